From an optimization exercise on the open Yosys and OpenROAD flow, aimed at small area, a short achievable clock period and few clock cycles per item; shortcuts taken in it are not production practice. At most, simulation tests tie the RTL to the original design; equivalence was not proved. Runs are listed by start time; runs that overlapped did not see each other's results, and the first one shown may already differ from the original design. The series may have gaps, and a smaller design here may also do less where the tests do not look. The RTL of runs 3 to 5 was laid out without a check of its function. Power figures rest on the tool's default switching activity, not on a simulated workload.

--- flow/run.sh ---
#!/bin/bash
# synth_recipe.tcl (not shown) runs the flow's synth.tcl, then flattens the netlist and writes it again
# the make line also repeats each setting of config.mk as NAME=value (left out here)
make -C /OpenROAD-flow-scripts/flow DESIGN_CONFIG=/design/flow/config.mk WORK_HOME=/design/flow/orfs CLKGATE_MAP_FILE= SYNTH_SCRIPT=/design/flow/synth_recipe.tcl finish
--- flow/config.mk ---
export PLATFORM = sky130hd
export DESIGN_NAME = sorted_active_error_table_core
export DESIGN_NICKNAME = sorted_active_error_table_core
export VERILOG_FILES = /design/flow/design.v
export SDC_FILE = /design/flow/constraint.sdc
export NUM_CORES = 4
export LEC_CHECK = 0
export CAP_MARGIN = 20
export CORE_MARGIN = 2
export CORE_UTILIZATION = 40
export SLEW_MARGIN = 20
--- flow/constraint.sdc ---
create_clock -name core_clock -period 7.0 [get_ports {clk_i}]
set_input_delay 1.4000 -clock core_clock [delete_from_list [all_inputs] [get_ports {clk_i}]]
set_output_delay 1.4000 -clock core_clock [all_outputs]
set_load 0.01 [all_outputs]
--- flow/design.v ---
`default_nettype none
package saet_pkg;
  localparam int unsigned Depth     = 16;
  localparam int unsigned CodeWidth = 16;
  localparam int unsigned OpWidth   = 3;
  localparam int unsigned IdxWidth  = 4;
  localparam int unsigned CntWidth  = 5;
  typedef logic [CodeWidth-1:0] code_t;
  typedef logic [OpWidth-1:0]   op_t;
  typedef logic [IdxWidth-1:0]  idx_t;
  typedef logic [CntWidth-1:0]  cnt_t;
  localparam op_t OpSave   = 3'd0;
  localparam op_t OpDelete = 3'd1;
  localparam op_t OpFind   = 3'd2;
  localparam op_t OpClear  = 3'd3;
  localparam op_t OpRead   = 3'd4;
  typedef struct packed {
    logic capture;    
    logic execute;    
  } saet_cmd_t;
endpackage
`default_nettype wire
`default_nettype none
module saet_ctrl (
  input  wire logic                clk_i,
  input  wire logic                rst_ni,
  input  wire logic                in_valid_i,
  output logic                     in_ready_o,
  output logic                     out_valid_o,
  input  wire logic                out_ready_i,
  output saet_pkg::saet_cmd_t      cmd_o
);
  localparam logic [1:0] StIdle = 2'd0;
  localparam logic [1:0] StExec = 2'd1;
  localparam logic [1:0] StResp = 2'd2;
  logic [1:0] state_q, state_d;
  logic       accept;
  assign in_ready_o  = (state_q == StIdle) || ((state_q == StResp) && out_ready_i);
  assign out_valid_o = (state_q == StResp);
  assign accept      = in_valid_i && in_ready_o;
  assign cmd_o.capture = accept;
  assign cmd_o.execute = (state_q == StExec);
  always_comb begin
    state_d = state_q;
    unique case (state_q)
      StIdle: begin
        if (accept) state_d = StExec;
      end
      StExec: begin
        state_d = StResp;
      end
      StResp: begin
        if (out_ready_i) state_d = accept ? StExec : StIdle;
      end
      default: begin
        state_d = StIdle;
      end
    endcase
  end
  always_ff @(posedge clk_i or negedge rst_ni) begin
    if (!rst_ni) begin
      state_q <= StIdle;
    end else begin
      state_q <= state_d;
    end
  end
endmodule
`default_nettype wire
`default_nettype none
module saet_dp (
  input  wire logic                clk_i,
  input  wire logic                rst_ni,
  input  wire saet_pkg::saet_cmd_t cmd_i,
  input  wire saet_pkg::op_t       operation_i,
  input  wire saet_pkg::code_t     code_i,
  input  wire saet_pkg::idx_t      index_i,
  output logic                     hit_o,
  output saet_pkg::code_t          entry_value_o,
  output saet_pkg::code_t          lowest_code_o,
  output saet_pkg::cnt_t           active_count_o
);
  saet_pkg::op_t   op_q;
  saet_pkg::code_t code_q;
  saet_pkg::idx_t  idx_q;
  saet_pkg::code_t table_q [saet_pkg::Depth];
  saet_pkg::code_t table_d [saet_pkg::Depth];
  saet_pkg::cnt_t  cnt_q, cnt_d;
  logic  hit_q;
  logic [saet_pkg::Depth-1:0] lt;      
  logic [saet_pkg::Depth-1:0] eq;      
  saet_pkg::code_t up_v   [saet_pkg::Depth];     
  saet_pkg::code_t down_v [saet_pkg::Depth];     
  logic  hit_now;
  logic  full;
  logic  ins_ok;
  logic  del_ok;
  always_ff @(posedge clk_i) begin
    if (cmd_i.capture) begin
      op_q   <= operation_i;
      code_q <= code_i;
      idx_q  <= index_i;
    end
  end
  for (genvar i = 0; i < saet_pkg::Depth; i++) begin : g_cmp
    assign lt[i] = (table_q[i] != '0) && (table_q[i] < code_q);
    assign eq[i] = (table_q[i] == code_q);
  end
  assign hit_now = |eq;
  assign full    = (table_q[saet_pkg::Depth-1] != '0);
  assign ins_ok  = (code_q != '0) && !hit_now && (!full || (table_q[saet_pkg::Depth-1] > code_q));
  assign del_ok  = (code_q != '0) && hit_now;
  for (genvar j = 0; j < saet_pkg::Depth; j++) begin : g_shift
    if (j == 0) begin : g_first
      assign up_v[j] = lt[j] ? table_q[j] : code_q;
    end else begin : g_rest
      assign up_v[j] = lt[j] ? table_q[j] : (lt[j-1] ? code_q : table_q[j-1]);
    end
    if (j == saet_pkg::Depth - 1) begin : g_last
      assign down_v[j] = lt[j] ? table_q[j] : '0;
    end else begin : g_inner
      assign down_v[j] = lt[j] ? table_q[j] : table_q[j+1];
    end
  end
  always_comb begin
    for (int k = 0; k < saet_pkg::Depth; k++) table_d[k] = table_q[k];
    cnt_d   = cnt_q;
    unique case (op_q)
      saet_pkg::OpSave: begin
        if (ins_ok) begin
          for (int k = 0; k < saet_pkg::Depth; k++) table_d[k] = up_v[k];
          if (!full) cnt_d = cnt_q + saet_pkg::cnt_t'(1);
        end
      end
      saet_pkg::OpDelete: begin
        if (del_ok) begin
          for (int k = 0; k < saet_pkg::Depth; k++) table_d[k] = down_v[k];
          cnt_d   = cnt_q - saet_pkg::cnt_t'(1);
        end
      end
      saet_pkg::OpClear: begin
        for (int k = 0; k < saet_pkg::Depth; k++) table_d[k] = '0;
        cnt_d = '0;
      end
      default: begin
      end
    endcase
  end
  always_ff @(posedge clk_i or negedge rst_ni) begin
    if (!rst_ni) begin
      for (int k = 0; k < saet_pkg::Depth; k++) table_q[k] <= '0;
      cnt_q <= '0;
    end else if (cmd_i.execute) begin
      for (int k = 0; k < saet_pkg::Depth; k++) table_q[k] <= table_d[k];
      cnt_q   <= cnt_d;
    end
  end
  always_ff @(posedge clk_i) begin
    if (cmd_i.execute) hit_q <= hit_now;
  end
  assign hit_o          = hit_q;
  assign entry_value_o  = table_q[idx_q];
  assign lowest_code_o  = table_q[0];
  assign active_count_o = cnt_q;
endmodule
`default_nettype wire
`default_nettype none
module sorted_active_error_table_core (
  input  wire logic        clk_i,
  input  wire logic        rst_ni,
  input  wire logic        req_valid_i,
  output logic             req_ready_o,
  input  wire logic [2:0]  req_operation_i,
  input  wire logic [15:0] req_code_i,
  input  wire logic [3:0]  req_index_i,
  output logic             rsp_valid_o,
  input  wire logic        rsp_ready_i,
  output logic             rsp_hit_o,
  output logic [15:0]      rsp_entry_value_o,
  output logic [15:0]      rsp_lowest_code_o,
  output logic [4:0]       rsp_active_count_o
);
  saet_pkg::saet_cmd_t cmd;
  saet_ctrl u_ctrl (
    .clk_i      (clk_i),
    .rst_ni     (rst_ni),
    .in_valid_i (req_valid_i),
    .in_ready_o (req_ready_o),
    .out_valid_o(rsp_valid_o),
    .out_ready_i(rsp_ready_i),
    .cmd_o      (cmd)
  );
  saet_dp u_dp (
    .clk_i         (clk_i),
    .rst_ni        (rst_ni),
    .cmd_i         (cmd),
    .operation_i   (req_operation_i),
    .code_i        (req_code_i),
    .index_i       (req_index_i),
    .hit_o         (rsp_hit_o),
    .entry_value_o (rsp_entry_value_o),
    .lowest_code_o (rsp_lowest_code_o),
    .active_count_o(rsp_active_count_o)
  );
endmodule
`default_nettype wire
==> results of run 1 <==
worst min-delay path by stage:
stage                                end  slack, ns  cells after the start
2_1_floorplan  u_dp.cnt_q[2]$_DFFE_PN0P_       0.54                      2
3_3_place_gp   u_dp.cnt_q[3]$_DFFE_PN0P_       0.51                      1
3_5_place_dp   u_dp.cnt_q[3]$_DFFE_PN0P_       0.51                      1
4_1_cts        u_dp.cnt_q[3]$_DFFE_PN0P_       0.52                      1
5_1_grt        u_dp.cnt_q[3]$_DFFE_PN0P_       0.54                      1
6_report       u_dp.cnt_q[3]$_DFFE_PN0P_       0.52                      1
final cells by class:
type                       instances  area (sq um)
fill                            5702         32800
multi-input combinational       2063         16400
sequential                       287          7300
timing repair buffer             162          1470
clock buffer                      57          1150
tap                              782           978
inverter                          43           161
clock inverter                     9           126
antenna                            1          2.50
per-stage QoR:
step | util | std cells
final | 0.456 | 3404
after CTS | 0.456 | 3402
after global routing | 0.456 | 3403
after detailed placement | 0.435 | 3336
after floorplan | - | 2569
after global placement | 0.435 | 3335
sequential cells by signal, indices dropped and copies added (netlist names):
| register | count |
|---|---|
| u_ctrl.state_q | 2 |
| u_dp.cnt_q | 5 |
| u_dp.code_q | 16 |
| u_dp.hit_q | 1 |
| u_dp.idx_q | 4 |
| u_dp.op_q | 3 |
| u_dp.table_q | 256 |
cell usage in the layout (no fill, tap or decap), types with 7 or more instances in the layout:
| master | n |
|---|---|
| a211oi_1 | 14 |
| a21o_1 | 29 |
| a21oi_1 | 139 |
| a21oi_4 | 11 |
| a221oi_1 | 9 |
| a22o_1 | 9 |
| a22oi_1 | 96 |
| a31oi_1 | 16 |
| a41oi_1 | 10 |
| buf_12 | 7 |
| buf_4 | 88 |
| clkbuf_1 | 8 |
| clkbuf_16 | 40 |
| clkbuf_8 | 9 |
| clkdlybuf4s50_1 | 65 |
| dfrtp_1 | 263 |
| edfxtp_1 | 24 |
| ha_1 | 259 |
| inv_1 | 42 |
| mux2_2 | 191 |
| mux2_4 | 50 |
| mux2i_1 | 208 |
| nand2_1 | 199 |
| nand2b_1 | 16 |
| nand3_1 | 18 |
| nand3b_1 | 119 |
| nand4_1 | 82 |
| nor2_1 | 48 |
| nor2_2 | 7 |
| nor2b_1 | 34 |
| nor3_1 | 10 |
| nor4_1 | 89 |
| o211ai_1 | 13 |
| o21ai_0 | 268 |
| o22a_1 | 15 |
| o31ai_1 | 20 |
| or3_1 | 14 |
per-layer routing:
| layer | vias to the layer above | part of all wire |
|---|---|---|
| met4 | 2 | 0.063 |
| met1 | 11601 | 0.40 |
| met2 | 1530 | 0.43 |
| li1 | 9895 | - |
| met3 | 405 | 0.11 |
| met5 | - | 0.000099 |
logic make-up after synthesis:
group / count (synthesis) / synth area share
compound gates: 676 / 0.171
fa+ha+maj: 260 / 0.133
mux: 449 / 0.204
buf+inv: 219 / 0.0394
xor+xnor: 1 / 0.000358
flops: 287 / 0.299
simple gates: 677 / 0.154
worst max-delay path, stage by stage, from the launching register on:
cell and delay, ns:
edfxtp_1 0.73, inv_1 0.57, ha_1 0.47, nand4_1 0.18, nor4_1 0.98, nor4_1 0.10
nand4_1 0.39, nor3_1 0.13, or4b_2 0.65, buf_4 0.27, a21oi_4 0.17, buf_4 0.27
mux2_2 0.37
power by group through the flow:
stage | logic (mW) | clock network (mW) | registers [mW]
detailed placement | 5.57 | 0 | 4.33
global route | 6.22 | 2.14 | 4.41
floorplan | 3.92 | 0 | 3.28
global placement | 5.38 | 0 | 4.33
finish | 5.76 | 2.06 | 4.44
CTS | 5.60 | 2.09 | 4.30
==> qor.csv, run 1 <==
metric,value,unit
clock_latency,0.59,ns
cts.clk_slew.worst_paths,0.06,ns
min_period_over_period,0.780,
pre_cts_ws,1.79,ns
num_vias,23433,
die_w,251,um
syn-num-nets,2856,
synthCells,2569,
startpoint_type,register,
max_freq,183,MHz
cts-htree-levels,2,
hold_class,reg -> reg,
drive_gt1_frac,0.169,
cts_root_buffer,clkbuf_16,
synthFlopType,dfrtp_1,
ant_nets,0,
cts.path.max_buffers,3,
layout.nets,2881,
met2_usage,0.527,
power.total,12.3,mW
cp-endpoint,u_dp.table_q[6][13]$_DFFE_PN0P_,
yosysSeqAreaShare,0.299,
grt_pass1_wl,160,mm
gp_congestion,1.05,
met1_usage,0.459,
grt.total_usage,0.345,
regToRegSetupSlack,1.54,ns
grt-ovfl-total,0,
core,60400,sq um
grtUsageMet3,0.0763,
remaining_drc_errors,0,
hold_buffers,0,
critPathMaxFanout,17,
reg2reg_depth,12,
reg2reg_from,u_dp.code_q[12]$_DFFE_PP_,
num_rows,90,
cp.required,7.44,ns
holdWs,0.518,ns
yosysTopAreaCellShare,0.269,
path_class,reg -> reg,
design.die.area,63100,sq um
p_sw_frac,0.488,
syn_area,24500,sq um
powerDensity,445,nW/um^2
drv_slew,0,
pwr-share-comb,0.469,
synth_edf_count,24,
hold_viol,0,
ys_ff_latch,287,
worstSetupStartpoint,u_dp.code_q[12]$_DFFE_PP_,
port_buffers,66,
areaGrowthSynthToFinish,12.6,%
cts_tree,built,
cts_sinks,287,
tns,0,ns
p_int,6.28,mW
grt_antenna_before_repair,2,
floorplan.initialDensity,0.405,
place_area,26300,sq um
status,no timing/DRC/antenna violations,
ys_async_sr_fraction,0.916,
post_cts_resized,0,
wl_per_cell,32.6,um
seq_power_share,0.362,
cts_inserted_buffers,37,
worstHoldStart,u_dp.cnt_q[3]$_DFFE_PN0P_,
cts_setup_buffers,0,
dp_hpwl,80.0,mm
ir_drop,0.209,mV
synth_most_common_cell,o21ai_0,
pin_count,67,
first_pass_iters,6,
maxCapViolCount,0,
r2r_end,u_dp.table_q[6][13]$_DFFE_PN0P_,
via_per_inst,6.88,
worst_slew_pin_slew,1.20,ns
setup_viol,0,
synth_area_leader_cell,dfrtp_1,
avgSynthCellArea,9.52,sq um
critPathArrivalTime,5.90,ns
clkPwrFrac,0.168,
grt_max_degree,119,
relSlewSlack,0.196,
ys_top_cells_by_count,"268 x o21ai_0, 263 x dfrtp_1, 259 x ha_1",
first_global_vias,22655,
synth_area_leaders,"dfrtp_1 27%, ha_1 13%, mux2_2 8.8%, mux2i_1 8.5%, o21ai_0 5.5%",
grt-busiest-layer,met2,
fp.dieH,251,um
drtIter0Drc,2826,
ys_types,61,
leakage,12.4,nW
crit_path_end_kind,register,
drt_wl_total,111,mm
min_period,5.46,ns
finClkSkew,0.0332,ns
yosysWarnings,6,
p_switching,5.98,mW
setup_slack,1.54,ns
fin_area,27600,sq um
rsz0062_at_grt,false,
Testbench counts, summed over its fixed seeds: cycles 32,008, items 16,000.
==> run 2: changes to the inputs <==
==> flow/design.v (replaced) <==
`default_nettype none
package saet_pkg;
  localparam int unsigned Depth     = 16;
  localparam int unsigned CodeWidth = 16;
  localparam int unsigned OpWidth   = 3;
  localparam int unsigned IdxWidth  = 4;
  localparam int unsigned CntWidth  = 5;
  typedef logic [CodeWidth-1:0] code_t;
  typedef logic [OpWidth-1:0]   op_t;
  typedef logic [IdxWidth-1:0]  idx_t;
  typedef logic [CntWidth-1:0]  cnt_t;
  localparam op_t OpSave   = 3'd0;
  localparam op_t OpDelete = 3'd1;
  localparam op_t OpFind   = 3'd2;
  localparam op_t OpClear  = 3'd3;
  localparam op_t OpRead   = 3'd4;
  typedef struct packed {
    logic capture;    
    logic execute;    
  } saet_cmd_t;
endpackage
`default_nettype wire
`default_nettype none
module saet_ctrl (
  input  wire logic clk_i,
  input  wire logic rst_ni,
  input  wire logic in_valid_i,
  output logic      in_ready_o,
  output logic      out_valid_o,
  input  wire logic out_ready_i,
  output logic      adv_o,
  output logic      s1_valid_o,
  output logic      s2_valid_o
);
  logic v1_q, v2_q, rv_q;
  assign adv_o       = !rv_q || out_ready_i;
  assign in_ready_o  = adv_o;
  assign out_valid_o = rv_q;
  assign s1_valid_o  = v1_q;
  assign s2_valid_o  = v2_q;
  always_ff @(posedge clk_i or negedge rst_ni) begin
    if (!rst_ni) begin
      v1_q <= 1'b0;
      v2_q <= 1'b0;
      rv_q <= 1'b0;
    end else if (adv_o) begin
      v1_q <= in_valid_i;
      v2_q <= v1_q;
      rv_q <= v2_q;
    end
  end
endmodule
`default_nettype wire
`default_nettype none
module saet_dp (
  input  wire logic                clk_i,
  input  wire logic                rst_ni,
  input  wire logic                adv_i,
  input  wire logic                s1_valid_i,
  input  wire logic                s2_valid_i,
  input  wire saet_pkg::op_t       operation_i,
  input  wire saet_pkg::code_t     code_i,
  input  wire saet_pkg::idx_t      index_i,
  output logic                     hit_o,
  output saet_pkg::code_t          entry_value_o,
  output saet_pkg::code_t          lowest_code_o,
  output saet_pkg::cnt_t           active_count_o
);
  localparam int unsigned D = saet_pkg::Depth;
  saet_pkg::code_t table_q [D];
  logic [D-1:0]    live_q;           
  saet_pkg::cnt_t  cnt_q;
  saet_pkg::op_t   op1_q;
  saet_pkg::code_t code1_q;
  saet_pkg::idx_t  idx1_q;
  logic            save2_q, del2_q, clr2_q, zero2_q;
  saet_pkg::code_t code2_q;
  saet_pkg::idx_t  idx2_q;
  logic [D-1:0]    lt2_q;            
  logic            hit2_q;           
  logic            hit_r_q;
  saet_pkg::code_t entry_r_q;
  logic ins, del, clr;
  assign ins = save2_q && !zero2_q && !hit2_q && !lt2_q[D-1];
  assign del = del2_q && !zero2_q && hit2_q;
  assign clr = clr2_q;
  saet_pkg::code_t table_n [D];
  logic [D-1:0]    live_n;
  saet_pkg::cnt_t  cnt_n;
  for (genvar j = 0; j < D; j++) begin : g_upd
    logic at_ins;    
    if (j == 0) begin : g_f
      assign at_ins = 1'b1;
    end else begin : g_r
      assign at_ins = lt2_q[j-1];
    end
    always_comb begin
      table_n[j] = table_q[j];
      if (!lt2_q[j]) begin
        if (ins) begin
          if (at_ins) table_n[j] = code2_q;
          else if (j > 0) table_n[j] = table_q[(j > 0) ? j-1 : 0];
        end else if (del) begin
          if (j < D-1) table_n[j] = table_q[(j < D-1) ? j+1 : j];
        end
      end
    end
  end
  always_comb begin
    live_n = live_q;
    cnt_n  = cnt_q;
    if (ins) begin
      live_n = {live_q[D-2:0], 1'b1};
      if (!live_q[D-1]) cnt_n = cnt_q + saet_pkg::cnt_t'(1);
    end else if (del) begin
      live_n = {1'b0, live_q[D-1:1]};
      cnt_n  = cnt_q - saet_pkg::cnt_t'(1);
    end else if (clr) begin
      live_n = '0;
      cnt_n  = '0;
    end
  end
  always_ff @(posedge clk_i) begin
    if (adv_i && s2_valid_i) begin
      for (int k = 0; k < D; k++) table_q[k] <= table_n[k];
    end
  end
  always_ff @(posedge clk_i or negedge rst_ni) begin
    if (!rst_ni) begin
      live_q <= '0;
      cnt_q  <= '0;
    end else if (adv_i && s2_valid_i) begin
      live_q <= live_n;
      cnt_q  <= cnt_n;
    end
  end
  always_ff @(posedge clk_i) begin
    if (adv_i) begin
      hit_r_q   <= zero2_q ? !live_q[D-1] : hit2_q;
      entry_r_q <= live_n[idx2_q] ? table_n[idx2_q] : '0;
    end
  end
  logic [D-1:0] lt_t, eq_t, lt_n;
  logic         hit_t, hit_n, lt_ab, eq_ab;
  logic         ins_v, del_v, clr_v;
  for (genvar i = 0; i < D; i++) begin : g_cmp
    assign lt_t[i] = live_q[i] && (table_q[i] < code1_q);
    assign eq_t[i] = live_q[i] && (table_q[i] == code1_q);
  end
  assign hit_t = |eq_t;
  assign lt_ab = code2_q < code1_q;
  assign eq_ab = code2_q == code1_q;
  assign ins_v = s2_valid_i && ins;
  assign del_v = s2_valid_i && del;
  assign clr_v = s2_valid_i && clr;
  for (genvar j = 0; j < D; j++) begin : g_adj
    logic at_ins;
    if (j == 0) begin : g_f
      assign at_ins = 1'b1;
    end else begin : g_r
      assign at_ins = lt2_q[j-1];
    end
    always_comb begin
      lt_n[j] = lt_t[j];
      if (clr_v) begin
        lt_n[j] = 1'b0;
      end else if (!lt2_q[j]) begin
        if (ins_v) begin
          if (at_ins) lt_n[j] = lt_ab;
          else if (j > 0) lt_n[j] = lt_t[(j > 0) ? j-1 : 0];
        end else if (del_v) begin
          lt_n[j] = (j < D-1) ? lt_t[(j < D-1) ? j+1 : j] : 1'b0;
        end
      end
    end
  end
  always_comb begin
    hit_n = hit_t;
    if (clr_v)      hit_n = 1'b0;
    else if (ins_v) hit_n = (hit_t && !eq_t[D-1]) || eq_ab;    
    else if (del_v) hit_n = hit_t && !eq_ab;
  end
  always_ff @(posedge clk_i) begin
    if (adv_i) begin
      save2_q <= (op1_q == saet_pkg::OpSave);
      del2_q  <= (op1_q == saet_pkg::OpDelete);
      clr2_q  <= (op1_q == saet_pkg::OpClear);
      zero2_q <= (code1_q == '0);
      code2_q <= code1_q;
      idx2_q  <= idx1_q;
      lt2_q   <= lt_n;
      hit2_q  <= hit_n;
      op1_q   <= operation_i;
      code1_q <= code_i;
      idx1_q  <= index_i;
    end
  end
  assign hit_o          = hit_r_q;
  assign entry_value_o  = entry_r_q;
  assign lowest_code_o  = live_q[0] ? table_q[0] : '0;
  assign active_count_o = cnt_q;
endmodule
`default_nettype wire
`default_nettype none
module sorted_active_error_table_core (
  input  wire logic        clk_i,
  input  wire logic        rst_ni,
  input  wire logic        req_valid_i,
  output logic             req_ready_o,
  input  wire logic [2:0]  req_operation_i,
  input  wire logic [15:0] req_code_i,
  input  wire logic [3:0]  req_index_i,
  output logic             rsp_valid_o,
  input  wire logic        rsp_ready_i,
  output logic             rsp_hit_o,
  output logic [15:0]      rsp_entry_value_o,
  output logic [15:0]      rsp_lowest_code_o,
  output logic [4:0]       rsp_active_count_o
);
  logic adv, s1_valid, s2_valid;
  saet_ctrl u_ctrl (
    .clk_i      (clk_i),
    .rst_ni     (rst_ni),
    .in_valid_i (req_valid_i),
    .in_ready_o (req_ready_o),
    .out_valid_o(rsp_valid_o),
    .out_ready_i(rsp_ready_i),
    .adv_o      (adv),
    .s1_valid_o (s1_valid),
    .s2_valid_o (s2_valid)
  );
  saet_dp u_dp (
    .clk_i         (clk_i),
    .rst_ni        (rst_ni),
    .adv_i         (adv),
    .s1_valid_i    (s1_valid),
    .s2_valid_i    (s2_valid),
    .operation_i   (req_operation_i),
    .code_i        (req_code_i),
    .index_i       (req_index_i),
    .hit_o         (rsp_hit_o),
    .entry_value_o (rsp_entry_value_o),
    .lowest_code_o (rsp_lowest_code_o),
    .active_count_o(rsp_active_count_o)
  );
endmodule
`default_nettype wire
==> run 2 against run 1 <==
Net effect:
- still clean
- hold slack worse by 0.099 ns
- fmax is 22% higher
- register-to-register slack improved by 1.0 ns
- flip-flop and latch count up 74
- final area up 14%
- largest power group unchanged
- highest routed layer unchanged
==> qor.csv, run 2 <==
metric,value,unit
synth_edf_count,337,
core,68900,sq um
regToRegSetupSlack,2.54,ns
syn_area,28000,sq um
syn-num-nets,3073,
relSlewSlack,0.202,
status,no timing/DRC/antenna violations,
drv_slew,0,
cp-endpoint,req_ready_o,
maxCapViolCount,0,
critPathArrivalTime,3.09,ns
min_period_over_period,0.641,
grt.total_usage,0.346,
drive_gt1_frac,0.0773,
finClkSkew,0.0180,ns
die_w,269,um
multi_input_area,16300,sq um
drtIter0Drc,4021,
leakage,12.1,nW
critPathMaxFanout,41,
cp.required,5.60,ns
layout.nets,3082,
place_area,29800,sq um
yosysTopAreaCellShare,0.361,
ys_ff_latch,361,
hold_class,reg -> reg,
grt_antenna_before_repair,3,
ant_nets,0,
synth_most_common_cell,edfxtp_1,
num_vias,25938,
dp_hpwl,88.9,mm
post_cts_resized,0,
cts.path.max_buffers,3,
gp_congestion,1.01,
final_cells,3751,
max_freq,223,MHz
yosysSeqAreaShare,0.383,
fin_util,0.455,
top_register,u_dp.table_q,
cts_tree,built,
ir_drop,0.271,mV
min_period,4.49,ns
power.total,12.2,mW
worstSetupStartpoint,rsp_ready_i,
avgSynthCellArea,10.1,sq um
hold_buffers,0,
powerDensity,388,nW/um^2
fin_area,31400,sq um
port_buffers,66,
cts_root_buffer,clkbuf_16,
remaining_drc_errors,0,
hold_viol,0,
grt_max_degree,167,
setup_viol,0,
cts_sinks,361,
seq_area,10700,sq um
first_global_vias,24821,
pin_count,67,
most-common-layout-cells,"337 x edfxtp_1, 281 x a21oi_1, 274 x ha_1",
clock_latency,0.62,ns
place_inst,3662,
final_common_cell,edfxtp_1,
rsz0062_at_grt,false,
ys_async_sr_fraction,0.0665,
cts-htree-levels,2,
fp.dieH,269,um
crit_path_end_kind,primary output,
synthFlopType,edfxtp_1,
design.die.area,72100,sq um
synth_area_leaders,"edfxtp_1 36%, ha_1 12%, mux2i_1 8.9%, o22a_1 7.7%, a21oi_1 5.1%",
largest_reg_flops,256,
drt_wl_total,127,mm
num_rows,96,
ys_top_cells_by_count,"337 x edfxtp_1, 285 x a21oi_1, 274 x ha_1",
ys_types,75,
cts_setup_buffers,0,
yosysWarnings,4,
grt-ovfl-total,0,
path_class,in -> out,
r2r_end,u_dp.entry_r_q[9]$_SDFFCE_PN0N_,
areaGrowthSynthToFinish,12.0,%
cts.clk_slew.worst_paths,0.06,ns
reg2reg_depth,10,
cts_inserted_buffers,46,
grt_pass1_wl,179,mm
floorplan.initialDensity,0.406,
synth_area_leader_cell,edfxtp_1,
via_per_inst,6.91,
reg2reg_from,u_dp.hit2_q$_SDFFCE_PP0N_,
fillerInstances,6522,
startpoint_type,primary input,
wl_per_cell,33.8,um
synthCells,2772,
worst_slew_pin_slew,1.20,ns
first_pass_iters,9,
run 2: where the power goes:
group	switching, mW	internal (mW)	total, mW
Combinational	3.36	2.06	5.41
Sequential	0.924	3.30	4.22
Clock	1.06	1.45	2.51
Total	5.34	6.81	12.2
run 2: per-stage QoR:
step / hold slack, ns / setup WS (ns) / setup TNS [ns]
detailed placement: 0.407 / 2.37 / 0
global route: 0.428 / 2.46 / 0
CTS: 0.421 / 2.51 / 0
floorplan: 0.400 / -0.329 / -4.47
global placement: 0.404 / 2.41 / 0
finish: 0.420 / 2.51 / 0
run 2: how the worst min path moves through the flow:
| stage | startpoint | to | slack, ns | depth (start not counted) |
|---|---|---|---|---|
| after CTS | u_dp.idx1_q[3]$_DFFE_PN_ | u_dp.idx2_q[3]$_DFFE_PN_ | 0.42 | 0 |
| final | u_dp.idx1_q[3]$_DFFE_PN_ | u_dp.idx2_q[3]$_DFFE_PN_ | 0.42 | 0 |
| after detailed placement | u_dp.idx1_q[3]$_DFFE_PN_ | u_dp.idx2_q[3]$_DFFE_PN_ | 0.41 | 0 |
| after floorplan | u_dp.idx1_q[0]$_DFFE_PN_ | u_dp.idx2_q[0]$_DFFE_PN_ | 0.40 | 0 |
| after global routing | u_dp.idx1_q[3]$_DFFE_PN_ | u_dp.idx2_q[3]$_DFFE_PN_ | 0.43 | 0 |
| after global placement | u_dp.idx1_q[3]$_DFFE_PN_ | u_dp.idx2_q[3]$_DFFE_PN_ | 0.40 | 0 |
run 2: logic make-up (layout without fill, tap and decap cells):
kind of cell,Yosys count,count (layout),share of synthesized area
compound gates,963,963,0.244
mux,257,257,0.0927
flops,361,361,0.383
simple gates,660,660,0.117
other cells,0,1,0
fa+ha+maj,274,274,0.122
buf+inv,257,304,0.0402
run 2: layout make-up:
type / count / area share
multi-input combinational: 2154 / 0.519
sequential: 361 / 0.342
clock inverter: 33 / 0.0107
tap: 931 / 0.0372
inverter: 55 / 0.00670
timing repair buffer: 163 / 0.0460
clock buffer: 53 / 0.0382
antenna: 1 / 0.0000798
run 2: worst max-delay path, stage by stage:
cell and delay [ns]:
clkdlybuf4s50_1 0.46, nand2b_4 0.55, clkdlybuf4s50_1 0.67
run 2: routing by layer:
layer | up-vias | track usage | share of wire
met1 | 12732 | 0.462 | 0.39
met5 | - | 0.00203 | 0.00017
li1 | 10928 | - | -
met2 | 1884 | 0.506 | 0.42
met4 | 4 | 0.214 | 0.071
met3 | 390 | 0.0792 | 0.12
Testbench counts for the RTL of run 2, summed over its fixed seeds: cycles 16,024, items 16,000.
==> run 3: changes to the inputs <==
--- a/flow/design.v
+++ b/flow/design.v
@@ -73,7 +73,7 @@
   saet_pkg::op_t   op1_q;
   saet_pkg::code_t code1_q;
   saet_pkg::idx_t  idx1_q;
-  logic            save2_q, del2_q, clr2_q, zero2_q;
+  logic            ins2_q, del2_q, clr2_q;    
   saet_pkg::code_t code2_q;
   saet_pkg::idx_t  idx2_q;
   logic [D-1:0]    lt2_q;            
@@ -81,30 +81,38 @@
   logic            hit_r_q;
   saet_pkg::code_t entry_r_q;
   logic ins, del, clr;
-  assign ins = save2_q && !zero2_q && !hit2_q && !lt2_q[D-1];
-  assign del = del2_q && !zero2_q && hit2_q;
+  assign ins = ins2_q;
+  assign del = del2_q;
   assign clr = clr2_q;
   saet_pkg::code_t table_n [D];
   logic [D-1:0]    live_n;
   saet_pkg::cnt_t  cnt_n;
+  logic app, ins_a, del_a;
+  assign app   = adv_i;
+  assign ins_a = app && ins;
+  assign del_a = app && del;
   for (genvar j = 0; j < D; j++) begin : g_upd
-    logic at_ins;    
+    logic sel_c, sel_u, sel_d, sel_h;
+    saet_pkg::code_t src_u, src_d;
     if (j == 0) begin : g_f
-      assign at_ins = 1'b1;
+      assign sel_c = ins_a && !lt2_q[j];
+      assign sel_u = 1'b0;
+      assign src_u = '0;
     end else begin : g_r
-      assign at_ins = lt2_q[j-1];
-    end
-    always_comb begin
-      table_n[j] = table_q[j];
-      if (!lt2_q[j]) begin
-        if (ins) begin
-          if (at_ins) table_n[j] = code2_q;
-          else if (j > 0) table_n[j] = table_q[(j > 0) ? j-1 : 0];
-        end else if (del) begin
-          if (j < D-1) table_n[j] = table_q[(j < D-1) ? j+1 : j];
-        end
-      end
-    end
+      assign sel_c = ins_a && !lt2_q[j] && lt2_q[j-1];
+      assign sel_u = ins_a && !lt2_q[j-1];
+      assign src_u = table_q[j-1];
+    end
+    if (j == D-1) begin : g_l
+      assign sel_d = 1'b0;
+      assign src_d = '0;
+    end else begin : g_i
+      assign sel_d = del_a && !lt2_q[j];
+      assign src_d = table_q[j+1];
+    end
+    assign sel_h = !(sel_c || sel_u || sel_d);
+    assign table_n[j] = ({16{sel_h}} & table_q[j]) | ({16{sel_u}} & src_u) |
+                        ({16{sel_d}} & src_d) | ({16{sel_c}} & code2_q);
   end
   always_comb begin
     live_n = live_q;
@@ -121,38 +129,38 @@
     end
   end
   always_ff @(posedge clk_i) begin
-    if (adv_i && s2_valid_i) begin
-      for (int k = 0; k < D; k++) table_q[k] <= table_n[k];
-    end
+    for (int k = 0; k < D; k++) table_q[k] <= table_n[k];
   end
   always_ff @(posedge clk_i or negedge rst_ni) begin
     if (!rst_ni) begin
       live_q <= '0;
       cnt_q  <= '0;
-    end else if (adv_i && s2_valid_i) begin
+    end else if (adv_i) begin
       live_q <= live_n;
       cnt_q  <= cnt_n;
     end
   end
   always_ff @(posedge clk_i) begin
     if (adv_i) begin
-      hit_r_q   <= zero2_q ? !live_q[D-1] : hit2_q;
+      hit_r_q   <= hit2_q;
       entry_r_q <= live_n[idx2_q] ? table_n[idx2_q] : '0;
     end
   end
   logic [D-1:0] lt_t, eq_t, lt_n;
   logic         hit_t, hit_n, lt_ab, eq_ab;
-  logic         ins_v, del_v, clr_v;
+  logic         ins_v, del_v, clr_v, zero1;
+  assign zero1 = (code1_q == '0);
   for (genvar i = 0; i < D; i++) begin : g_cmp
-    assign lt_t[i] = live_q[i] && (table_q[i] < code1_q);
-    assign eq_t[i] = live_q[i] && (table_q[i] == code1_q);
+    logic l, e;
+    saet_cmp u_cmp (.a_i(table_q[i]), .b_i(code1_q), .lt_o(l), .eq_o(e));
+    assign lt_t[i] = live_q[i] && l;
+    assign eq_t[i] = live_q[i] && e;
   end
   assign hit_t = |eq_t;
-  assign lt_ab = code2_q < code1_q;
-  assign eq_ab = code2_q == code1_q;
-  assign ins_v = s2_valid_i && ins;
-  assign del_v = s2_valid_i && del;
-  assign clr_v = s2_valid_i && clr;
+  saet_cmp u_cmp_ab (.a_i(code2_q), .b_i(code1_q), .lt_o(lt_ab), .eq_o(eq_ab));
+  assign ins_v = ins;
+  assign del_v = del;
+  assign clr_v = clr;
   for (genvar j = 0; j < D; j++) begin : g_adj
     logic at_ins;
     if (j == 0) begin : g_f
@@ -182,14 +190,13 @@
   end
   always_ff @(posedge clk_i) begin
     if (adv_i) begin
-      save2_q <= (op1_q == saet_pkg::OpSave);
-      del2_q  <= (op1_q == saet_pkg::OpDelete);
-      clr2_q  <= (op1_q == saet_pkg::OpClear);
-      zero2_q <= (code1_q == '0);
+      ins2_q  <= s1_valid_i && (op1_q == saet_pkg::OpSave) && !zero1 && !hit_n && !lt_n[D-1];
+      del2_q  <= s1_valid_i && (op1_q == saet_pkg::OpDelete) && !zero1 && hit_n;
+      clr2_q  <= s1_valid_i && (op1_q == saet_pkg::OpClear);
       code2_q <= code1_q;
       idx2_q  <= idx1_q;
       lt2_q   <= lt_n;
-      hit2_q  <= hit_n;
+      hit2_q  <= zero1 ? !live_n[D-1] : hit_n;    
       op1_q   <= operation_i;
       code1_q <= code_i;
       idx1_q  <= index_i;
@@ -199,6 +206,34 @@
   assign entry_value_o  = entry_r_q;
   assign lowest_code_o  = live_q[0] ? table_q[0] : '0;
   assign active_count_o = cnt_q;
+endmodule
+`default_nettype wire
+module saet_cmp (
+  input  wire logic [15:0] a_i,
+  input  wire logic [15:0] b_i,
+  output logic             lt_o,
+  output logic             eq_o
+);
+  logic [15:0] l0, e0;
+  logic [7:0]  l1, e1;
+  logic [3:0]  l2, e2;
+  logic [1:0]  l3, e3;
+  assign l0 = ~a_i & b_i;
+  assign e0 = ~(a_i ^ b_i);
+  for (genvar k = 0; k < 8; k++) begin : g1
+    assign l1[k] = l0[2*k+1] | (e0[2*k+1] & l0[2*k]);
+    assign e1[k] = e0[2*k+1] & e0[2*k];
+  end
+  for (genvar k = 0; k < 4; k++) begin : g2
+    assign l2[k] = l1[2*k+1] | (e1[2*k+1] & l1[2*k]);
+    assign e2[k] = e1[2*k+1] & e1[2*k];
+  end
+  for (genvar k = 0; k < 2; k++) begin : g3
+    assign l3[k] = l2[2*k+1] | (e2[2*k+1] & l2[2*k]);
+    assign e3[k] = e2[2*k+1] & e2[2*k];
+  end
+  assign lt_o = l3[1] | (e3[1] & l3[0]);
+  assign eq_o = e3[1] & e3[0];
 endmodule
 `default_nettype wire
 `default_nettype none
==> run 3 against run 2 <==
Net effect:
- final area down 6.2%
- total power up 27%
- die area down 7.0%
- setup slack worse by 0.73 ns
- via count up 16%
- synthesized cell count up 14%
==> qor.csv, run 3 <==
metric,value,unit
path_class,in -> reg,
ys_types,78,
synth_area_leader_cell,dfxtp_1,
place_inst,3998,
synthCells,3171,
critPathArrivalTime,5.53,ns
grt_pass1_wl,223,mm
top_register,u_dp.table_q,
remaining_drc_errors,0,
fp.dieH,259,um
yosysWarnings,6,
fillerInstances,6360,
cts-htree-levels,2,
floorplan.initialDensity,0.404,
areaGrowthSynthToFinish,13.1,%
synth_most_common_cell,nand2_1,
met1_usage,0.633,
yosysTopAreaCellShare,0.197,
critPathMaxFanout,87,
crit_path_end_kind,register,
min_period_over_period,0.745,
drv_slew,0,
num_vias,30076,
syn-num-nets,3472,
drive_gt1_frac,0.0722,
die_w,259,um
ant_nets,0,
hold_viol,0,
maxCapViolCount,0,
powerDensity,524,nW/um^2
cp.required,7.31,ns
fin_util,0.457,
largest_reg_flops,256,
port_buffers,66,
ir_drop,0.267,mV
max_freq,192,MHz
core,64300,sq um
clock_latency,0.62,ns
setup_viol,0,
dp_hpwl,124,mm
avgSynthCellArea,8.20,sq um
yosysSeqAreaShare,0.312,
synth_area_leaders,"dfxtp_1 20%, ha_1 13%, edfxtp_1 9.2%, nand2_1 5.1%, inv_1 4.3%",
cts.path.max_buffers,3,
cts.clk_slew.worst_paths,0.06,ns
first_global_vias,27523,
worst_slew_pin_slew,1.27,ns
fin_area,29400,sq um
ys_top_cells_by_count,"354 x nand2_1, 300 x inv_1, 274 x ha_1",
grt.total_usage,0.476,
final_cells,4085,
wl_per_cell,40.2,um
status,no timing/DRC/antenna violations,
leakage,12.0,nW
hold_class,reg -> reg,
syn_area,26000,sq um
synthFlopType,dfxtp_1,
tns,0,ns
ys_async_sr_fraction,0.0667,
cts_setup_buffers,0,
drt_wl_total,164,mm
via_per_inst,7.36,
final_common_cell,nand2_1,
pin_count,67,
grt_antenna_before_repair,13,
drtIter0Drc,6214,
rsz0062_at_grt,false,
seq_area,8130,sq um
hold_buffers,0,
first_pass_iters,14,
grt_max_degree,102,
cts_tree,built,
met2_usage,0.663,
layout.nets,3492,
cts_sinks,360,
ys_ff_latch,360,
place_area,27900,sq um
num_rows,93,
grt-busiest-layer,met2,
synth_edf_count,80,
min_period,5.22,ns
relSlewSlack,0.155,
multi_input_area,15900,sq um
cts_inserted_buffers,46,
gp_congestion,1.09,
most-common-layout-cells,"354 x nand2_1, 298 x inv_1, 274 x ha_1",
cts_root_buffer,clkbuf_16,
startpoint_type,primary input,
grtUsageMet3,0.146,
design.die.area,67100,sq um
post_cts_resized,0,
grt-ovfl-total,0,
finClkSkew,0.0191,ns
[run 3: cell count changes in the layout (fill, tap and decap cells not counted), moves of 185 or more]
cell      before  now
edfxtp_1     337   80
o22a_1       246    1
dfxtp_1        0  256
nor2_1       255   70
mux2i_1      248   10
nand2_1       82  354
inv_1         53  298
[run 3: per-layer routing]
layer | vias to the layer above | part of all wire
li1 | 12250 | -
met1 | 14703 | 0.39
met2 | 2525 | 0.39
met3 | 584 | 0.14
met4 | 14 | 0.080
met5 | - | 0.00069
[run 3: final cells by class]
class                      count  area share
sequential                   360       0.276
multi-input combinational   2286       0.542
antenna                        3    0.000255
inverter                     302      0.0388
timing repair buffer         195      0.0562
clock buffer                  65      0.0439
clock inverter                19     0.00634
tap                          855      0.0364
[run 3: worst max-delay path: stages]
cell	delay, ns
clkdlybuf4s50_1	0.50
nor2b_4	0.12
buf_12	0.24
or4_1	0.87
a222oi_1	0.58
nand2_1	0.27
a22o_1	0.26
nor4_1	1.04
nor3_1	0.11
[run 3: final timing paths]
check / cells past startpoint / from / endpoint / slack (ns)
worst max-delay path: 9 / rsp_ready_i / u_dp.entry_r_q[11]$_SDFFCE_PN0N_ / 1.78
worst min-delay path: 0 / u_dp.idx1_q[2]$_DFFE_PN_ / u_dp.idx2_q[2]$_DFFE_PN_ / 0.42
worst max register to register: 10 / u_dp.code1_q[4]$_DFFE_PN_ / u_dp.hit2_q$_DFFE_PN_ / 2.20
worst min register to register: 0 / u_dp.idx1_q[2]$_DFFE_PN_ / u_dp.idx2_q[2]$_DFFE_PN_ / 0.42
max in group asynchronous: 2 / rst_ni / u_dp.live_q[2]$_DFFE_PN0N_ / 5.55
min in group asynchronous: 2 / rst_ni / u_dp.live_q[15]$_DFFE_PN0N_ / 1.15
[run 3: power breakdown]
part | switching, mW | internal [mW] | leakage (nW)
clock | 1.06 | 1.40 | 0.734
combinational | 5.44 | 2.56 | 7.97
sequential | 1.86 | 3.10 | 3.30
[run 3: per-stage QoR]
stage	power [mW]	hold WS, ns	setup WS, ns
after floorplan	8.37	0.400	0.772
after global placement	12.2	0.403	1.32
after detailed placement	12.4	0.408	1.56
after CTS	14.8	0.421	2.17
after global routing	15.8	0.424	1.84
final	15.4	0.421	1.78
[run 3: kinds of logic after synthesis]
kind of cell | Yosys count | synth area share
xor gates and xnor gates | 1 | 0.000337
AOI/OAI and AO/OA | 873 | 0.250
muxes | 14 | 0.00645
and+or+nand+nor | 1124 | 0.220
buffers and inverters | 525 | 0.0787
adders and majority gates | 274 | 0.132
DFF | 360 | 0.312
==> run 4: changes to the inputs <==
--- a/flow/config.mk
+++ b/flow/config.mk
@@ -8,4 +8,5 @@
 export CAP_MARGIN = 20
 export CORE_MARGIN = 2
 export CORE_UTILIZATION = 40
+export SETUP_SLACK_MARGIN = 4.5
 export SLEW_MARGIN = 20
==> run 4 against run 3 <==
Net effect:
- setup slack better by 1.6 ns
- final area up 21%
- fmax is 43% higher
- critical path depth increased by 4
- combinational power increased by 31%
- largest power group unchanged
==> qor.csv, run 4 <==
metric,value,unit
yosysWarnings,6,
hold_viol,0,
synth.area.mux_share,0.00645,
timing.critical_path.buf_inv,6,
max_freq,274,MHz
cts.clk_slew.worst_paths,0.06,ns
yosysTopAreaCellShare,0.197,
drive_gt1_frac,0.255,
floorplan.initialDensity,0.404,
largest_reg_flops,256,
drv_slew,0,
wl_per_cell,40.5,um
dp_hpwl,123,mm
design.die.area,67100,sq um
critical-path-slowest-cell,a221o_1,
layout.nets,3776,
grt-ovfl-total,0,
grt_antenna_before_repair,14,
core,64300,sq um
synth_comb_area_leader,compound AO/OA/AOI/OAI gates,
die_w,259,um
path_class,in -> reg,
cpLargestDelayFamily,compound AO/OA/AOI/OAI gates,
hold_class,reg -> reg,
leakage,14.4,nW
synth_edf_count,80,
tns,0,ns
grt_max_degree,54,
synthCells,3171,
synthFlopType,dfxtp_1,
remaining_drc_errors,0,
critPathMaxFanout,7,
synth_most_common_cell,nand2_1,
top_register,u_dp.table_q,
ir_drop,0.304,mV
gp_congestion,1.08,
cp.depth,13,
path_cells,"buf_8, nor2b_4, buf_12, buf_12, buf_16, buf_4, buf_12, o41ai_2, nand4_1, a221o_1, a221o_1, nor4_2, nor3_1",
cts_sinks,360,
num_vias,32419,
clock_latency,0.63,ns
syn_area,26000,sq um
pin_count,67,
status,no timing/DRC/antenna violations,
finClkSkew,0.0271,ns
cts-htree-levels,2,
grt_pass1_wl,235,mm
fp.dieH,259,um
cts_inserted_buffers,47,
rsz0062_at_grt,true,
avgSynthCellArea,8.20,sq um
areaGrowthSynthToFinish,36.5,%
crit_path_frequent_cell,buf_12,
port_buffers,66,
final_common_cell,nand2_1,
powerDensity,506,nW/um^2
min_period_over_period,0.521,
reg2reg_depth,10,
hold_buffers,0,
cts_tree,built,
ys_types,78,
first_global_vias,29665,
setup_viol,0,
synth_area_leader_cell,dfxtp_1,
power.total,18.0,mW
hold_path_depth,0,
critPathArrivalTime,4.00,ns
synth_fa_ha_area_frac,0.132,
drtIter0Drc,6054,
most-common-layout-cells,"334 x nand2_1, 287 x inv_1, 268 x buf_4",
synth_compound_area_frac,0.250,
num_rows,93,
yosysSeqAreaShare,0.312,
ys_ff_latch,360,
grt.total_usage,0.501,
ys_top_cells_by_count,"354 x nand2_1, 300 x inv_1, 274 x ha_1",
worst_slew_pin_slew,1.16,ns
crit_path_end_kind,register,
max_stage_delay,0.43,ns
maxCapViolCount,0,
ant_nets,0,
via_per_inst,7.41,
startpoint_type,primary input,
cp.required,7.35,ns
cts_root_buffer,clkbuf_16,
synth_area_leaders,"dfxtp_1 20%, ha_1 13%, edfxtp_1 9.2%, nand2_1 5.1%, inv_1 4.3%",
cts.path.max_buffers,3,
min_period,3.65,ns
synth_xor_xnor_area_share,0.000337,
ys_async_sr_fraction,0.0667,
drt_wl_total,177,mm
syn-num-nets,3472,
relSlewSlack,0.226,
synth-simple-area-share,0.220,
first_pass_iters,13,
run 4: final timing paths:
check | from | endpoint | slack [ns]
max | rsp_ready_i | u_dp.entry_r_q[5]$_SDFFCE_PN0N_ | 3.35
max reg2reg | u_dp.ins2_q$_DFFE_PN_ | u_dp.entry_r_q[6]$_SDFFCE_PN0N_ | 3.48
min | u_dp.hit2_q$_DFFE_PN_ | u_dp.hit_r_q$_DFFE_PN_ | 0.42
min reg2reg | u_dp.hit2_q$_DFFE_PN_ | u_dp.hit_r_q$_DFFE_PN_ | 0.42
min in group asynchronous | rst_ni | u_dp.live_q[3]$_DFFE_PN0N_ | 1.16
max in group asynchronous | rst_ni | u_dp.live_q[0]$_DFFE_PN0N_ | 5.55
run 4: layout make-up:
cell class              count  area, sq um
fillers                  5784        28800
multi-input cells        2289        18500
flip-flops and latches    360         8130
repair buffers            471         4980
clock buffers              65         1360
inverters                 302         1190
well taps                 855         1070
clock inverters            23          150
repair inverters            4         91.3
diodes                      7         17.5
run 4: layer usage:
| metal | track usage | up-vias | wire, um |
|---|---|---|---|
| met3 | 0.191 | 828 | 27100 |
| met4 | 0.383 | 20 | 17200 |
| met1 | 0.623 | 15781 | 63600 |
| li1 | - | 12864 | - |
| met2 | 0.696 | 2926 | 69100 |
| met5 | 0 | - | 169 |
run 4: kinds of logic after synthesis:
family,after synthesis
AOI/OAI and AO/OA,873
xor gates and xnor gates,1
adders and majority gates,274
buffers and inverters,525
DFF,360
muxes,14
and+or+nand+nor,1124
run 4: power breakdown:
group          internal, mW  total, mW  switching [mW]  leakage (nW)
combinational          4.01       10.5            6.52          10.4
clock                  1.39       2.47            1.08         0.749
sequential             3.11       4.95            1.85          3.29
run 4: per-stage QoR:
stage / worst slack (ns) / cell area [sq um] / hold WS [ns] / cells / util
6_report: 3.35 / 35500 / 0.420 / 4376 / 0.552
5_1_grt: 3.39 / 35500 / 0.430 / 4370 / 0.552
4_1_cts: 3.49 / 33100 / 0.423 / 4259 / 0.514
3_5_place_dp: 1.56 / 28500 / 0.407 / 3982 / 0.442
3_3_place_gp: 1.60 / 28500 / 0.408 / 3982 / 0.442
2_1_floorplan: 3.31 / 26900 / 0.400 / 3171 / -
run 4: repair_timing:
action	4_1_cts	5_1_grt
resized for setup	484	276
pin swaps	123	193
setup buffers	176	99
setup endpoints to repair	435	235
cloned	13	11
==> run 5: changes to the inputs <==
==> flow/design.v (replaced) <==
`default_nettype none
package saet_pkg;
  localparam int unsigned Depth     = 16;
  localparam int unsigned CodeWidth = 16;
  localparam int unsigned OpWidth   = 3;
  localparam int unsigned IdxWidth  = 4;
  localparam int unsigned CntWidth  = 5;
  typedef logic [CodeWidth-1:0] code_t;
  typedef logic [OpWidth-1:0]   op_t;
  typedef logic [IdxWidth-1:0]  idx_t;
  typedef logic [CntWidth-1:0]  cnt_t;
  localparam op_t OpSave   = 3'd0;
  localparam op_t OpDelete = 3'd1;
  localparam op_t OpFind   = 3'd2;
  localparam op_t OpClear  = 3'd3;
  localparam op_t OpRead   = 3'd4;
  typedef struct packed {
    logic capture;    
    logic execute;    
  } saet_cmd_t;
endpackage
`default_nettype wire
`default_nettype none
module saet_ctrl (
  input  wire logic clk_i,
  input  wire logic rst_ni,
  input  wire logic in_valid_i,
  output logic      in_ready_o,
  output logic      out_valid_o,
  input  wire logic out_ready_i,
  output logic      adv_o,         
  output logic      res_o,         
  output logic      out_load_o,    
  output logic      out_from_spare_o,
  output logic      s1_valid_o
);
  logic v1_q, v2_q, rv_q, sv_q;
  logic out_free;
  assign adv_o            = !sv_q;
  assign in_ready_o       = !sv_q;
  assign res_o            = !sv_q && v2_q;
  assign out_free         = !rv_q || out_ready_i;
  assign out_load_o       = out_free;
  assign out_from_spare_o = sv_q;
  assign out_valid_o      = rv_q;
  assign s1_valid_o       = v1_q;
  always_ff @(posedge clk_i or negedge rst_ni) begin
    if (!rst_ni) begin
      v1_q <= 1'b0;
      v2_q <= 1'b0;
      rv_q <= 1'b0;
      sv_q <= 1'b0;
    end else begin
      if (!sv_q) begin
        v1_q <= in_valid_i;
        v2_q <= v1_q;
      end
      if (out_free) begin
        rv_q <= sv_q || res_o;
        sv_q <= 1'b0;
      end else if (res_o) begin
        sv_q <= 1'b1;
      end
    end
  end
endmodule
`default_nettype wire
`default_nettype none
module saet_dp (
  input  wire logic                clk_i,
  input  wire logic                rst_ni,
  input  wire logic                adv_i,
  input  wire logic                res_i,
  input  wire logic                out_load_i,
  input  wire logic                out_from_spare_i,
  input  wire logic                s1_valid_i,
  input  wire saet_pkg::op_t       operation_i,
  input  wire saet_pkg::code_t     code_i,
  input  wire saet_pkg::idx_t      index_i,
  output logic                     hit_o,
  output saet_pkg::code_t          entry_value_o,
  output saet_pkg::code_t          lowest_code_o,
  output saet_pkg::cnt_t           active_count_o
);
  localparam int unsigned D = saet_pkg::Depth;
  typedef struct packed {
    logic            hit;
    saet_pkg::code_t entry;
    saet_pkg::code_t lowest;
    saet_pkg::cnt_t  count;
  } rsp_t;
  saet_pkg::code_t table_q [D];
  logic [D-1:0]    live_q;           
  saet_pkg::cnt_t  cnt_q;
  saet_pkg::op_t   op1_q;
  saet_pkg::code_t code1_q;
  saet_pkg::idx_t  idx1_q;
  logic            ins2_q, del2_q, clr2_q;    
  saet_pkg::code_t code2_q;
  saet_pkg::idx_t  idx2_q;
  logic [D-1:0]    lt2_q;            
  logic            hit2_q;           
  rsp_t            out_q, spare_q, rsp_n;
  logic ins_a, del_a;
  assign ins_a = adv_i && ins2_q;
  assign del_a = adv_i && del2_q;
  saet_pkg::code_t table_n [D];
  logic [D-1:0]    live_n;
  saet_pkg::cnt_t  cnt_n;
  for (genvar j = 0; j < D; j++) begin : g_upd
    logic sel_c, sel_u, sel_d, sel_h;
    saet_pkg::code_t src_u, src_d;
    if (j == 0) begin : g_f
      assign sel_c = ins_a && !lt2_q[j];
      assign sel_u = 1'b0;
      assign src_u = '0;
    end else begin : g_r
      assign sel_c = ins_a && !lt2_q[j] && lt2_q[j-1];
      assign sel_u = ins_a && !lt2_q[j-1];
      assign src_u = table_q[j-1];
    end
    if (j == D-1) begin : g_l
      assign sel_d = 1'b0;
      assign src_d = '0;
    end else begin : g_i
      assign sel_d = del_a && !lt2_q[j];
      assign src_d = table_q[j+1];
    end
    assign sel_h = !(sel_c || sel_u || sel_d);
    assign table_n[j] = ({16{sel_h}} & table_q[j]) | ({16{sel_u}} & src_u) |
                        ({16{sel_d}} & src_d) | ({16{sel_c}} & code2_q);
  end
  always_comb begin
    live_n = live_q;
    cnt_n  = cnt_q;
    if (ins2_q) begin
      live_n = {live_q[D-2:0], 1'b1};
      if (!live_q[D-1]) cnt_n = cnt_q + saet_pkg::cnt_t'(1);
    end else if (del2_q) begin
      live_n = {1'b0, live_q[D-1:1]};
      cnt_n  = cnt_q - saet_pkg::cnt_t'(1);
    end else if (clr2_q) begin
      live_n = '0;
      cnt_n  = '0;
    end
  end
  always_ff @(posedge clk_i) begin
    for (int k = 0; k < D; k++) table_q[k] <= table_n[k];
  end
  always_ff @(posedge clk_i or negedge rst_ni) begin
    if (!rst_ni) begin
      live_q <= '0;
      cnt_q  <= '0;
    end else if (adv_i) begin
      live_q <= live_n;
      cnt_q  <= cnt_n;
    end
  end
  logic [D-1:0]    idx_oh, esel;
  logic            ecode;
  saet_pkg::code_t entry_n;
  always_comb begin
    for (int k = 0; k < D; k++) idx_oh[k] = (idx2_q == saet_pkg::idx_t'(k));
    ecode = 1'b0;
    for (int k = 0; k < D; k++) begin
      if (ins2_q) begin
        esel[k] = (idx_oh[k] && lt2_q[k]) || ((k < D-1) && idx_oh[(k < D-1) ? k+1 : k] && !lt2_q[k]);
        if (idx_oh[k] && !lt2_q[k] && (k == 0 || lt2_q[(k > 0) ? k-1 : 0])) ecode = 1'b1;
      end else if (del2_q) begin
        esel[k] = (idx_oh[k] && lt2_q[k]) || ((k > 0) && idx_oh[(k > 0) ? k-1 : k] && !lt2_q[(k > 0) ? k-1 : k]);
      end else begin
        esel[k] = idx_oh[k];
      end
    end
    entry_n = ecode ? code2_q : '0;
    for (int k = 0; k < D; k++) entry_n = entry_n | ({16{esel[k]}} & table_q[k]);
  end
  assign rsp_n.hit    = hit2_q;
  assign rsp_n.entry  = live_n[idx2_q] ? entry_n : '0;
  assign rsp_n.lowest = live_n[0] ? table_n[0] : '0;
  assign rsp_n.count  = cnt_n;
  always_ff @(posedge clk_i) begin
    if (res_i) spare_q <= rsp_n;
    if (out_load_i) out_q <= out_from_spare_i ? spare_q : rsp_n;
  end
  logic [D-1:0] lt_t, eq_t, lt_n;
  logic         hit_t, hit_n, lt_ab, eq_ab, zero1;
  logic         ins_b, del_b, clr_b;
  for (genvar i = 0; i < D; i++) begin : g_cmp
    logic l, e;
    saet_cmp u_cmp (.a_i(table_q[i]), .b_i(code1_q), .lt_o(l), .eq_o(e));
    assign lt_t[i] = live_q[i] && l;
    assign eq_t[i] = live_q[i] && e;
  end
  assign hit_t = |eq_t;
  saet_cmp u_cmp_ab (.a_i(code2_q), .b_i(code1_q), .lt_o(lt_ab), .eq_o(eq_ab));
  assign zero1 = (code1_q == '0);
  for (genvar j = 0; j < D; j++) begin : g_adj
    logic at_ins;
    if (j == 0) begin : g_f
      assign at_ins = 1'b1;
    end else begin : g_r
      assign at_ins = lt2_q[j-1];
    end
    always_comb begin
      lt_n[j] = lt_t[j];
      if (clr2_q) begin
        lt_n[j] = 1'b0;
      end else if (!lt2_q[j]) begin
        if (ins2_q) begin
          if (at_ins) lt_n[j] = lt_ab;
          else if (j > 0) lt_n[j] = lt_t[(j > 0) ? j-1 : 0];
        end else if (del2_q) begin
          lt_n[j] = (j < D-1) ? lt_t[(j < D-1) ? j+1 : j] : 1'b0;
        end
      end
    end
  end
  always_comb begin
    hit_n = hit_t;
    if (clr2_q)      hit_n = 1'b0;
    else if (ins2_q) hit_n = (hit_t && !eq_t[D-1]) || eq_ab;    
    else if (del2_q) hit_n = hit_t && !eq_ab;
  end
  assign ins_b = (op1_q == saet_pkg::OpSave) && !zero1 && !hit_n && !lt_n[D-1];
  assign del_b = (op1_q == saet_pkg::OpDelete) && !zero1 && hit_n;
  assign clr_b = (op1_q == saet_pkg::OpClear);
  always_ff @(posedge clk_i) begin
    if (adv_i) begin
      ins2_q  <= s1_valid_i && ins_b;
      del2_q  <= s1_valid_i && del_b;
      clr2_q  <= s1_valid_i && clr_b;
      code2_q <= code1_q;
      idx2_q  <= idx1_q;
      lt2_q   <= lt_n;
      hit2_q  <= zero1 ? !live_n[D-1] : hit_n;    
      op1_q   <= operation_i;
      code1_q <= code_i;
      idx1_q  <= index_i;
    end
  end
  assign hit_o          = out_q.hit;
  assign entry_value_o  = out_q.entry;
  assign lowest_code_o  = out_q.lowest;
  assign active_count_o = out_q.count;
endmodule
`default_nettype wire
module saet_cmp (
  input  wire logic [15:0] a_i,
  input  wire logic [15:0] b_i,
  output logic             lt_o,
  output logic             eq_o
);
  assign lt_o = a_i < b_i;
  assign eq_o = a_i == b_i;
endmodule
`default_nettype wire
`default_nettype none
module sorted_active_error_table_core (
  input  wire logic        clk_i,
  input  wire logic        rst_ni,
  input  wire logic        req_valid_i,
  output logic             req_ready_o,
  input  wire logic [2:0]  req_operation_i,
  input  wire logic [15:0] req_code_i,
  input  wire logic [3:0]  req_index_i,
  output logic             rsp_valid_o,
  input  wire logic        rsp_ready_i,
  output logic             rsp_hit_o,
  output logic [15:0]      rsp_entry_value_o,
  output logic [15:0]      rsp_lowest_code_o,
  output logic [4:0]       rsp_active_count_o
);
  logic adv, res, out_load, out_from_spare, s1_valid;
  saet_ctrl u_ctrl (
    .clk_i           (clk_i),
    .rst_ni          (rst_ni),
    .in_valid_i      (req_valid_i),
    .in_ready_o      (req_ready_o),
    .out_valid_o     (rsp_valid_o),
    .out_ready_i     (rsp_ready_i),
    .adv_o           (adv),
    .res_o           (res),
    .out_load_o      (out_load),
    .out_from_spare_o(out_from_spare),
    .s1_valid_o      (s1_valid)
  );
  saet_dp u_dp (
    .clk_i           (clk_i),
    .rst_ni          (rst_ni),
    .adv_i           (adv),
    .res_i           (res),
    .out_load_i      (out_load),
    .out_from_spare_i(out_from_spare),
    .s1_valid_i      (s1_valid),
    .operation_i     (req_operation_i),
    .code_i          (req_code_i),
    .index_i         (req_index_i),
    .hit_o           (rsp_hit_o),
    .entry_value_o   (rsp_entry_value_o),
    .lowest_code_o   (rsp_lowest_code_o),
    .active_count_o  (rsp_active_count_o)
  );
endmodule
`default_nettype wire
--- a/flow/config.mk
+++ b/flow/config.mk
@@ -8,5 +8,6 @@
 export CAP_MARGIN = 20
 export CORE_MARGIN = 2
 export CORE_UTILIZATION = 40
-export SETUP_SLACK_MARGIN = 4.5
+export SETUP_SLACK_MARGIN = 4.6
 export SLEW_MARGIN = 20
+export TNS_END_PERCENT = 0
==> run 5 against run 4 <==
Net effect:
- via count shrank 11%
- global-route usage shrank 7.8 points
- hold slack gained 0.020 ns
- non-clock buffer count shrank 213
- largest cell class unchanged
==> qor.csv, run 5 <==
metric,value,unit
relSlewSlack,0.309,
min_period_over_period,0.457,
fin_area,31900,sq um
synth_area_leader_cell,dfxtp_1,
grt.total_usage,0.423,
leakage,13.4,nW
dp_hpwl,105,mm
pin_count,67,
num_rows,94,
m1WireLength,55.1,mm
syn_area,26500,sq um
cts_tree,built,
yosysTopAreaCellShare,0.193,
crit_path_end_kind,register,
largest_reg_flops,256,
grt_max_degree,59,
tns,0,ns
cts-htree-levels,2,
avgSynthCellArea,9.00,sq um
ir_drop,0.289,mV
ys_async_sr_fraction,0.0595,
startpoint_type,register,
cts.path.max_buffers,3,
met3_length,22.4,mm
ys_types,84,
cts_root_buffer,clkbuf_16,
worst_slew_pin_slew,1.03,ns
cts.clk_slew.worst_paths,0.06,ns
cts_inserted_buffers,50,
floorplan.initialDensity,0.404,
synthFlopType,dfxtp_1,
port_buffers,66,
first_pass_iters,14,
cp.required,7.34,ns
most-common-layout-cells,"638 x nand2_1, 274 x ha_1, 256 x dfxtp_1",
yosysWarnings,6,
hold_class,reg -> reg,
drt_wl_total,149,mm
top_register,u_dp.table_q,
setup_slack,3.80,ns
power.total,18.0,mW
setup_viol,0,
min_period,3.20,ns
synth_area_leaders,"dfxtp_1 19%, edfxtp_1 16%, ha_1 13%, nand2_1 9.1%, a222oi_1 8.9%",
wl_met2,58.2,mm
areaGrowthSynthToFinish,20.2,%
path_class,reg -> reg,
drive_gt1_frac,0.152,
design.die.area,68400,sq um
via_per_inst,7.29,
grt_antenna_before_repair,9,
fp.dieH,262,um
drv_slew,0,
powerDensity,565,nW/um^2
syn-num-nets,3249,
top_regs,"u_dp.table_q: 256 flops, u_dp.out_q: 38 flops, u_dp.spare_q: 38 flops",
grt-ovfl-total,0,
final_common_cell,nand2_1,
pre_cts_ws,2.70,ns
cts_sinks,420,
core,65700,sq um
critPathMaxFanout,9,
wl_per_cell,37.4,um
layout.nets,3363,
routed.top_layer,met5,
hold_buffers,0,
die_w,262,um
remaining_drc_errors,0,
clock_latency,0.63,ns
yosysSeqAreaShare,0.374,
status,no timing/DRC/antenna violations,
ant_nets,0,
rsz0062_at_grt,true,
first_global_vias,26646,
place_area,28300,sq um
num_vias,28960,
synthCells,2948,
maxCapViolCount,0,
max_freq,312,MHz
ys_top_cells_by_count,"646 x nand2_1, 274 x ha_1, 256 x dfxtp_1",
ys_ff_latch,420,
drtIter0Drc,6452,
grt_pass1_wl,204,mm
synth_edf_count,139,
synth_most_common_cell,nand2_1,
critPathArrivalTime,3.54,ns
hold_viol,0,
gp_congestion,1.10,
finClkSkew,0.0286,ns
-- run 5: final timing paths --
check | end | slack, ns | cells past startpoint | start
setup / recovery | u_dp.out_q[27]$_DFFE_PN_ | 3.80 | 8 | u_dp.lt2_q[4]$_SDFFCE_PP0N_
hold / removal | u_dp.idx2_q[2]$_DFFE_PN_ | 0.44 | 0 | u_dp.idx1_q[2]$_DFFE_PN_
setup reg to reg | u_dp.out_q[27]$_DFFE_PN_ | 3.80 | 8 | u_dp.lt2_q[4]$_SDFFCE_PP0N_
hold reg to reg | u_dp.idx2_q[2]$_DFFE_PN_ | 0.44 | 0 | u_dp.idx1_q[2]$_DFFE_PN_
max in group asynchronous | u_ctrl.sv_q$_DFFE_PN0P_ | 5.53 | 2 | rst_ni
min in group asynchronous | u_dp.live_q[12]$_DFFE_PN0N_ | 1.17 | 2 | rst_ni
-- run 5: metrics by stage --
step	hold slack [ns]	utilization	cells
after floorplan	0.400	-	2948
final	0.440	0.485	3970
after CTS	0.442	0.480	3951
after detailed placement	0.411	0.430	3781
after global routing	0.439	0.485	3966
after global placement	0.420	0.430	3781
-- run 5: layout make-up --
cell class	count	area (sq um)
fillers	6062	33800
multi-input cells	2262	16400
flip-flops and latches	420	9930
repair buffers	258	2540
clock buffers	68	1440
well taps	864	1080
inverters	68	308
clock inverters	24	178
repair inverters	2	17.5
diodes	4	10.0
-- run 5: critical path: stages, from the launching register on --
cell and delay, ns:
edfxtp_1 0.74, inv_1 0.35, nand4_1 0.38, nand2_4 0.18
buf_4 0.21, a22oi_1 0.31, nand4_1 0.23, nor3_4 0.39
a211oi_2 0.12
-- run 5: where the power goes --
part / leakage, nW / internal, mW / total, mW / switching (mW)
Sequential: 3.87 / 3.77 / 6.12 / 2.35
Clock: 0.813 / 1.48 / 2.61 / 1.13
Combinational: 8.74 / 3.46 / 9.31 / 5.85
Total: 13.4 / 8.71 / 18.0 / 9.33
-- run 5: logic make-up after synthesis --
logic type	synth area share
mux	0.0119
flops	0.374
fa+ha+maj	0.129
xor+xnor	0.00198
compound gates	0.250
buf+inv	0.0415
simple gates	0.192
-- run 5: layer usage --
metal / up-vias / global-route usage
li1: 11832 / -
met4: 12 / 0.292
met1: 13915 / 0.554
met5: - / 0.00556
met2: 2575 / 0.585
met3: 626 / 0.139
-- run 5: repair_timing --
item	4_1_cts	5_1_grt
setup buffers	67	14
gates resized for setup	183	45
pin swaps	29	13
cloned	11	0
endpoints found under the setup margin	391	347
==> run 6: changes to the inputs <==
--- a/flow/design.v
+++ b/flow/design.v
@@ -96,11 +96,14 @@
   saet_pkg::code_t code1_q;
   saet_pkg::idx_t  idx1_q;
   logic            ins2_q, del2_q, clr2_q;    
+  logic            insr2_n_q, delr2_n_q, clrr2_n_q;    
   saet_pkg::code_t code2_q;
   saet_pkg::idx_t  idx2_q;
   logic [D-1:0]    lt2_q;            
   logic            hit2_q;           
-  rsp_t            out_q, spare_q, rsp_n;
+  rsp_t            out_q, rsp_n, rsp_s;
+  logic            spare_hit_q;
+  saet_pkg::code_t spare_entry_q;
   logic ins_a, del_a;
   assign ins_a = adv_i && ins2_q;
   assign del_a = adv_i && del2_q;
@@ -156,32 +159,39 @@
       cnt_q  <= cnt_n;
     end
   end
-  logic [D-1:0]    idx_oh, esel;
+  logic [D-1:0]    idx_oh, sel_n, sel_i, sel_d, esel;
   logic            ecode;
   saet_pkg::code_t entry_n;
   always_comb begin
     for (int k = 0; k < D; k++) idx_oh[k] = (idx2_q == saet_pkg::idx_t'(k));
     ecode = 1'b0;
     for (int k = 0; k < D; k++) begin
-      if (ins2_q) begin
-        esel[k] = (idx_oh[k] && lt2_q[k]) || ((k < D-1) && idx_oh[(k < D-1) ? k+1 : k] && !lt2_q[k]);
-        if (idx_oh[k] && !lt2_q[k] && (k == 0 || lt2_q[(k > 0) ? k-1 : 0])) ecode = 1'b1;
-      end else if (del2_q) begin
-        esel[k] = (idx_oh[k] && lt2_q[k]) || ((k > 0) && idx_oh[(k > 0) ? k-1 : k] && !lt2_q[(k > 0) ? k-1 : k]);
-      end else begin
-        esel[k] = idx_oh[k];
-      end
+      sel_n[k] = idx_oh[k] && live_q[k];
+      sel_i[k] = (idx_oh[k] && lt2_q[k]) ||
+                 ((k < D-1) && idx_oh[(k < D-1) ? k+1 : k] && !lt2_q[k] && live_q[k]);
+      sel_d[k] = (idx_oh[k] && lt2_q[k]) ||
+                 ((k > 0) && idx_oh[(k > 0) ? k-1 : k] && !lt2_q[(k > 0) ? k-1 : k] && live_q[k]);
+      if (idx_oh[k] && !lt2_q[k] && (k == 0 || lt2_q[(k > 0) ? k-1 : 0])) ecode = 1'b1;
     end
+    esel  = !insr2_n_q ? sel_i : (!delr2_n_q ? sel_d : (!clrr2_n_q ? '0 : sel_n));
+    ecode = ecode && !insr2_n_q;
     entry_n = ecode ? code2_q : '0;
     for (int k = 0; k < D; k++) entry_n = entry_n | ({16{esel[k]}} & table_q[k]);
   end
   assign rsp_n.hit    = hit2_q;
-  assign rsp_n.entry  = live_n[idx2_q] ? entry_n : '0;
+  assign rsp_n.entry  = entry_n;
   assign rsp_n.lowest = live_n[0] ? table_n[0] : '0;
   assign rsp_n.count  = cnt_n;
+  assign rsp_s.hit    = spare_hit_q;
+  assign rsp_s.entry  = spare_entry_q;
+  assign rsp_s.lowest = live_q[0] ? table_q[0] : '0;
+  assign rsp_s.count  = cnt_q;
   always_ff @(posedge clk_i) begin
-    if (res_i) spare_q <= rsp_n;
-    if (out_load_i) out_q <= out_from_spare_i ? spare_q : rsp_n;
+    if (res_i) begin
+      spare_hit_q   <= rsp_n.hit;
+      spare_entry_q <= rsp_n.entry;
+    end
+    if (out_load_i) out_q <= out_from_spare_i ? rsp_s : rsp_n;
   end
   logic [D-1:0] lt_t, eq_t, lt_n;
   logic         hit_t, hit_n, lt_ab, eq_ab, zero1;
@@ -230,6 +240,9 @@
       ins2_q  <= s1_valid_i && ins_b;
       del2_q  <= s1_valid_i && del_b;
       clr2_q  <= s1_valid_i && clr_b;
+      insr2_n_q <= !(s1_valid_i && ins_b);
+      delr2_n_q <= !(s1_valid_i && del_b);
+      clrr2_n_q <= !(s1_valid_i && clr_b);
       code2_q <= code1_q;
       idx2_q  <= idx1_q;
       lt2_q   <= lt_n;
==> run 6 against run 5 <==
Net effect:
- highest routed layer is now met4
- die area fell by 4.2%
- utilization increased by 0.53 points
- wire length down 4.6%
- via count decreased by 4.5%
- combinational power down 24%
- still clean on timing, DRC and antenna
- cell count down 2.1%
- clock-buffer cell count fell by 7
- largest cell class unchanged
- total power fell by 14%
- final area shrank 3.2%
- hold slack got worse by 0.025 ns
- critical endpoint unchanged
- clock power barely moved
- largest power group unchanged
==> qor.csv, run 6 <==
metric,value,unit
status,no timing/DRC/antenna violations,
syn_area,25400,sq um
num_vias,27653,
yosysTopAreaCellShare,0.202,
first_pass_iters,17,
grt-ovfl-total,0,
critical-path-slowest-cell,a222oi_1,
dp_hpwl,98.7,mm
syn-num-nets,3135,
synth_area_leader_cell,dfxtp_1,
yosysWarnings,6,
clock_latency,0.63,ns
drive_gt1_frac,0.158,
worstHoldStart,u_dp.idx1_q[1]$_DFFE_PN_,
path_cells,"buf_12, and4_1, o211ai_1, a31oi_4, buf_4, a222oi_1, and3_1, and4_4, a31oi_2",
crit_path_end_kind,register,
cp.required,7.35,ns
rsz0062_at_grt,true,
drtIter0Drc,6061,
grt_max_degree,41,
p_int,7.62,mW
hold_viol,0,
worstSetupStartpoint,u_dp.delr2_n_q$_DFFE_PN_,
min_period,3.19,ns
cts_tree,built,
core,63000,sq um
fp.dieH,256,um
num_rows,92,
hold_buffers,0,
final_cells,3885,
min_period_over_period,0.455,
tns,0,ns
synthCells,2834,
finClkSkew,0.0333,ns
startpoint_type,register,
gp_congestion,1.09,
timing.critical_path.buf_inv,2,
ant_nets,0,
layout.nets,3301,
floorplan.initialDensity,0.403,
p_sw_frac,0.507,
yosysSeqAreaShare,0.369,
critPathArrivalTime,3.54,ns
pin_count,67,
setup_viol,0,
port_buffers,66,
powerDensity,500,nW/um^2
ys_top_cells_by_count,"654 x nand2_1, 274 x ha_1, 256 x dfxtp_1",
relSlewSlack,0.225,
hold_class,reg -> reg,
fin_util,0.491,
grt_pass1_wl,197,mm
cts_sinks,402,
worst_slew_pin_slew,1.16,ns
synth_most_common_cell,nand2_1,
clkPwrFrac,0.169,
areaGrowthSynthToFinish,21.6,%
top_register,u_dp.table_q,
ys_types,85,
cts_root_buffer,clkbuf_16,
avgSynthCellArea,8.96,sq um
ys_ff_latch,402,
max_stage_delay,0.81,ns
top_regs,"u_dp.table_q: 256 flops, u_dp.out_q: 38 flops",
cts.clk_slew.worst_paths,0.06,ns
first_global_vias,25719,
path_class,reg -> reg,
die_w,256,um
ir_drop,0.272,mV
cts.path.max_buffers,3,
seq_power_share,0.373,
place_inst,3673,
via_per_inst,7.12,
cts-htree-levels,2,
cpLargestDelayFamily,compound AO/OA/AOI/OAI gates,
ys_async_sr_fraction,0.0622,
most-common-layout-cells,"650 x nand2_1, 265 x ha_1, 256 x dfxtp_1",
synth_area_leaders,"dfxtp_1 20%, edfxtp_1 14%, ha_1 13%, nand2_1 9.7%, a222oi_1 9.3%",
leakage,13.3,nW
antenna_cells,0,
drt_wl_total,142,mm
critPathMaxFanout,10,
pwr-share-comb,0.458,
remaining_drc_errors,0,
grt_antenna_before_repair,1,
max_freq,314,MHz
grt.total_usage,0.418,
cts_inserted_buffers,48,
drv_slew,0,
reg2reg_from,u_dp.delr2_n_q$_DFFE_PN_,
wl_per_cell,36.5,um
synthFlopType,dfxtp_1,
maxCapViolCount,0,
largest_reg_flops,256,
final_common_cell,nand2_1,
p_switching,7.84,mW
synth_edf_count,121,
design.die.area,65500,sq um
[run 6: kinds of logic after synthesis]
logic type	share of synthesized area
muxes	0.00483
buffers and inverters	0.0404
AOI/OAI and AO/OA	0.252
DFF	0.369
adders and majority gates	0.135
and+or+nand+nor	0.198
[run 6: power groups by stage]
| stage | sequential, mW | combinational, mW | clock, mW |
|---|---|---|---|
| after CTS | 5.55 | 6.75 | 2.62 |
| after detailed placement | 5.67 | 6.06 | 0 |
| final | 5.77 | 7.07 | 2.61 |
| after global placement | 5.69 | 5.85 | 0 |
| after global routing | 5.66 | 7.54 | 2.71 |
| after floorplan | 4.34 | 3.92 | 0 |
[run 6: cell type report]
cell class                      count  area [sq um]
Timing Repair inverter              2          17.5
Multi-Input combinational cell   2184         15700
Timing Repair Buffer              302          2840
Clock inverter                     28           305
Tap cell                          846          1060
Inverter                           60           303
Sequential cell                   402          9390
Fill cell                        5898         32100
Clock buffer                       61          1290
[run 6: layer usage]
layer,vias up,track usage,part of all wire
li1,11441,-,-
met1,13270,0.552,0.37
met2,2389,0.606,0.41
met3,553,0.107,0.14
met4,0,0.269,0.081
met5,-,0,0
[run 6: path summary, 6_finish.rpt]
check	end	cells past startpoint	slack [ns]
min reg2reg	u_dp.idx2_q[1]$_DFFE_PN_	0	0.41
max reg2reg	u_dp.out_q[27]$_DFFE_PN_	9	3.81
max in group asynchronous	u_ctrl.sv_q$_DFFE_PN0P_	2	5.53
max	u_dp.out_q[27]$_DFFE_PN_	9	3.81
min in group asynchronous	u_dp.live_q[3]$_DFFE_PN0P_	2	1.16
min	u_dp.idx2_q[1]$_DFFE_PN_	0	0.41
[run 6: what timing repair did]
action,CTS,global route
cloned,6,0
pin swaps,44,8
setup buffers,108,9
gates resized for setup,236,6
setup endpoints to repair,386,337
[run 6: metrics by stage]
stage	hold WS, ns	power [mW]	setup WS [ns]	cell area (sq um)
6_report	0.414	15.5	3.81	30900
3_5_place_dp	0.406	11.7	2.88	27200
5_1_grt	0.417	15.9	3.85	30900
3_3_place_gp	0.403	11.5	2.85	27200
2_1_floorplan	0.400	8.27	4.28	25400
4_1_cts	0.401	14.9	4.11	30800
Testbench counts for the RTL of run 6, summed over its fixed seeds: cycles 16,024, items 16,000.
==> run 7: changes to the inputs <==
==> flow/flow/run.sh (new file) <==
#!/bin/bash
# The standard layout, with the port buffers made of sky130_fd_sc_hd__buf_2 cells in
# place of the default choice (a clkdlybuf4s50 delay cell). Everything else is unchanged.
set -euo pipefail
bash standard.sh "BUFFER_PORTS_ARGS=-buffer_cell sky130_fd_sc_hd__buf_2" finish > standard_flow.log 2>&1
==> flow/standard.sh (new file) <==
#!/bin/bash
# synth_recipe.tcl (not shown) runs the flow's synth.tcl, then flattens the netlist and writes it again
# the make line also repeats each setting of config.mk as NAME=value (left out here)
make -C /OpenROAD-flow-scripts/flow DESIGN_CONFIG=/design/flow/config.mk WORK_HOME=/design/flow/orfs CLKGATE_MAP_FILE= SYNTH_SCRIPT=/design/flow/synth_recipe.tcl "${@:-finish}"
removed: flow/run.sh
==> run 7 against run 6 <==
Net effect:
- total power up 0.66%
- wire length up 3.2%
- global-route usage up 1.1 points
- synthesized cell count unchanged
- critical endpoint is now u_dp.out_q[29]$_DFFE_PN_
- fmax up 1.6%
- clock power up 3%
- synthesized area unchanged
- die area unchanged
- clock skew up 0.017 ns
- combinational power down 0.7%
==> qor.csv, run 7 <==
metric,value,unit
yosysWarnings,6,
drv_slew,0,
synth_area_leaders,"dfxtp_1 20%, edfxtp_1 14%, ha_1 13%, nand2_1 9.7%, a222oi_1 9.3%",
ys_async_sr_fraction,0.0622,
min_period,3.14,ns
wl_per_cell,37.7,um
ys_ff_latch,402,
status,no timing/DRC/antenna violations,
most-common-layout-cells,"652 x nand2_1, 267 x ha_1, 256 x dfxtp_1",
dp_hpwl,101,mm
pre_cts_ws,2.49,ns
design.die.area,65500,sq um
maxCapViolCount,0,
top_register,u_dp.table_q,
place_area,26900,sq um
final_common_cell,nand2_1,
wl_met2,58.4,mm
areaGrowthSynthToFinish,20.2,%
first_pass_iters,14,
ys_types,85,
yosysTopAreaCellShare,0.202,
grt.total_usage,0.430,
crit_path_end_kind,register,
ant_nets,0,
fin_area,30500,sq um
clock_latency,0.63,ns
die_w,256,um
grt_max_degree,42,
syn_area,25400,sq um
synth_most_common_cell,nand2_1,
grt_antenna_before_repair,3,
routed.top_layer,met5,
port_buffers,66,
ys_top_cells_by_count,"654 x nand2_1, 274 x ha_1, 256 x dfxtp_1",
grt_pass1_wl,201,mm
drt_wl_total,146,mm
avgSynthCellArea,8.96,sq um
num_vias,27854,
fp.dieH,256,um
remaining_drc_errors,0,
synthFlopType,dfxtp_1,
hold_buffers,0,
worst_slew_pin_slew,1.11,ns
met3_length,22.0,mm
critPathArrivalTime,3.46,ns
cp.required,7.32,ns
drive_gt1_frac,0.170,
min_period_over_period,0.448,
synth_edf_count,121,
finClkSkew,0.0508,ns
setup_slack,3.86,ns
synthCells,2834,
critPathMaxFanout,6,
via_per_inst,7.19,
first_global_vias,25775,
tns,0,ns
fin_util,0.485,
fillerInstances,5928,
final_cells,3875,
max_freq,319,MHz
startpoint_type,register,
top_regs,"u_dp.table_q: 256 flops, u_dp.out_q: 38 flops",
path_class,reg -> reg,
cts.clk_slew.worst_paths,0.06,ns
place_inst,3672,
largest_reg_flops,256,
leakage,13.2,nW
cts.path.max_buffers,3,
pin_count,67,
m1WireLength,52.2,mm
power.total,15.6,mW
powerDensity,509,nW/um^2
layout.nets,3289,
cts_sinks,402,
gp_congestion,1.08,
rsz0062_at_grt,true,
synth_area_leader_cell,dfxtp_1,
yosysSeqAreaShare,0.369,
grt-ovfl-total,0,
cts_tree,built,
floorplan.initialDensity,0.403,
cts-htree-levels,2,
hold_class,reg -> reg,
hold_viol,0,
num_rows,92,
setup_viol,0,
ir_drop,0.270,mV
cts_root_buffer,clkbuf_16,
drtIter0Drc,6571,
core,63000,sq um
cts_inserted_buffers,48,
holdWs,0.419,ns
syn-num-nets,3135,
relSlewSlack,0.256,
==> run 7: cell count changes in the layout (fill, tap and decap cells not counted), sizes merged, moves of 3 or more <==
cell	before	now
buf	233	287
dlygate4sd2	37	0
clkbuf	61	70
clkdlybuf4s50	27	0
clkinv	19	16
==> run 7: cell type report <==
type / instances / area [sq um] / area share
antenna: 1 / 2.50 / 0.0000820
clock buffer: 69 / 1430 / 0.0467
clock inverter: 21 / 229 / 0.00750
inverter: 60 / 299 / 0.00979
multi-input combinational: 2184 / 15700 / 0.514
sequential: 402 / 9390 / 0.307
tap: 846 / 1060 / 0.0347
timing repair buffer: 290 / 2420 / 0.0792
timing repair inverter: 2 / 17.5 / 0.000574
==> run 7: power breakdown <==
| part | internal, mW | switching, mW | leakage, nW |
|---|---|---|---|
| Sequential | 3.52 | 2.34 | 3.69 |
| Clock | 1.57 | 1.12 | 0.807 |
| Combinational | 2.50 | 4.52 | 8.69 |
==> run 7: layer usage <==
metal,global-route usage,vias up
met5,0,-
met1,0.542,13269
li1,-,11421
met4,0.305,4
met2,0.613,2555
met3,0.144,605
==> run 7: what timing repair did <==
action                                  CTS  global route
gates cloned                              5             1
resized for setup                       142            32
pin swaps                                35            17
endpoints found under the setup margin  369           383
setup buffers                            90            16
==> run 7: worst paths after layout <==
kind | startpoint | endpoint | slack, ns | cells after the start
max | u_dp.delr2_n_q$_DFFE_PN_ | u_dp.out_q[29]$_DFFE_PN_ | 3.86 | 11
min | u_dp.idx1_q[2]$_DFFE_PN_ | u_dp.idx2_q[2]$_DFFE_PN_ | 0.42 | 0
max reg2reg | u_dp.delr2_n_q$_DFFE_PN_ | u_dp.out_q[29]$_DFFE_PN_ | 3.86 | 11
min reg2reg | u_dp.idx1_q[2]$_DFFE_PN_ | u_dp.idx2_q[2]$_DFFE_PN_ | 0.42 | 0
max in group asynchronous | rst_ni | u_ctrl.sv_q$_DFFE_PN0P_ | 5.62 | 1
min in group asynchronous | rst_ni | u_dp.live_q[2]$_DFFE_PN0P_ | 0.83 | 1
==> run 7: cell families after synthesis <==
logic type      count (synthesis)  synth area share
simple gates                 1103             0.198
compound gates                796             0.252
flops                         402             0.369
fa+ha+maj                     274             0.135
buf+inv                       248            0.0404
mux                            11           0.00483
==> run 7: worst max-delay path, cell delays in order, from the launching register on <==
cell and delay [ns]:
edfxtp_1 0.46, buf_12 0.18, nand4b_1 0.22, buf_4 0.18
o32ai_4 0.08, a211oi_4 0.32, buf_4 0.20, clkbuf_16 0.14
nor2_2 0.07, nor4_1 0.54, and4_1 0.30, a31oi_1 0.11
==> run 8: changes to the inputs <==
--- a/flow/design.v
+++ b/flow/design.v
@@ -34,11 +34,11 @@
   output logic      out_from_spare_o,
   output logic      s1_valid_o
 );
-  logic v1_q, v2_q, rv_q, sv_q;
+  logic v1_q, v2_q, v3_q, rv_q, sv_q;
   logic out_free;
   assign adv_o            = !sv_q;
   assign in_ready_o       = !sv_q;
-  assign res_o            = !sv_q && v2_q;
+  assign res_o            = !sv_q && v3_q;
   assign out_free         = !rv_q || out_ready_i;
   assign out_load_o       = out_free;
   assign out_from_spare_o = sv_q;
@@ -48,12 +48,14 @@
     if (!rst_ni) begin
       v1_q <= 1'b0;
       v2_q <= 1'b0;
+      v3_q <= 1'b0;
       rv_q <= 1'b0;
       sv_q <= 1'b0;
     end else begin
       if (!sv_q) begin
         v1_q <= in_valid_i;
         v2_q <= v1_q;
+        v3_q <= v2_q;
       end
       if (out_free) begin
         rv_q <= sv_q || res_o;
@@ -94,16 +96,16 @@
   saet_pkg::cnt_t  cnt_q;
   saet_pkg::op_t   op1_q;
   saet_pkg::code_t code1_q;
+  saet_pkg::code_t code1_n_q;        
   saet_pkg::idx_t  idx1_q;
   logic            ins2_q, del2_q, clr2_q;    
-  logic            insr2_n_q, delr2_n_q, clrr2_n_q;    
   saet_pkg::code_t code2_q;
   saet_pkg::idx_t  idx2_q;
   logic [D-1:0]    lt2_q;            
   logic            hit2_q;           
-  rsp_t            out_q, rsp_n, rsp_s;
-  logic            spare_hit_q;
-  saet_pkg::code_t spare_entry_q;
+  saet_pkg::idx_t  idx3_q;
+  logic            hit3_q;
+  rsp_t            out_q, spare_q, rsp_n;
   logic ins_a, del_a;
   assign ins_a = adv_i && ins2_q;
   assign del_a = adv_i && del2_q;
@@ -159,46 +161,24 @@
       cnt_q  <= cnt_n;
     end
   end
-  logic [D-1:0]    idx_oh, sel_n, sel_i, sel_d, esel;
-  logic            ecode;
-  saet_pkg::code_t entry_n;
-  always_comb begin
-    for (int k = 0; k < D; k++) idx_oh[k] = (idx2_q == saet_pkg::idx_t'(k));
-    ecode = 1'b0;
-    for (int k = 0; k < D; k++) begin
-      sel_n[k] = idx_oh[k] && live_q[k];
-      sel_i[k] = (idx_oh[k] && lt2_q[k]) ||
-                 ((k < D-1) && idx_oh[(k < D-1) ? k+1 : k] && !lt2_q[k] && live_q[k]);
-      sel_d[k] = (idx_oh[k] && lt2_q[k]) ||
-                 ((k > 0) && idx_oh[(k > 0) ? k-1 : k] && !lt2_q[(k > 0) ? k-1 : k] && live_q[k]);
-      if (idx_oh[k] && !lt2_q[k] && (k == 0 || lt2_q[(k > 0) ? k-1 : 0])) ecode = 1'b1;
-    end
-    esel  = !insr2_n_q ? sel_i : (!delr2_n_q ? sel_d : (!clrr2_n_q ? '0 : sel_n));
-    ecode = ecode && !insr2_n_q;
-    entry_n = ecode ? code2_q : '0;
-    for (int k = 0; k < D; k++) entry_n = entry_n | ({16{esel[k]}} & table_q[k]);
-  end
-  assign rsp_n.hit    = hit2_q;
-  assign rsp_n.entry  = entry_n;
-  assign rsp_n.lowest = live_n[0] ? table_n[0] : '0;
-  assign rsp_n.count  = cnt_n;
-  assign rsp_s.hit    = spare_hit_q;
-  assign rsp_s.entry  = spare_entry_q;
-  assign rsp_s.lowest = live_q[0] ? table_q[0] : '0;
-  assign rsp_s.count  = cnt_q;
+  assign rsp_n.hit    = hit3_q;
+  assign rsp_n.entry  = live_q[idx3_q] ? table_q[idx3_q] : '0;
+  assign rsp_n.lowest = live_q[0] ? table_q[0] : '0;
+  assign rsp_n.count  = cnt_q;
   always_ff @(posedge clk_i) begin
-    if (res_i) begin
-      spare_hit_q   <= rsp_n.hit;
-      spare_entry_q <= rsp_n.entry;
+    if (adv_i) begin
+      idx3_q <= idx2_q;
+      hit3_q <= hit2_q;
     end
-    if (out_load_i) out_q <= out_from_spare_i ? rsp_s : rsp_n;
+    if (res_i) spare_q <= rsp_n;
+    if (out_load_i) out_q <= out_from_spare_i ? spare_q : rsp_n;
   end
   logic [D-1:0] lt_t, eq_t, lt_n;
   logic         hit_t, hit_n, lt_ab, eq_ab, zero1;
   logic         ins_b, del_b, clr_b;
   for (genvar i = 0; i < D; i++) begin : g_cmp
     logic l, e;
-    saet_cmp u_cmp (.a_i(table_q[i]), .b_i(code1_q), .lt_o(l), .eq_o(e));
+    saet_cmp u_cmp (.a_i(table_q[i]), .b_i((i < D/2) ? code1_q : ~code1_n_q), .lt_o(l), .eq_o(e));
     assign lt_t[i] = live_q[i] && l;
     assign eq_t[i] = live_q[i] && e;
   end
@@ -240,15 +220,13 @@
       ins2_q  <= s1_valid_i && ins_b;
       del2_q  <= s1_valid_i && del_b;
       clr2_q  <= s1_valid_i && clr_b;
-      insr2_n_q <= !(s1_valid_i && ins_b);
-      delr2_n_q <= !(s1_valid_i && del_b);
-      clrr2_n_q <= !(s1_valid_i && clr_b);
       code2_q <= code1_q;
       idx2_q  <= idx1_q;
       lt2_q   <= lt_n;
       hit2_q  <= zero1 ? !live_n[D-1] : hit_n;    
       op1_q   <= operation_i;
       code1_q <= code_i;
+      code1_n_q <= ~code_i;
       idx1_q  <= index_i;
     end
   end
==> run 8 against run 7 <==
Net effect:
- final area is 3.9% lower
- non-clock buffer count is 88 lower
- total power is 6.6% lower
- flip-flop and latch count is 40 higher
- combinational power is 8.3% lower
- via count is 14% lower
- synthesized cell count is 5.3% lower
- still clean
- utilization is 2.0 points lower
- die area is 0.63% higher
- critical path type unchanged
==> qor.csv, run 8 <==
metric,value,unit
drv_slew,0,
yosysSeqAreaShare,0.414,
num_vias,24044,
worstHoldStart,u_dp.hit2_q$_DFFE_PN_,
syn_area,25600,sq um
antenna_cells,0,
most-common-layout-cells,"554 x nand2_1, 274 x ha_1, 256 x dfxtp_1",
met3_length,11.4,mm
wl_met2,46.5,mm
r2r_end,u_dp.out_q[31]$_DFFE_PN_,
synthFlopType,dfxtp_1,
maxCapViolCount,0,
pin_count,67,
ant_nets,0,
cts_sinks,442,
cts_tree,built,
grt.total_usage,0.311,
max_freq,325,MHz
hold_buffers,0,
cts_inserted_buffers,52,
regToRegSetupSlack,3.93,ns
pre_cts_ws,3.18,ns
floorplan.initialDensity,0.405,
ys_ff_latch,442,
hold_end,u_dp.hit3_q$_DFFE_PN_,
wl_per_cell,28.9,um
core,63100,sq um
ys_types,82,
reg2reg_from,u_dp.idx3_q[3]$_DFFE_PN_,
min_period_over_period,0.439,
top_register,u_dp.table_q,
first_pass_iters,14,
gp_congestion,1.02,
ys_async_sr_fraction,0.0588,
fp.dieH,257,um
synth_most_common_cell,nand2_1,
fillerInstances,6059,
crit_path_end_kind,register,
hold_class,reg -> reg,
worst_slew_pin_slew,1.22,ns
top_regs,"u_dp.table_q: 256 flops, u_dp.out_q: 38 flops, u_dp.spare_q: 38 flops",
finClkSkew,0.0287,ns
ys_top_cells_by_count,"555 x nand2_1, 274 x ha_1, 256 x dfxtp_1",
path_class,reg -> reg,
grt-ovfl-total,0,
rsz0062_at_grt,true,
m1WireLength,43.1,mm
ir_drop,0.251,mV
setup_slack,3.93,ns
powerDensity,495,nW/um^2
power.total,14.5,mW
max_stage_delay,0.76,ns
first_global_vias,23010,
largest_reg_flops,256,
reg2reg_depth,8,
drtIter0Drc,4491,
fin_area,29300,sq um
fin_util,0.465,
cts-htree-levels,2,
min_period,3.07,ns
areaGrowthSynthToFinish,14.8,%
via_per_inst,6.57,
path_cells,"nand2b_1, nor3_2, buf_4, a22o_1, a221oi_1, nand3_1, o22ai_1, o31ai_1",
grt_antenna_before_repair,4,
drive_gt1_frac,0.142,
cts.clk_slew.worst_paths,0.06,ns
critPathArrivalTime,3.43,ns
die_w,257,um
num_rows,92,
timing.critical_path.buf_inv,1,
clock_latency,0.64,ns
status,no timing/DRC/antenna violations,
grt_max_degree,59,
startpoint_type,register,
setup_viol,0,
yosysWarnings,6,
dp_hpwl,78.8,mm
drt_wl_total,106,mm
avgSynthCellArea,9.52,sq um
hold_viol,0,
cpLargestDelayFamily,compound AO/OA/AOI/OAI gates,
port_buffers,66,
grt_pass1_wl,154,mm
hold_path_depth,0,
final_common_cell,nand2_1,
design.die.area,65900,sq um
synth_area_leader_cell,dfxtp_1,
layout.nets,3074,
synthCells,2684,
critPathMaxFanout,16,
cts.path.max_buffers,3,
yosysTopAreaCellShare,0.200,
routed.top_layer,met5,
tns,0,ns
synth_area_leaders,"dfxtp_1 20%, edfxtp_1 19%, ha_1 13%, a222oi_1 9.4%, nand2_1 8.1%",
cp.required,7.35,ns
cts_root_buffer,clkbuf_16,
syn-num-nets,2985,
remaining_drc_errors,0,
relSlewSlack,0.188,
synth_edf_count,160,
critical-path-slowest-cell,edfxtp_1,
place_area,27000,sq um
leakage,12.8,nW
[run 8: layer usage]
metal  vias up  global-route usage
met3       243              0.0655
met4         4               0.131
met5         -                   0
met1     11676               0.421
met2      1465               0.482
li1      10656                   -
[run 8: area by class of cell]
| cell class | count | area (sq um) | area share |
|---|---|---|---|
| flip-flops and latches | 442 | 10600 | 0.361 |
| clock buffers | 72 | 1460 | 0.0497 |
| inverters | 86 | 369 | 0.0126 |
| repair buffers | 202 | 1400 | 0.0478 |
| clock inverters | 25 | 245 | 0.00836 |
| multi-input cells | 1988 | 14200 | 0.485 |
| repair inverters | 1 | 8.76 | 0.000298 |
| well taps | 846 | 1060 | 0.0361 |
[run 8: cells by family after synthesis]
family                   after synthesis  synth area share
AO/OA/AOI/OAI                        732             0.222
adder cells (fa/ha/maj)              274             0.134
multiplexers                          33            0.0162
flip-flops                           442             0.414
buffers and inverters                254            0.0400
AND/OR/NAND/NOR                      949             0.174
[run 8: through the flow]
| stage | hold slack [ns] | cells |
|---|---|---|
| final | 0.415 | 3662 |
| after CTS | 0.414 | 3651 |
| after global routing | 0.428 | 3662 |
| after floorplan | 0.400 | 2684 |
| after detailed placement | 0.405 | 3508 |
| after global placement | 0.402 | 3507 |
[run 8: power breakdown]
| group | internal (mW) | switching, mW |
|---|---|---|
| Sequential | 3.84 | 1.48 |
| Combinational | 2.27 | 4.17 |
| Clock | 1.60 | 1.17 |
[run 8: repair_timing]
item / in CTS / in global routing
endpoints found under the setup margin: 409 / 348
cloned: 1 / 0
setup buffers: 45 / 10
pin swaps: 3 / 3
hold endpoints to repair: 0 / 0
gates resized for setup: 30 / 7
[run 8: how the worst max path moves through the flow]
stage,from,end,slack [ns],depth (start not counted)
3_5_place_dp,u_ctrl.sv_q$_DFFE_PN0P_,u_dp.table_q[2][5]$_DFF_P_,3.18,6
6_report,u_dp.idx3_q[3]$_DFFE_PN_,u_dp.out_q[31]$_DFFE_PN_,3.93,8
4_1_cts,u_dp.code1_q[1]$_DFFE_PN_,u_dp.lt2_q[5]$_SDFFCE_PP0N_,4.06,9
5_1_grt,u_dp.code1_q[14]$_DFFE_PN_,u_dp.ins2_q$_DFFE_PN_,3.88,10
3_3_place_gp,u_ctrl.sv_q$_DFFE_PN0P_,u_dp.table_q[2][8]$_DFF_P_,3.26,6
2_1_floorplan,rsp_ready_i,u_dp.out_q[0]$_DFFE_PN_,4.21,1
Testbench counts for the RTL of run 8, summed over its fixed seeds: cycles 16,032, items 16,000.
==> run 9: changes to the inputs <==
--- a/flow/config.mk
+++ b/flow/config.mk
@@ -8,6 +8,7 @@
 export CAP_MARGIN = 20
 export CORE_MARGIN = 2
 export CORE_UTILIZATION = 40
+export CTS_BUF_LIST = sky130_fd_sc_hd__clkbuf_4 sky130_fd_sc_hd__clkbuf_8
 export SETUP_SLACK_MARGIN = 4.6
 export SLEW_MARGIN = 20
 export TNS_END_PERCENT = 0
==> run 9 against run 8 <==
Net effect:
- fmax fell by 1.1%
- clock skew increased by 0.0095 ns
- total power is 1.5% lower
- global-route usage grew 0.35 points
- flip-flop and latch count unchanged
- critical path type unchanged
- sequential share of layout area grew 0.11 points
- largest cell class unchanged
- final area shrank 0.30%
==> qor.csv, run 9 <==
metric,value,unit
hold_viol,0,
yosysWarnings,6,
cts.path.max_buffers,3,
hold_buffers,0,
cts.clk_slew.worst_paths,0.06,ns
maxCapViolCount,0,
drtIter0Drc,4730,
cp.required,7.42,ns
relSlewSlack,0.212,
top_regs,"u_dp.table_q: 256 flops, u_dp.out_q: 38 flops, u_dp.spare_q: 38 flops",
min_period_over_period,0.444,
synthFlopType,dfxtp_1,
hold_class,reg -> reg,
via_per_inst,6.52,
fillerInstances,6094,
top_register,u_dp.table_q,
avgSynthCellArea,9.52,sq um
ys_async_sr_fraction,0.0588,
critPathArrivalTime,3.53,ns
finClkSkew,0.0383,ns
ys_ff_latch,442,
cp-endpoint,u_dp.out_q[30]$_DFFE_PN_,
layout.nets,3099,
dp_hpwl,78.8,mm
place_inst,3508,
core,63100,sq um
yosysSeqAreaShare,0.414,
clock_latency,0.71,ns
cts_inserted_buffers,80,
max_freq,322,MHz
first_global_vias,23379,
grt_antenna_before_repair,4,
leakage,12.8,nW
num_vias,24185,
regToRegSetupSlack,3.89,ns
crit_path_end_kind,register,
syn-num-nets,2985,
synth_area_leaders,"dfxtp_1 20%, edfxtp_1 19%, ha_1 13%, a222oi_1 9.4%, nand2_1 8.1%",
path_class,reg -> reg,
grt.total_usage,0.315,
gp_congestion,1.02,
ys_types,82,
grt_pass1_wl,156,mm
ys_top_cells_by_count,"555 x nand2_1, 274 x ha_1, 256 x dfxtp_1",
reg2reg_from,u_dp.idx3_q[3]$_DFFE_PN_,
cts_tree,built,
seq_area,10600,sq um
drt_wl_total,107,mm
port_buffers,66,
fin_area,29300,sq um
startpoint_type,register,
status,no timing/DRC/antenna violations,
r2r_end,u_dp.out_q[30]$_DFFE_PN_,
powerDensity,489,nW/um^2
design.die.area,65900,sq um
synth_area_leader_cell,dfxtp_1,
wl_per_cell,28.7,um
final_common_cell,nand2_1,
ant_nets,0,
setup_viol,0,
largest_reg_flops,256,
num_rows,92,
remaining_drc_errors,0,
cts_sinks,442,
rsz0062_at_grt,true,
worst_slew_pin_slew,1.18,ns
place_area,27000,sq um
floorplan.initialDensity,0.405,
power.total,14.3,mW
synth_edf_count,160,
cts-htree-levels,3,
multi_input_area,14200,sq um
synth_most_common_cell,nand2_1,
reg2reg_depth,8,
most-common-layout-cells,"554 x nand2_1, 273 x ha_1, 256 x dfxtp_1",
cts_root_buffer,clkbuf_8,
first_pass_iters,12,
tns,0,ns
grt-ovfl-total,0,
critPathMaxFanout,16,
pin_count,67,
yosysTopAreaCellShare,0.200,
final_cells,3710,
fp.dieH,257,um
grt_max_degree,59,
synthCells,2684,
min_period,3.11,ns
worstSetupStartpoint,u_dp.idx3_q[3]$_DFFE_PN_,
holdWs,0.402,ns
syn_area,25600,sq um
die_w,257,um
areaGrowthSynthToFinish,14.4,%
drive_gt1_frac,0.161,
ir_drop,0.210,mV
drv_slew,0,
run 9: power by group:
part           internal, mW  leakage (nW)  switching (mW)
registers              3.84          4.08            1.47
clock network          1.36         0.876            1.17
logic                  2.27          7.84            4.19
total                  7.47          12.8            6.83
run 9: worst min path at each step:
| stage | from | endpoint | slack (ns) | cells after the start |
|---|---|---|---|---|
| after CTS | u_dp.hit2_q$_DFFE_PN_ | u_dp.hit3_q$_DFFE_PN_ | 0.39 | 0 |
| after floorplan | u_dp.hit2_q$_DFFE_PN_ | u_dp.hit3_q$_DFFE_PN_ | 0.40 | 0 |
| after detailed placement | u_dp.hit2_q$_DFFE_PN_ | u_dp.hit3_q$_DFFE_PN_ | 0.40 | 0 |
| after global placement | u_dp.idx1_q[0]$_DFFE_PN_ | u_dp.idx2_q[0]$_DFFE_PN_ | 0.40 | 0 |
| final | u_dp.hit2_q$_DFFE_PN_ | u_dp.hit3_q$_DFFE_PN_ | 0.40 | 0 |
| after global routing | u_dp.hit2_q$_DFFE_PN_ | u_dp.hit3_q$_DFFE_PN_ | 0.41 | 0 |
run 9: worst max-delay path, cell delays in order, from the launching register on:
cell      delay, ns
edfxtp_1       0.67
nand2_4        0.23
nor3b_4        0.05
buf_4          0.25
a22o_1         0.27
a221oi_1       0.59
nand3_1        0.33
o22ai_1        0.33
o31ai_1        0.10
run 9: timing repair:
action	CTS	global route
gates resized for setup	33	5
pin swaps	3	3
hold endpoints to repair	0	0
cloned	2	0
setup endpoints to repair	409	346
setup buffers	50	1
run 9: kinds of logic (layout without fill, tap and decap cells):
group                    after synthesis  in the layout  synth area share
AO/OA/AOI/OAI                        732            732             0.222
multiplexers                          33             33            0.0162
buffers and inverters                254            433            0.0400
other                                  0              1                 0
flip-flops                           442            442             0.414
AND/OR/NAND/NOR                      949            949             0.174
adder cells (fa/ha/maj)              274            274             0.134
run 9: layer usage:
| metal | vias up | wire length (um) | share of wire | track usage |
|---|---|---|---|---|
| met1 | 11738 | 43500 | 0.41 | 0.421 |
| li1 | 10713 | - | - | - |
| met5 | - | 13 | 0.00012 | 0.000731 |
| met2 | 1485 | 46800 | 0.44 | 0.484 |
| met4 | 2 | 5100 | 0.048 | 0.143 |
| met3 | 247 | 11100 | 0.10 | 0.0707 |
run 9: cell type report:
cell class | instances | share of cell area
Antenna cell | 1 | 0.0000855
Clock buffer | 123 | 0.0508
Clock inverter | 24 | 0.00458
Inverter | 86 | 0.0126
Multi-Input combinational cell | 1988 | 0.486
Sequential cell | 442 | 0.362
Tap cell | 846 | 0.0362
Timing Repair Buffer | 198 | 0.0469
Timing Repair inverter | 2 | 0.000599
run 9: per-stage QoR:
stage / util / worst slack (ns)
finish: 0.464 / 3.89
global route: 0.464 / 3.85
CTS: 0.463 / 4.05
detailed placement: 0.428 / 3.18
global placement: 0.427 / 3.26
floorplan: - / 4.21
==> run 10: changes to the inputs <==
--- a/flow/design.v
+++ b/flow/design.v
@@ -32,18 +32,22 @@
   output logic      res_o,         
   output logic      out_load_o,    
   output logic      out_from_spare_o,
-  output logic      s1_valid_o
+  output logic      s1_valid_o,
+  output logic      in_take_o      
 );
   logic v1_q, v2_q, v3_q, rv_q, sv_q;
-  logic out_free;
+  logic ready_q;     
+  logic out_free, sv_d;
   assign adv_o            = !sv_q;
-  assign in_ready_o       = !sv_q;
+  assign in_ready_o       = ready_q;
   assign res_o            = !sv_q && v3_q;
   assign out_free         = !rv_q || out_ready_i;
   assign out_load_o       = out_free;
   assign out_from_spare_o = sv_q;
   assign out_valid_o      = rv_q;
   assign s1_valid_o       = v1_q;
+  assign in_take_o        = in_valid_i && !sv_q;
+  assign sv_d             = out_free ? 1'b0 : (res_o || sv_q);
   always_ff @(posedge clk_i or negedge rst_ni) begin
     if (!rst_ni) begin
       v1_q <= 1'b0;
@@ -51,18 +55,16 @@
       v3_q <= 1'b0;
       rv_q <= 1'b0;
       sv_q <= 1'b0;
+      ready_q <= 1'b1;
     end else begin
+      sv_q    <= sv_d;
+      ready_q <= !sv_d;
       if (!sv_q) begin
         v1_q <= in_valid_i;
         v2_q <= v1_q;
         v3_q <= v2_q;
       end
-      if (out_free) begin
-        rv_q <= sv_q || res_o;
-        sv_q <= 1'b0;
-      end else if (res_o) begin
-        sv_q <= 1'b1;
-      end
+      if (out_free) rv_q <= sv_q || res_o;
     end
   end
 endmodule
@@ -76,6 +78,7 @@
   input  wire logic                out_load_i,
   input  wire logic                out_from_spare_i,
   input  wire logic                s1_valid_i,
+  input  wire logic                in_take_i,
   input  wire saet_pkg::op_t       operation_i,
   input  wire saet_pkg::code_t     code_i,
   input  wire saet_pkg::idx_t      index_i,
@@ -96,7 +99,9 @@
   saet_pkg::cnt_t  cnt_q;
   saet_pkg::op_t   op1_q;
   saet_pkg::code_t code1_q;
+  assign code1_q = ~code1_n_q;
   saet_pkg::code_t code1_n_q;        
+  saet_pkg::code_t code1_m_q;        
   saet_pkg::idx_t  idx1_q;
   logic            ins2_q, del2_q, clr2_q;    
   saet_pkg::code_t code2_q;
@@ -178,7 +183,7 @@
   logic         ins_b, del_b, clr_b;
   for (genvar i = 0; i < D; i++) begin : g_cmp
     logic l, e;
-    saet_cmp u_cmp (.a_i(table_q[i]), .b_i((i < D/2) ? code1_q : ~code1_n_q), .lt_o(l), .eq_o(e));
+    saet_cmp u_cmp (.a_i(table_q[i]), .b_i((i < D/2) ? ~code1_n_q : ~code1_m_q), .lt_o(l), .eq_o(e));
     assign lt_t[i] = live_q[i] && l;
     assign eq_t[i] = live_q[i] && e;
   end
@@ -216,6 +221,9 @@
   assign del_b = (op1_q == saet_pkg::OpDelete) && !zero1 && hit_n;
   assign clr_b = (op1_q == saet_pkg::OpClear);
   always_ff @(posedge clk_i) begin
+    if (in_take_i) code1_m_q <= ~code_i;
+  end
+  always_ff @(posedge clk_i) begin
     if (adv_i) begin
       ins2_q  <= s1_valid_i && ins_b;
       del2_q  <= s1_valid_i && del_b;
@@ -225,7 +233,6 @@
       lt2_q   <= lt_n;
       hit2_q  <= zero1 ? !live_n[D-1] : hit_n;    
       op1_q   <= operation_i;
-      code1_q <= code_i;
       code1_n_q <= ~code_i;
       idx1_q  <= index_i;
     end
@@ -262,7 +269,7 @@
   output logic [15:0]      rsp_lowest_code_o,
   output logic [4:0]       rsp_active_count_o
 );
-  logic adv, res, out_load, out_from_spare, s1_valid;
+  logic adv, res, out_load, out_from_spare, s1_valid, in_take;
   saet_ctrl u_ctrl (
     .clk_i           (clk_i),
     .rst_ni          (rst_ni),
@@ -274,7 +281,8 @@
     .res_o           (res),
     .out_load_o      (out_load),
     .out_from_spare_o(out_from_spare),
-    .s1_valid_o      (s1_valid)
+    .s1_valid_o      (s1_valid),
+    .in_take_o       (in_take)
   );
   saet_dp u_dp (
     .clk_i           (clk_i),
@@ -284,6 +292,7 @@
     .out_load_i      (out_load),
     .out_from_spare_i(out_from_spare),
     .s1_valid_i      (s1_valid),
+    .in_take_i       (in_take),
     .operation_i     (req_operation_i),
     .code_i          (req_code_i),
     .index_i         (req_index_i),
--- a/flow/config.mk
+++ b/flow/config.mk
@@ -8,7 +8,6 @@
 export CAP_MARGIN = 20
 export CORE_MARGIN = 2
 export CORE_UTILIZATION = 40
-export CTS_BUF_LIST = sky130_fd_sc_hd__clkbuf_4 sky130_fd_sc_hd__clkbuf_8
 export SETUP_SLACK_MARGIN = 4.6
 export SLEW_MARGIN = 20
 export TNS_END_PERCENT = 0
==> run 10 against run 9 <==
Net effect:
- still clean
- first-iteration DRC count is 7.5% lower
- synthesized area rose by 0.28%
- utilization up 1.2 points
- non-clock buffer count is 52 higher
- hold slack better by 0.017 ns
- cell count is 0.30% higher
- final area is 2.8% higher
- setup slack better by 0.32 ns
- clock skew shrank 0.021 ns
- total power grew 2.9%
- highest routed layer is now met4
==> qor.csv, run 10 <==
metric,value,unit
path_class,reg -> reg,
relSlewSlack,0.257,
place_area,26900,sq um
status,no timing/DRC/antenna violations,
critPathArrivalTime,3.15,ns
critical-path-slowest-cell,a2111o_1,
synth_edf_count,160,
first_global_vias,22986,
finClkSkew,0.0178,ns
worst_slew_pin_slew,1.10,ns
min_period_over_period,0.398,
routed.top_layer,met4,
core,63200,sq um
syn_area,25600,sq um
cts-htree-levels,2,
synth_most_common_cell,nand2_1,
drtIter0Drc,4374,
drt_wl_total,104,mm
fin_area,30100,sq um
first_pass_iters,10,
most-common-layout-cells,"549 x nand2_1, 268 x ha_1, 256 x dfxtp_1",
yosysTopAreaCellShare,0.200,
clock_latency,0.62,ns
synth_area_leaders,"dfxtp_1 20%, edfxtp_1 19%, ha_1 13%, a222oi_1 9.4%, nand2_1 8.1%",
yosysSeqAreaShare,0.414,
grt-ovfl-total,0,
drive_gt1_frac,0.162,
ys_top_cells_by_count,"552 x nand2_1, 274 x ha_1, 256 x dfxtp_1",
final_common_cell,nand2_1,
design.die.area,66100,sq um
cts.clk_slew.worst_paths,0.06,ns
pin_count,67,
fp.dieH,257,um
yosysWarnings,6,
syn-num-nets,3003,
m1WireLength,43.0,mm
cts_root_buffer,clkbuf_16,
remaining_drc_errors,0,
floorplan.initialDensity,0.406,
cts_inserted_buffers,52,
antenna_cells,0,
crit_path_end_kind,register,
cp.required,7.36,ns
startpoint_type,register,
grt.total_usage,0.307,
rsz0062_at_grt,true,
synth_area_leader_cell,dfxtp_1,
via_per_inst,6.53,
cts_sinks,443,
dp_hpwl,78.6,mm
gp_congestion,1.00,
power.total,14.7,mW
maxCapViolCount,0,
ir_drop,0.207,mV
fillerInstances,5847,
synthCells,2702,
avgSynthCellArea,9.49,sq um
synthFlopType,dfxtp_1,
cpLargestDelayFamily,simple AND/OR/NAND/NOR gates,
port_buffers,66,
hold_class,reg -> reg,
timing.critical_path.buf_inv,3,
ys_async_sr_fraction,0.0609,
wl_per_cell,28.1,um
layout.nets,3133,
top_regs,"u_dp.table_q: 256 flops, u_dp.out_q: 38 flops, u_dp.spare_q: 38 flops",
max_freq,359,MHz
largest_reg_flops,256,
grt_antenna_before_repair,1,
grt_max_degree,58,
cts_tree,built,
max_stage_delay,0.46,ns
setup_viol,0,
met3_length,11.4,mm
wl_met2,46.0,mm
num_rows,92,
crit_path_frequent_cell,buf_4,
top_register,u_dp.table_q,
ys_types,81,
holdWs,0.419,ns
critPathMaxFanout,3,
areaGrowthSynthToFinish,17.3,%
min_period,2.79,ns
powerDensity,490,nW/um^2
num_vias,24305,
ys_ff_latch,443,
hold_viol,0,
leakage,13.2,nW
ant_nets,0,
die_w,257,um
grt_pass1_wl,153,mm
tns,0,ns
cts.path.max_buffers,3,
drv_slew,0,
path_cells,"buf_4, ha_1, nand4_1, buf_6, nor4_1, buf_4, a2111o_1, nor4_4, nor3_2, mux2_4",
==> run 10: cell types whose count changed after synthesis, sizes merged, moves of 10 or more <==
cell	delta
nor2	-14
nand4	+13
nor2b	+11
o21ai	+11
buf	+10
==> run 10: logic make-up (layout without fill, tap and decap cells) <==
group           count (synthesis)  in the layout  share of synthesized area
fa+ha+maj                     274            274                      0.134
mux                            35             35                     0.0169
simple gates                  964            964                      0.177
compound gates                723            723                      0.217
buf+inv                       263            436                     0.0425
flops                         443            443                      0.414
==> run 10: timing repair <==
action | in CTS | in global routing
pin swaps | 11 | 13
endpoints found under the setup margin | 319 | 288
cloned | 0 | 1
resized for setup | 70 | 22
setup buffers | 85 | 24
hold buffers | 0 | 0
==> run 10: final timing paths <==
check                           cells past startpoint  slack [ns]                    endpoint                          from
worst max-delay path                               10        4.21       u_dp.hit2_q$_DFFE_PN_  u_dp.code1_n_q[11]$_DFFE_PN_
worst min-delay path                                0        0.42    u_dp.idx3_q[1]$_DFFE_PN_      u_dp.idx2_q[1]$_DFFE_PN_
worst max register to register                     10        4.21       u_dp.hit2_q$_DFFE_PN_  u_dp.code1_n_q[11]$_DFFE_PN_
worst min register to register                      0        0.42    u_dp.idx3_q[1]$_DFFE_PN_      u_dp.idx2_q[1]$_DFFE_PN_
max in group asynchronous                           1        5.72       u_ctrl.sv_q$_DFF_PN0_                        rst_ni
min in group asynchronous                           1        0.82  u_dp.live_q[0]$_DFFE_PN0P_                        rst_ni
==> run 10: layer usage <==
metal | GRT usage | vias to the layer above
met5 | 0 | -
met4 | 0.116 | 0
met3 | 0.0622 | 212
met2 | 0.473 | 1495
met1 | 0.423 | 11795
li1 | - | 10803
==> run 10: worst reg2reg max path: cells and delay by family (launching register included) <==
kind	cells	cell delay (ns)
adder cells (fa/ha/maj)	1	0.31
AND/OR/NAND/NOR	4	0.57
AO/OA/AOI/OAI	1	0.46
flip-flops	1	0.39
buffers and inverters	3	0.49
multiplexers	1	0.31
==> run 10: stage by stage <==
step | setup slack [ns] | util | cells
floorplan | 4.16 | - | 2702
global placement | 3.51 | 0.426 | 3513
detailed placement | 3.47 | 0.426 | 3514
CTS | 4.28 | 0.470 | 3696
global route | 4.12 | 0.476 | 3721
finish | 4.21 | 0.476 | 3721
==> run 10: final cells by class <==
type | count | area (sq um) | share of cell area
repair buffers | 250 | 1790 | 0.0594
well taps | 846 | 1060 | 0.0352
multi-input cells | 1996 | 14400 | 0.479
flip-flops and latches | 443 | 10600 | 0.353
clock buffers | 66 | 1450 | 0.0482
repair inverters | 1 | 5.00 | 0.000166
inverters | 88 | 340 | 0.0113
clock inverters | 31 | 433 | 0.0144
==> run 10: power by group <==
group / switching [mW] / total, mW / internal, mW / leakage [nW]
clock: 1.18 / 3.01 / 1.83 / 0.912
sequential: 1.48 / 5.31 / 3.83 / 4.09
combinational: 4.07 / 6.41 / 2.33 / 8.20
Testbench counts for the RTL of run 10, summed over its fixed seeds: cycles 16,032, items 16,000.
==> run 11: changes to the inputs <==
--- a/flow/design.v
+++ b/flow/design.v
@@ -108,7 +108,7 @@
   saet_pkg::idx_t  idx2_q;
   logic [D-1:0]    lt2_q;            
   logic            hit2_q;           
-  saet_pkg::idx_t  idx3_q;
+  logic [D-1:0]    idx3_oh_q;        
   logic            hit3_q;
   rsp_t            out_q, spare_q, rsp_n;
   logic ins_a, del_a;
@@ -167,12 +167,17 @@
     end
   end
   assign rsp_n.hit    = hit3_q;
-  assign rsp_n.entry  = live_q[idx3_q] ? table_q[idx3_q] : '0;
+  saet_pkg::code_t entry3;
+  always_comb begin
+    entry3 = '0;
+    for (int k = 0; k < D; k++) entry3 = entry3 | ({16{idx3_oh_q[k] && live_q[k]}} & table_q[k]);
+  end
+  assign rsp_n.entry  = entry3;
   assign rsp_n.lowest = live_q[0] ? table_q[0] : '0;
   assign rsp_n.count  = cnt_q;
   always_ff @(posedge clk_i) begin
     if (adv_i) begin
-      idx3_q <= idx2_q;
+      for (int k = 0; k < D; k++) idx3_oh_q[k] <= (idx2_q == saet_pkg::idx_t'(k));
       hit3_q <= hit2_q;
     end
     if (res_i) spare_q <= rsp_n;
==> run 11 against run 10 <==
Net effect:
- still clean
- cell count fell by 1.5%
- non-clock buffer count fell by 38
- via count rose by 0.25%
- wire length rose by 5.4%
- flip-flop and latch count rose by 12
- hold slack improved by 0.0057 ns
- critical path type unchanged
- critical endpoint is now u_dp.out_q[36]$_DFFE_PP_
==> qor.csv, run 11 <==
metric,value,unit
holdWs,0.425,ns
clkPwrFrac,0.202,
finClkSkew,0.0226,ns
tns,0,ns
ir_drop,0.245,mV
rsz0062_at_grt,true,
seq_power_share,0.373,
critPathArrivalTime,3.34,ns
ys_async_sr_fraction,0.0593,
floorplan.initialDensity,0.403,
critPathMaxFanout,16,
yosysWarnings,6,
ys_top_cells_by_count,"519 x nand2_1, 274 x ha_1, 256 x dfxtp_1",
num_vias,24365,
most-common-layout-cells,"518 x nand2_1, 273 x ha_1, 256 x dfxtp_1",
core,64300,sq um
cts_root_buffer,clkbuf_16,
fillerInstances,6034,
grt.total_usage,0.321,
critical-path-slowest-cell,dfrtp_1,
p_int,8.04,mW
clock_latency,0.62,ns
cts_sinks,455,
via_per_inst,6.65,
ant_nets,0,
synth_edf_count,172,
dp_hpwl,83.1,mm
grt-ovfl-total,0,
power.total,14.8,mW
cts_tree,built,
synth_area_leader_cell,edfxtp_1,
design.die.area,66900,sq um
cts.path.max_buffers,3,
path_cells,"and2_1, buf_4, a22o_1, a221oi_1, nand4_1, mux2_2",
max_stage_delay,0.57,ns
met1_usage,0.440,
fp.dieH,259,um
pwr-share-comb,0.425,
first_pass_iters,10,
synthCells,2670,
grt_pass1_wl,159,mm
synth_area_leaders,"edfxtp_1 20%, dfxtp_1 20%, ha_1 13%, a222oi_1 9.3%, nand2_1 7.5%",
final_common_cell,nand2_1,
yosysTopAreaCellShare,0.199,
cts-htree-levels,2,
antenna_cells,0,
wl_per_cell,30.1,um
cts.clk_slew.worst_paths,0.06,ns
yosysSeqAreaShare,0.423,
die_w,259,um
path_class,reg -> reg,
maxCapViolCount,0,
syn-num-nets,2971,
setup_viol,0,
top_regs,"u_dp.table_q: 256 flops, u_dp.out_q: 38 flops, u_dp.spare_q: 38 flops",
remaining_drc_errors,0,
relSlewSlack,0.198,
hold_class,reg -> reg,
p_switching,6.74,mW
p_sw_frac,0.456,
num_rows,93,
drive_gt1_frac,0.151,
min_period_over_period,0.427,
powerDensity,489,nW/um^2
ys_ff_latch,455,
cts_inserted_buffers,52,
cp.required,7.36,ns
hold_viol,0,
worst_slew_pin_slew,1.20,ns
crit_path_end_kind,register,
top_register,u_dp.table_q,
grt_antenna_before_repair,3,
max_freq,335,MHz
grtUsageMet3,0.0571,
gp_congestion,1.01,
grt-busiest-layer,met2,
startpoint_type,register,
grt_max_degree,50,
synthFlopType,dfxtp_1,
timing.critical_path.buf_inv,1,
first_global_vias,23123,
cpLargestDelayFamily,compound AO/OA/AOI/OAI gates,
layout.nets,3067,
ys_types,79,
met2_usage,0.498,
largest_reg_flops,256,
areaGrowthSynthToFinish,16.4,%
leakage,13.5,nW
drt_wl_total,110,mm
min_period,2.99,ns
pin_count,67,
syn_area,25900,sq um
synth_most_common_cell,nand2_1,
drtIter0Drc,4251,
port_buffers,66,
drv_slew,0,
status,no timing/DRC/antenna violations,
avgSynthCellArea,9.72,sq um
-- run 11: layer usage --
layer / share of wire / vias to the layer above
met2: 0.44 / 1475
met1: 0.41 / 11960
met5: 0.00028 / -
met3: 0.10 / 243
li1: - / 10683
met4: 0.045 / 4
-- run 11: stage by stage --
stage | cell area, sq um | setup slack (ns) | cells | util
CTS | 30100 | 4.14 | 3658 | 0.467
floorplan | 25900 | 4.03 | 2670 | -
global placement | 27200 | 3.31 | 3488 | 0.423
global route | 30200 | 4.01 | 3665 | 0.469
finish | 30200 | 4.01 | 3665 | 0.469
detailed placement | 27200 | 3.16 | 3489 | 0.423
-- run 11: what timing repair did --
item	in CTS	in global routing
setup buffers	71	7
cloned	0	0
gates resized for setup	66	22
pin swaps	17	14
hold buffers	0	0
endpoints found under the setup margin	423	365
endpoints found under the hold margin	0	0
-- run 11: final timing paths --
kind | from | cells after the start | slack, ns | to
setup / recovery | u_dp.live_q[15]$_DFFE_PN0N_ | 6 | 4.01 | u_dp.out_q[36]$_DFFE_PP_
hold / removal | u_dp.idx1_q[2]$_DFFE_PN_ | 0 | 0.42 | u_dp.idx2_q[2]$_DFFE_PN_
setup reg to reg | u_dp.live_q[15]$_DFFE_PN0N_ | 6 | 4.01 | u_dp.out_q[36]$_DFFE_PP_
hold reg to reg | u_dp.idx1_q[2]$_DFFE_PN_ | 0 | 0.42 | u_dp.idx2_q[2]$_DFFE_PN_
max in group asynchronous | rst_ni | 1 | 5.66 | u_ctrl.sv_q$_DFF_PN0_
min in group asynchronous | rst_ni | 1 | 0.83 | u_dp.cnt_q[3]$_DFFE_PN0P_
-- run 11: final cells by class --
cell class                 count  area (sq um)  area share
multi-input combinational   1952         14300       0.475
sequential                   455         11000       0.363
clock buffer                  78          1590      0.0528
timing repair buffer         212          1590      0.0527
tap                          855          1070      0.0354
inverter                      93           355      0.0118
clock inverter                20           272     0.00899
-- run 11: power by group through the flow --
| stage | Sequential, mW | Combinational, mW | Clock (mW) |
|---|---|---|---|
| final | 5.51 | 6.28 | 2.99 |
| after global routing | 5.56 | 6.79 | 3.11 |
| after CTS | 5.40 | 6.10 | 3.02 |
| after detailed placement | 5.71 | 5.50 | 0 |
| after global placement | 5.68 | 5.33 | 0 |
| after floorplan | 4.75 | 3.84 | 0 |
-- run 11: cells by family after synthesis --
group                    synth area share
AND/OR/NAND/NOR                     0.164
AO/OA/AOI/OAI                       0.224
flip-flops                          0.423
adder cells (fa/ha/maj)             0.132
buffers and inverters              0.0402
multiplexers                       0.0165
Testbench counts for the RTL of run 11, summed over its fixed seeds: cycles 16,032, items 16,000.
==> run 12: changes to the inputs <==
--- a/flow/design.v
+++ b/flow/design.v
@@ -98,17 +98,17 @@
   logic [D-1:0]    live_q;           
   saet_pkg::cnt_t  cnt_q;
   saet_pkg::op_t   op1_q;
-  saet_pkg::code_t code1_q;
-  assign code1_q = ~code1_n_q;
   saet_pkg::code_t code1_n_q;        
   saet_pkg::code_t code1_m_q;        
+  saet_pkg::code_t code1_q;
+  assign code1_q = ~code1_n_q;
   saet_pkg::idx_t  idx1_q;
   logic            ins2_q, del2_q, clr2_q;    
   saet_pkg::code_t code2_q;
   saet_pkg::idx_t  idx2_q;
   logic [D-1:0]    lt2_q;            
   logic            hit2_q;           
-  logic [D-1:0]    idx3_oh_q;        
+  saet_pkg::idx_t  idx3_q;
   logic            hit3_q;
   rsp_t            out_q, spare_q, rsp_n;
   logic ins_a, del_a;
@@ -167,17 +167,12 @@
     end
   end
   assign rsp_n.hit    = hit3_q;
-  saet_pkg::code_t entry3;
-  always_comb begin
-    entry3 = '0;
-    for (int k = 0; k < D; k++) entry3 = entry3 | ({16{idx3_oh_q[k] && live_q[k]}} & table_q[k]);
-  end
-  assign rsp_n.entry  = entry3;
+  assign rsp_n.entry  = live_q[idx3_q] ? table_q[idx3_q] : '0;
   assign rsp_n.lowest = live_q[0] ? table_q[0] : '0;
   assign rsp_n.count  = cnt_q;
   always_ff @(posedge clk_i) begin
     if (adv_i) begin
-      for (int k = 0; k < D; k++) idx3_oh_q[k] <= (idx2_q == saet_pkg::idx_t'(k));
+      idx3_q <= idx2_q;
       hit3_q <= hit2_q;
     end
     if (res_i) spare_q <= rsp_n;
@@ -236,7 +231,7 @@
       code2_q <= code1_q;
       idx2_q  <= idx1_q;
       lt2_q   <= lt_n;
-      hit2_q  <= zero1 ? !live_n[D-1] : hit_n;    
+      hit2_q  <= hit_n || (zero1 && !live_n[D-1]);
       op1_q   <= operation_i;
       code1_n_q <= ~code_i;
       idx1_q  <= index_i;
==> run 12 against run 11 <==
Net effect:
- still clean on timing, DRC and antenna
- flip-flop and latch count is 12 lower
- die area decreased by 1.6%
- total power decreased by 0.56%
- via count fell by 0.13%
- first-iteration DRC count up 3.1%
- sequential power decreased by 3.8%
- final area is 1.2% lower
- clock-buffer cell count is 10 lower
- global-route usage down 0.33 points
- sequential share of layout area down 0.79 points
- largest power group unchanged
==> qor.csv, run 12 <==
metric,value,unit
grt_max_degree,50,
path_cells,"ha_1, nand2_1, o21a_1, o211ai_1, a211oi_1, nor3_1, a21oi_1, o221a_2",
cts-htree-levels,2,
synthCells,2679,
design.die.area,65800,sq um
reg2reg_depth,8,
holdWs,0.404,ns
final_cells,3683,
ys_ff_latch,443,
num_vias,24333,
hold_path_depth,0,
grt_pass1_wl,157,mm
r2r_end,u_dp.lt2_q[10]$_SDFFCE_PP0N_,
cts_root_buffer,clkbuf_16,
clkPwrFrac,0.200,
max_stage_delay,0.56,ns
finClkSkew,0.0226,ns
leakage,13.1,nW
power.total,14.7,mW
cts_tree,built,
cts_sinks,443,
fp.dieH,257,um
via_per_inst,6.61,
path_class,reg -> reg,
die_w,257,um
wl_per_cell,29.2,um
drive_gt1_frac,0.159,
grt.total_usage,0.317,
p_switching,6.79,mW
cpLargestDelayFamily,compound AO/OA/AOI/OAI gates,
ys_top_cells_by_count,"558 x nand2_1, 274 x ha_1, 256 x dfxtp_1",
timing.critical_path.buf_inv,0,
yosysWarnings,6,
hold_class,reg -> reg,
worstHoldStart,u_dp.idx1_q[0]$_DFFE_PN_,
top_regs,"u_dp.table_q: 256 flops, u_dp.out_q: 38 flops, u_dp.spare_q: 38 flops",
maxCapViolCount,0,
fin_area,29900,sq um
status,no timing/DRC/antenna violations,
gp_congestion,1.05,
critPathArrivalTime,3.24,ns
final_common_cell,nand2_1,
place_area,26800,sq um
cp.required,7.35,ns
largest_reg_flops,256,
clock_latency,0.62,ns
dp_hpwl,79.4,mm
synthFlopType,dfxtp_1,
critical-path-slowest-cell,edfxtp_1,
reg2reg_from,u_dp.code1_m_q[7]$_DFFE_PP_,
avgSynthCellArea,9.52,sq um
min_period_over_period,0.413,
floorplan.initialDensity,0.404,
grt_antenna_before_repair,5,
port_buffers,66,
pin_count,67,
place_inst,3485,
critPathMaxFanout,8,
p_int,7.91,mW
p_sw_frac,0.462,
core,63100,sq um
most-common-layout-cells,"558 x nand2_1, 270 x ha_1, 256 x dfxtp_1",
syn-num-nets,2980,
yosysTopAreaCellShare,0.201,
yosysSeqAreaShare,0.416,
worst_slew_pin_slew,1.16,ns
crit_path_end_kind,register,
areaGrowthSynthToFinish,17.0,%
relSlewSlack,0.219,
remaining_drc_errors,0,
ant_nets,0,
antenna_cells,0,
drv_slew,0,
hold_end,u_dp.idx2_q[0]$_DFFE_PN_,
synth_edf_count,160,
grt-ovfl-total,0,
cts_inserted_buffers,52,
num_rows,92,
first_pass_iters,10,
startpoint_type,register,
layout.nets,3094,
hold_viol,0,
powerDensity,492,nW/um^2
rsz0062_at_grt,true,
top_register,u_dp.table_q,
synth_most_common_cell,nand2_1,
seq_power_share,0.361,
ys_async_sr_fraction,0.0609,
synth_area_leader_cell,dfxtp_1,
first_global_vias,23057,
cts.path.max_buffers,3,
synth_area_leaders,"dfxtp_1 20%, edfxtp_1 19%, ha_1 13%, a222oi_1 9.4%, nand2_1 8.2%",
ir_drop,0.220,mV
drtIter0Drc,4383,
syn_area,25500,sq um
cts.clk_slew.worst_paths,0.06,ns
tns,0,ns
hold_buffers,0,
drt_wl_total,108,mm
max_freq,346,MHz
ys_types,79,
regToRegSetupSlack,4.11,ns
min_period,2.89,ns
setup_viol,0,
pwr-share-comb,0.440,
[run 12: final cells by class]
class	instances	area, sq um
Sequential cell	443	10600
Timing Repair Buffer	233	1700
Multi-Input combinational cell	1980	14300
Fill cell	5914	33200
Tap cell	846	1060
Clock inverter	30	367
Clock buffer	68	1460
Inverter	83	322
[run 12: routing by layer]
layer  track usage  share of wire  wire (um)
met5             0              0          0
met4         0.146          0.053       5670
met3        0.0860           0.11      12200
met2         0.483           0.43      46500
met1         0.419           0.40      43300
[run 12: worst register-to-register path, stage by stage, from the launching register on]
cell and delay (ns):
edfxtp_1 0.56, ha_1 0.38, nand2_1 0.11, o21a_1 0.25, o211ai_1 0.53, a211oi_1 0.25
nor3_1 0.21, a21oi_1 0.07, o221a_2 0.29
[run 12: worst max-delay path by stage]
stage / start / end / slack, ns / cells past startpoint
CTS: u_dp.code1_m_q[10]$_DFFE_PP_ / u_dp.ins2_q$_DFFE_PN_ / 4.22 / 10
detailed placement: u_ctrl.sv_q$_DFF_PN0_ / u_dp.table_q[5][9]$_DFF_P_ / 3.30 / 6
global route: u_dp.code1_n_q[14]$_DFFE_PN_ / u_dp.ins2_q$_DFFE_PN_ / 4.09 / 11
floorplan: rsp_ready_i / u_ctrl.sv_q$_DFF_PN0_ / 4.16 / 3
finish: u_dp.code1_m_q[7]$_DFFE_PP_ / u_dp.lt2_q[10]$_SDFFCE_PP0N_ / 4.11 / 8
global placement: u_dp.code2_q[9]$_DFFE_PN_ / u_dp.lt2_q[1]$_SDFFCE_PP0N_ / 3.42 / 7
[run 12: stage by stage]
| stage | utilization | setup slack [ns] |
|---|---|---|
| floorplan | - | 4.16 |
| global placement | 0.424 | 3.42 |
| detailed placement | 0.425 | 3.30 |
| CTS | 0.470 | 4.22 |
| global route | 0.473 | 4.09 |
| finish | 0.473 | 4.11 |
[run 12: cells by family after synthesis]
group | after synthesis | synth area share
buffers and inverters | 256 | 0.0412
AOI/OAI and AO/OA | 714 | 0.219
DFF | 443 | 0.416
adders and majority gates | 274 | 0.134
muxes | 32 | 0.0162
and+or+nand+nor | 960 | 0.173
[run 12: repair_timing]
| item | 4_1_cts | 5_1_grt |
|---|---|---|
| cloned | 0 | 0 |
| setup buffers | 91 | 9 |
| pin swaps | 15 | 14 |
| endpoints found under the hold margin | 0 | 0 |
| setup endpoints to repair | 332 | 331 |
| gates resized for setup | 67 | 17 |
[run 12: power groups by stage]
stage               clock (mW)  sequential [mW]  combinational, mW
finish                    2.93             5.30               6.47
global route              3.07             5.35               7.02
global placement             0             5.52               5.40
CTS                       2.96             5.20               6.27
detailed placement           0             5.57               5.55
floorplan                    0             4.60               3.94
Testbench counts for the RTL of run 12, summed over its fixed seeds: cycles 16,032, items 16,000.

-- afterwards: timing with drivers on the ports --
The results above use ideal ports. As a check the final layouts listed here were re-extracted and re-timed, cells and wires unchanged. Step 1: set_driving_cell puts a clkbuf_16 on clk_i and a buf_2 on each other input, an assumption about the parent block. Step 2, shift: input delay + t, output delay - t, t = (earliest + latest rising clock arrival at the registers) / 2. This alone moves slack from input paths to output paths. a / b / c = ideal ports / drivers / drivers and shift; a / b = the first two.
run	shift t [ns]	setup slack, ns	worst hold slack (ns)	slew at the worst register clock pin (ns)
run 1	0.639	1.542 / 1.542 / 1.542	0.518 / 0.518 / 0.518	0.06 / 0.06
run 2	0.673	2.512 / 2.481 / 2.177	0.420 / 0.420 / 0.420	0.07 / 0.07
run 3	0.675	1.782 / 1.826 / 1.151	0.421 / 0.421 / 0.421	0.07 / 0.07
run 4	0.677	3.350 / 3.364 / 2.687	0.420 / 0.420 / 0.420	0.07 / 0.07
run 5	0.677	3.798 / 3.798 / 3.798	0.440 / 0.440 / 0.440	0.07 / 0.07
run 6	0.675	3.814 / 3.814 / 3.814	0.414 / 0.414 / 0.414	0.07 / 0.07
run 7	0.671	3.863 / 3.863 / 3.863	0.419 / 0.419 / 0.419	0.07 / 0.07
run 8	0.689	3.926 / 3.926 / 3.926	0.415 / 0.415 / 0.415	0.07 / 0.07
run 9	0.742	3.891 / 3.891 / 3.891	0.402 / 0.402 / 0.402	0.07 / 0.07
run 10	0.672	4.211 / 4.211 / 4.211	0.419 / 0.419 / 0.419	0.06 / 0.06
run 11	0.673	4.014 / 4.014 / 4.014	0.425 / 0.425 / 0.425	0.07 / 0.07
run 12	0.661	4.109 / 4.109 / 4.109	0.404 / 0.404 / 0.404	0.07 / 0.07
After both steps every run listed still meets setup and hold. The setup slack of run 4, which loses most, moves by +0.014 ns with the drivers and by -0.663 ns with both steps.
